Background: an optimization exercise with open tools, aiming at small area, a short achievable clock period and few clock cycles per item. Do not read the settings as production practice. Where RTL was checked, it was by simulation tests only, not by an equivalence proof against the original. Runs are listed by start time; runs that overlapped did not see each other's results, and the first one shown may already differ from the original design. Some runs may be left out. An edit can pass the tests and still lose a function that they never use. Only the layout flow was run in runs 3 and 4; the RTL was not checked for function there. Power figures rest on the tool's default switching activity, not on a simulated workload.

==> flow/design.v <==
package kit_pkg;
  localparam int CAPACITY = 64;
  localparam int IDX_W    = (CAPACITY > 1) ? $clog2(CAPACITY) : 1;
  localparam int CNT_W    = $clog2(CAPACITY + 1);
  typedef enum logic [1:0] {
    CMD_INSERT   = 2'd0,
    CMD_REMOVE   = 2'd1,
    CMD_LOOKUP   = 2'd2,
    CMD_CHEAPEST = 2'd3
  } cmd_t;
  typedef enum logic [2:0] {
    ST_OK       = 3'd0,
    ST_FULL     = 3'd1,
    ST_DUP      = 3'd2,
    ST_EMPTY    = 3'd3,
    ST_NOTFOUND = 3'd4,
    ST_INSTOCK  = 3'd5
  } status_t;
  typedef enum logic [1:0] {
    S_IDLE,
    S_SCAN,
    S_FINISH
  } state_t;
  typedef struct packed {
    logic signed [31:0] key;
    logic [15:0]        qty;
    logic [31:0]        price;
  } entry_t;
  typedef struct packed {
    logic             rotate;
    logic             load;
    logic             compact;
    logic [CNT_W-1:0] idx;
  } cell_ctl_t;
endpackage
module kit_cell (
  input  logic               clk,
  input  kit_pkg::cell_ctl_t ctl,
  input  logic [kit_pkg::IDX_W-1:0] idx,
  input  kit_pkg::entry_t    right,
  input  kit_pkg::entry_t    fresh,
  output kit_pkg::entry_t    q
);
  localparam int CAPACITY = kit_pkg::CAPACITY;
  localparam int IDX_W    = kit_pkg::IDX_W;
  localparam int CNT_W    = kit_pkg::CNT_W;
  logic load_hit;
  logic shift;
  assign load_hit = ctl.load && (CNT_W'(idx) == ctl.idx);
  assign shift    = ctl.rotate || (ctl.compact && (CNT_W'(idx) >= ctl.idx));
  always_ff @(posedge clk) begin
    if (load_hit) begin
      q <= fresh;
    end else if (shift) begin
      q <= right;
    end
  end
endmodule
module kit_ctrl (
  input  logic               clk,
  input  logic               rst,
  input  logic               req_valid,
  output logic               req_ready,
  input  logic [1:0]         req_command,
  input  logic [31:0]        req_item_key,
  input  logic [15:0]        req_item_quantity,
  input  logic [31:0]        req_item_price,
  output logic               rsp_valid,
  input  logic               rsp_ready,
  output logic [2:0]         rsp_status,
  output logic [31:0]        rsp_found_key,
  output logic [15:0]        rsp_found_quantity,
  output logic [31:0]        rsp_found_price,
  output logic [6:0]         rsp_entry_count,
  input  kit_pkg::entry_t    head,
  output kit_pkg::entry_t    fresh,
  output kit_pkg::cell_ctl_t ctl
);
  localparam int CAPACITY = kit_pkg::CAPACITY;
  localparam int IDX_W    = kit_pkg::IDX_W;
  localparam int CNT_W    = kit_pkg::CNT_W;
  typedef kit_pkg::cmd_t cmd_t;
  kit_pkg::state_t             state;
  kit_pkg::state_t             state_next;
  logic [IDX_W-1:0]   step;
  logic [CNT_W-1:0]   fill, fill_next;
  kit_pkg::cmd_t               cmd;
  logic signed [31:0] key;
  logic [15:0]        qty;
  logic [31:0]        price;
  logic               hit;
  logic [IDX_W-1:0]   pos;
  kit_pkg::entry_t             cap;
  logic               rsp_vld;
  kit_pkg::status_t            res_status;
  kit_pkg::entry_t             res_entry;
  logic [6:0]         res_count;
  logic               active;
  logic               take;
  logic               fire;
  kit_pkg::status_t            st;
  logic               give;
  logic [CNT_W+6:0]   cnt_wide;
  assign fresh  = {key, qty, price};
  assign active = CNT_W'(step) < fill;
  assign take   = active && ((cmd == kit_pkg::CMD_CHEAPEST) ?
                  ((step == '0) || (head.price < cap.price)) :
                  (!hit && (head.key == key)));
  assign fire   = !rsp_vld || rsp_ready;
  assign req_ready          = (state == kit_pkg::S_IDLE);
  assign rsp_valid          = rsp_vld;
  assign rsp_status         = res_status;
  assign rsp_found_key      = res_entry.key;
  assign rsp_found_quantity = res_entry.qty;
  assign rsp_found_price    = res_entry.price;
  assign rsp_entry_count    = res_count;
  assign cnt_wide           = {7'd0, fill_next};
  always_comb begin
    state_next  = state;
    fill_next   = fill;
    ctl         = '0;
    st          = kit_pkg::ST_OK;
    give        = 1'b0;
    case (cmd)
      kit_pkg::CMD_INSERT: begin
        if (fill == CNT_W'(CAPACITY)) begin
          st = kit_pkg::ST_FULL;
        end else if (hit) begin
          st = kit_pkg::ST_DUP;
        end
      end
      kit_pkg::CMD_REMOVE: begin
        if (fill == '0) begin
          st = kit_pkg::ST_EMPTY;
        end else if (!hit) begin
          st = kit_pkg::ST_NOTFOUND;
        end else if (cap.qty != '0) begin
          st = kit_pkg::ST_INSTOCK;
        end
      end
      kit_pkg::CMD_LOOKUP: begin
        if (!hit) begin
          st = kit_pkg::ST_NOTFOUND;
        end else begin
          give = 1'b1;
        end
      end
      default: begin
        if (fill == '0) begin
          st = kit_pkg::ST_EMPTY;
        end else begin
          give = 1'b1;
        end
      end
    endcase
    case (state)
      kit_pkg::S_IDLE: begin
        if (req_valid) begin
          state_next = kit_pkg::S_SCAN;
        end
      end
      kit_pkg::S_SCAN: begin
        ctl.rotate = 1'b1;
        if (step == IDX_W'(CAPACITY - 1)) begin
          state_next = kit_pkg::S_FINISH;
        end
      end
      kit_pkg::S_FINISH: begin
        if (fire) begin
          state_next = kit_pkg::S_IDLE;
          if (st == kit_pkg::ST_OK && cmd == kit_pkg::CMD_INSERT) begin
            ctl.load  = 1'b1;
            ctl.idx   = fill;
            fill_next = fill + 1'b1;
          end else if (st == kit_pkg::ST_OK && cmd == kit_pkg::CMD_REMOVE) begin
            ctl.compact = 1'b1;
            ctl.idx     = CNT_W'(pos);
            fill_next   = fill - 1'b1;
          end
        end
      end
      default: begin
        state_next = kit_pkg::S_IDLE;
      end
    endcase
  end
  always_ff @(posedge clk) begin
    if (rst) begin
      state     <= kit_pkg::S_IDLE;
      fill      <= '0;
      rsp_vld   <= 1'b0;
    end else begin
      state <= state_next;
      fill  <= fill_next;
      if (state == kit_pkg::S_FINISH && fire) begin
        rsp_vld   <= 1'b1;
      end else if (rsp_ready) begin
        rsp_vld   <= 1'b0;
      end
    end
  end
  always_ff @(posedge clk) begin
    if (state == kit_pkg::S_IDLE && req_valid) begin
      cmd   <= cmd_t'(req_command);
      key   <= req_item_key;
      qty   <= req_item_quantity;
      price <= req_item_price;
      hit   <= 1'b0;
      step  <= '0;
    end else if (state == kit_pkg::S_SCAN) begin
      step <= step + 1'b1;
      if (take) begin
        hit <= 1'b1;
        pos <= step;
        cap <= head;
      end
    end
    if (state == kit_pkg::S_FINISH && fire) begin
      res_status <= st;
      res_entry  <= give ? cap : '0;
      res_count  <= cnt_wide[6:0];
    end
  end
endmodule
module keyed_item_table (
  input  logic        clk,
  input  logic        rst,
  input  logic        req_valid,
  output logic        req_ready,
  input  logic [1:0]  req_command,
  input  logic [31:0] req_item_key,
  input  logic [15:0] req_item_quantity,
  input  logic [31:0] req_item_price,
  output logic        rsp_valid,
  input  logic        rsp_ready,
  output logic [2:0]  rsp_status,
  output logic [31:0] rsp_found_key,
  output logic [15:0] rsp_found_quantity,
  output logic [31:0] rsp_found_price,
  output logic [6:0]  rsp_entry_count
);
  localparam int CAPACITY = kit_pkg::CAPACITY;
  localparam int IDX_W    = kit_pkg::IDX_W;
  localparam int CNT_W    = kit_pkg::CNT_W;
  localparam int EW = 80;
  logic [CAPACITY*EW-1:0] cells;
  kit_pkg::entry_t    fresh;
  kit_pkg::cell_ctl_t ctl;
  kit_ctrl u_ctrl (
    .clk                (clk),
    .rst                (rst),
    .req_valid          (req_valid),
    .req_ready          (req_ready),
    .req_command        (req_command),
    .req_item_key       (req_item_key),
    .req_item_quantity  (req_item_quantity),
    .req_item_price     (req_item_price),
    .rsp_valid          (rsp_valid),
    .rsp_ready          (rsp_ready),
    .rsp_status         (rsp_status),
    .rsp_found_key      (rsp_found_key),
    .rsp_found_quantity (rsp_found_quantity),
    .rsp_found_price    (rsp_found_price),
    .rsp_entry_count    (rsp_entry_count),
    .head               (cells[EW-1:0]),
    .fresh              (fresh),
    .ctl                (ctl)
  );
  for (genvar i = 0; i < CAPACITY; i++) begin : g_cell
    kit_cell u_cell (
      .clk   (clk),
      .ctl   (ctl),
      .idx   (IDX_W'(i)),
      .right (cells[((i + 1) % CAPACITY)*EW +: EW]),
      .fresh (fresh),
      .q     (cells[i*EW +: EW])
    );
  end
endmodule
==> flow/run.sh <==
#!/bin/bash
# synth_recipe.tcl (not shown) runs the flow's synth.tcl, then flattens the netlist and writes it again
# the make line also repeats each setting of config.mk as NAME=value (left out here)
make -C /OpenROAD-flow-scripts/flow DESIGN_CONFIG=/design/flow/config.mk WORK_HOME=/design/flow/orfs CLKGATE_MAP_FILE= SYNTH_SCRIPT=/design/flow/synth_recipe.tcl finish
==> flow/config.mk <==
export PLATFORM = sky130hd
export DESIGN_NAME = keyed_item_table
export DESIGN_NICKNAME = keyed_item_table
export VERILOG_FILES = /design/flow/design.v
export SDC_FILE = /design/flow/constraint.sdc
export NUM_CORES = 4
export LEC_CHECK = 0
export CAP_MARGIN = 20
export CORE_MARGIN = 2
export CORE_UTILIZATION = 45
export SLEW_MARGIN = 20
==> flow/constraint.sdc <==
create_clock -name core_clock -period 8.0 [get_ports {clk}]
set_input_delay 1.6000 -clock core_clock [delete_from_list [all_inputs] [get_ports {clk}]]
set_output_delay 1.6000 -clock core_clock [all_outputs]
set_load 0.01 [all_outputs]
==> results of run 1 <==
==> layout make-up <==
type | count | area, um2
Tap cell | 6706 | 8390
Inverter | 46 | 173
Antenna cell | 30 | 75.1
Sequential cell | 5395 | 162000
Multi-Input combinational cell | 5718 | 63000
Timing Repair Buffer | 562 | 5680
Clock inverter | 301 | 2910
Fill cell | 40000 | 249000
Clock buffer | 729 | 15200
==> final timing paths <==
check             cells after the start  slack (ns)                      end                    from
setup / recovery                     10        1.60  g_cell[34].u_cell.q[33]           u_ctrl.cmd[0]
hold / removal                        1        0.49   g_cell[0].u_cell.q[22]  g_cell[1].u_cell.q[22]
setup reg to reg                     10        1.60  g_cell[34].u_cell.q[33]           u_ctrl.cmd[0]
hold reg to reg                       1        0.49   g_cell[0].u_cell.q[22]  g_cell[1].u_cell.q[22]
==> worst reg2reg max path: cells and delay by family (launching register included) <==
kind / cells / cell delay, ns
buffers and inverters: 2 / 0.90
AOI/OAI and AO/OA: 2 / 0.99
and+or+nand+nor: 6 / 3.24
DFF: 1 / 0.79
==> power by group through the flow <==
stage               logic (mW)  registers, mW  clock network (mW)
floorplan                 2.16           34.1                   0
global placement          3.72           34.3                   0
detailed placement        3.78           34.3                   0
CTS                       3.82           33.8                26.4
global route              4.01           33.9                27.5
finish                    3.79           33.8                26.1
==> layer usage <==
layer | track usage [%] | wire length, um | up-vias
li1 | - | - | 48100
met1 | 34.0 | 271000 | 61300
met2 | 38.9 | 297000 | 4430
met3 | 4.40 | 47200 | 909
met4 | 7.88 | 22500 | 16
met5 | 0 | 108 | -
==> stage by stage <==
stage,hold slack (ns),setup WS (ns)
after floorplan,0.419,-1.12
after global placement,0.504,1.14
after detailed placement,0.507,1.08
after CTS,0.499,1.64
after global routing,0.498,1.39
final,0.487,1.60
==> flip-flops by register name, summed over array words and instances (netlist names) <==
signal,flops
u_ctrl.price,32
u_ctrl.fill,7
u_ctrl.step,6
u_ctrl.res_count,7
u_ctrl.hit,1
u_ctrl.res_status,3
u_ctrl.res_entry,80
u_ctrl.rsp_vld,1
u_ctrl.pos,6
u_ctrl.key,32
u_ctrl.state,2
u_ctrl.cmd,2
g_cell.u_cell.q,5120
u_ctrl.cap,80
u_ctrl.qty,16
==> synth_stat cells (3+ instances only) <==
cell type and count:
sky130_fd_sc_hd__o31ai_1 8, sky130_fd_sc_hd__mux2_2 4937, sky130_fd_sc_hd__mux2_1 103, sky130_fd_sc_hd__and4_1 3, sky130_fd_sc_hd__nand2_1 76, sky130_fd_sc_hd__dfxtp_1 17
sky130_fd_sc_hd__xor2_1 18, sky130_fd_sc_hd__a211oi_1 6, sky130_fd_sc_hd__buf_6 8, sky130_fd_sc_hd__nand4_1 20, sky130_fd_sc_hd__nor2b_1 14, sky130_fd_sc_hd__nor4_1 11
sky130_fd_sc_hd__edfxtp_1 5378, sky130_fd_sc_hd__buf_2 458, sky130_fd_sc_hd__and3_1 16, sky130_fd_sc_hd__inv_1 44, sky130_fd_sc_hd__nor2_2 3, sky130_fd_sc_hd__nand3_1 54
sky130_fd_sc_hd__buf_1 50, sky130_fd_sc_hd__o21ai_0 36, sky130_fd_sc_hd__a22o_1 3, sky130_fd_sc_hd__nor3_1 10, sky130_fd_sc_hd__nor4_2 6, sky130_fd_sc_hd__clkbuf_1 600
sky130_fd_sc_hd__a21o_1 12, sky130_fd_sc_hd__o211ai_1 14, sky130_fd_sc_hd__xnor2_1 23, sky130_fd_sc_hd__and2_1 85, sky130_fd_sc_hd__or3_1 3, sky130_fd_sc_hd__buf_4 9
sky130_fd_sc_hd__nor2_1 43, sky130_fd_sc_hd__nand2b_1 9, sky130_fd_sc_hd__a21oi_1 40, sky130_fd_sc_hd__a32o_1 3, sky130_fd_sc_hd__ha_1 40, sky130_fd_sc_hd__mux2_4 80
==> cells by family after synthesis <==
kind of cell	Yosys count	share of synthesized area (%)
compound gates	152	0.450
fa+ha+maj	40	0.219
mux	5121	25.3
xor+xnor	41	0.157
buf+inv	1171	2.21
flops	5395	70.8
simple gates	364	0.866
==> results.yml, run 1 <==
clock_tree:
  cts_hold_buf: 0
  htree_levels: 6
  cts.sink_count: 5395
  clk_transition_reported_paths_ns: 0.06
  cts.repair.resized: 0
  cts_setup_buffers: 0
  clockRootBuffer: "sky130_fd_sc_hd__clkbuf_16"
  tritoncts: "built"
  ctsLongestPathBuffers: 4
  clk-insertion-delay-late_ns: 1.11
  cts_inserted_buffers: 576
logic_synthesis:
  yosys.cell_types.count: 71
  post_synth_inst_count: 12300
  synth_flop_cell: "sky130_fd_sc_hd__edfxtp_1"
  yosysTopAreaCellShare_pct: 70.6
  avgSynthCellArea_um2: 18.6
  synth_edf_count: 5378
  yosysTopAreaCell: "sky130_fd_sc_hd__edfxtp_1"
  synthArstFlopShare_pct: 0
  mappedNetlistArea_mm2: 0.229
  postSynthNetCount: 12400
  netlist_top_cells_area: "sky130_fd_sc_hd__edfxtp_1 (71%), sky130_fd_sc_hd__mux2_2 (24%), sky130_fd_sc_hd__buf_2 (1.0%), sky130_fd_sc_hd__clkbuf_1 (0.98%), sky130_fd_sc_hd__mux2_4 (0.53%)"
  synth.yosys.warnings: 2
  synth.ff_latch_count: 5395
  yosysSeqAreaShare_pct: 70.8
die:
  rows: 261
  chipHeight_um: 717
  die-area_mm2: 0.514
  fp.dieW_um: 717
  initial_utilization_pct: 45.2
  core_area_mm2: 0.506
  top_ports: 178
grt:
  first_global_vias: 118000
  number_of_antenna_violations_at_the_first_check_in_global_routing: 61
  global_route.overflow_total: 0
  grt_pass1_wl_mm: 904
  track_usage_pct: 24.4
  largest_net_degree_at_the_start_of_global_routing: 81
final_layout:
  instances_no_fill: 19500
  commonest_non_fill_non_tap_cell_in_the_layout: "sky130_fd_sc_hd__edfxtp_1"
  drive_above_1_share_pct: 49.5
  flow.area_growth_from_synthesis_pct: 12.5
  final_design_area_no_fill_mm2: 0.257
  finalNetCount: 12400
  utilization_pct: 50.9
  final_cell_mix: "sky130_fd_sc_hd__edfxtp_1 (5378), sky130_fd_sc_hd__mux2_2 (4937), sky130_fd_sc_hd__clkbuf_16 (586)"
setup_path:
  crit_family: "simple AND/OR/NAND/NOR gates"
  critPathSlowestCell: "sky130_fd_sc_hd__nor2b_1"
  path_common_cell: "sky130_fd_sc_hd__buf_4"
  worst_stage_delay_on_the_critical_path_ns: 0.85
  timing.critical_path.arrival_ns: 7.06
  cp.buffers_inverters: 2
  timing.critical_path.cells: "nor2b_1 > nand2_1 > o211a_1 > and4_1 > buf_4 > a22oi_4 > and3_1 > nand2_4 > nand3_4 > buf_4"
  cp_max_fo: 45
  worst_setup_end_kind: "flip-flop"
  critical_path_class: "reg -> reg"
  start_kind: "flip-flop"
  worst-endpoint-required_ns: 8.66
sta:
  finalSetupTns_ns: 0
  maxSlewHeadroom_pct: 19.5
  hold_viol: 0
  finalClockSkew_ns: 0.118
  report.final.setup_viol: 0
  fraction_of_the_cycle_the_final_worst_path_needs_pct: 80.0
  grt_setup_unrepaired: "no"
  final.min_clock_period_ns: 6.40
  worst_pin_slew_ns: 1.21
  max_transition_viols_final: 0
  achievable_clock_frequency_mhz: 156
hold_path:
  min-delay-path-class: "reg -> reg"
power:
  seqPwrFrac_pct: 53.1
  power.switching_mw: 14.5
  power_leakage_nw: 86.8
  finalPower_mw: 63.6
  intPower_mw: 49.1
  net_switching_share_of_the_total_power_pct: 22.8
  p_clk_share_pct: 41.0
  pwr-share-comb_pct: 6.0
  worst_ir_drop_vdd_mv: 0.254
  power_density_mw_per_mm2: 247
placement:
  post-place-cells: 18400
  dpl.hpwl_mm: 381
  placedInstanceArea_mm2: 0.239
  globalplace.congestion: 0.888
  port_buffers: 177
route:
  total_via_count_after_detailed_routing: 115000
  final_antenna_net_count: 0
  drt_pre_antenna_iters: 5
  drt_first_iter_violations: 12700
  route.final.wire_length_mm: 637
  route.detailed.drc: 0
  routed_vias_inst: 5.89
  routed_wire_length_per_instance_um: 32.7
flow_run:
  max_cap_violations: 0
outcome:
  outcome: "timing/DRC/antenna clean"
Testbench counts, summed over its fixed seeds: cycles 316,808, requests 4,800.
==> inputs of run 2 (changes only) <==
==> flow/design.v (replaced) <==
package kit_pkg;
  localparam int CAPACITY = 64;
  localparam int IDX_W    = (CAPACITY > 1) ? $clog2(CAPACITY) : 1;
  localparam int CNT_W    = $clog2(CAPACITY + 1);
  localparam logic [1:0] CMD_INSERT   = 2'd0;
  localparam logic [1:0] CMD_REMOVE   = 2'd1;
  localparam logic [1:0] CMD_LOOKUP   = 2'd2;
  localparam logic [1:0] CMD_CHEAPEST = 2'd3;
  localparam logic [2:0] ST_OK       = 3'd0;
  localparam logic [2:0] ST_FULL     = 3'd1;
  localparam logic [2:0] ST_DUP      = 3'd2;
  localparam logic [2:0] ST_EMPTY    = 3'd3;
  localparam logic [2:0] ST_NOTFOUND = 3'd4;
  localparam logic [2:0] ST_INSTOCK  = 3'd5;
endpackage
module keyed_item_table (
  input  logic        clk,
  input  logic        rst,
  input  logic        req_valid,
  output logic        req_ready,
  input  logic [1:0]  req_command,
  input  logic [31:0] req_item_key,
  input  logic [15:0] req_item_quantity,
  input  logic [31:0] req_item_price,
  output logic        rsp_valid,
  input  logic        rsp_ready,
  output logic [2:0]  rsp_status,
  output logic [31:0] rsp_found_key,
  output logic [15:0] rsp_found_quantity,
  output logic [31:0] rsp_found_price,
  output logic [6:0]  rsp_entry_count
);
  localparam int N = kit_pkg::CAPACITY;
  logic [31:0] s_key   [N];
  logic [15:0] s_qty   [N];
  logic [31:0] s_price [N];
  logic [N-1:0] valid;
  logic [6:0]  fill;
  logic        a_v, b_v;
  logic [5:0]  a_idx, b_idx;
  logic [31:0] a_price, b_price;
  logic        scan;           
  logic        full_scan;      
  logic [5:0]  ptr;
  logic        wait_cheap;     
  logic        rsp_vld;
  logic [2:0]  rsp_st;
  logic [5:0]  sel;
  logic        give;
  logic [N-1:0] match;
  logic [N-1:0] qzero;
  logic [N-1:0] below;       
  logic         hit;
  logic         hit_qz;
  logic [5:0]   hidx;
  logic         take;
  logic         full, empty;
  logic         ins_ok, rem_ok;
  always_comb begin
    for (int i = 0; i < N; i++) begin
      match[i] = valid[i] && (s_key[i] == req_item_key);
      qzero[i] = (s_qty[i] == 16'd0);
    end
    below[0] = 1'b1;
    for (int i = 1; i < N; i++) below[i] = below[i-1] && valid[i-1];
    hidx = '0;
    for (int i = 0; i < N; i++) if (match[i]) hidx = hidx | 6'(i);
  end
  assign hit       = |match;
  assign hit_qz    = |(match & qzero);
  assign full      = fill[6];
  assign empty     = (fill == 7'd0);
  assign take      = req_valid && req_ready;
  assign ins_ok    = take && req_command == kit_pkg::CMD_INSERT && !full && !hit;
  assign rem_ok    = take && req_command == kit_pkg::CMD_REMOVE && hit && hit_qz;
  logic        mux_busy;
  logic        step;
  logic [5:0]  rd_idx;
  logic [31:0] rd_price;
  logic        a_ok;
  logic        x_ok, x_lt_a, x_lt_b;
  logic        rem_a, rem_b;
  logic        new_lt_a, new_lt_b;
  logic        moved;
  logic [6:0]  nxt;
  logic [6:0]  ptr_next;
  logic [N:0]  below_x;
  logic [5:0]  a_sh, b_sh, x_sh;
  assign below_x  = {1'b0, below};
  assign mux_busy = rsp_vld && give;
  assign step     = scan && !mux_busy;
  assign rd_idx   = mux_busy ? sel : ptr;
  assign rd_price = s_price[rd_idx];
  assign a_ok     = a_v && !(scan && full_scan);
  assign x_ok     = step && valid[ptr] && !(rem_ok && match[ptr]) && !(a_v && a_idx == ptr);
  assign x_lt_a   = !a_v || rd_price < a_price;
  assign x_lt_b   = !b_v || rd_price < b_price;
  assign rem_a    = rem_ok && a_v && (hidx == a_idx);
  assign rem_b    = rem_ok && b_v && (hidx == b_idx);
  assign new_lt_a = req_item_price < a_price;
  assign new_lt_b = !b_v || req_item_price < b_price;
  assign a_sh     = a_idx + {5'd0, ins_ok && below[a_idx]};
  assign b_sh     = b_idx + {5'd0, ins_ok && below[b_idx]};
  assign x_sh     = ptr   + {5'd0, ins_ok && below[ptr]};
  assign nxt      = step ? {1'b0, ptr} - 7'd1 : {1'b0, ptr};
  assign moved    = ins_ok && (step ? below[ptr] : below_x[{1'b0, ptr} + 7'd1]);
  assign ptr_next = nxt + {6'd0, moved};
  assign rsp_valid          = rsp_vld;
  assign rsp_status         = rsp_st;
  assign rsp_entry_count    = fill;
  assign rsp_found_key      = give ? s_key[sel]   : 32'd0;
  assign rsp_found_quantity = give ? s_qty[sel]   : 16'd0;
  assign rsp_found_price    = give ? rd_price     : 32'd0;
  always_ff @(posedge clk) begin
    if (ins_ok) begin
      s_key[0]   <= req_item_key;
      s_qty[0]   <= req_item_quantity;
      s_price[0] <= req_item_price;
      for (int i = 1; i < N; i++) begin
        if (below[i]) begin
          s_key[i]   <= s_key[i-1];
          s_qty[i]   <= s_qty[i-1];
          s_price[i] <= s_price[i-1];
        end
      end
    end
  end
  always_ff @(posedge clk) begin
    if (rst) begin
      valid <= '0;
      fill  <= '0;
    end else if (ins_ok) begin
      valid[0] <= 1'b1;
      for (int i = 1; i < N; i++) if (below[i]) valid[i] <= valid[i-1];
      fill <= fill + 7'd1;
    end else if (rem_ok) begin
      valid <= valid & ~match;
      fill  <= fill - 7'd1;
    end
  end
  assign req_ready = !wait_cheap && (!rsp_vld || rsp_ready);
  always_ff @(posedge clk) begin
    if (rst) begin
      rsp_vld    <= 1'b0;
      scan       <= 1'b0;
      full_scan  <= 1'b0;
      a_v        <= 1'b0;
      b_v        <= 1'b0;
      wait_cheap <= 1'b0;
    end else begin
      if (rsp_ready) rsp_vld <= 1'b0;
      if (ins_ok && empty) begin
        scan    <= 1'b0;
        a_v     <= 1'b1;
        a_idx   <= 6'd0;
        a_price <= req_item_price;
        b_v     <= 1'b0;
      end else if (ins_ok && a_ok && new_lt_a) begin
        scan    <= 1'b0;
        a_idx   <= 6'd0;
        a_price <= req_item_price;
        b_v     <= 1'b1;
        b_idx   <= a_sh;
        b_price <= a_price;
      end else if (ins_ok && !scan) begin
        a_idx <= a_sh;
        if (new_lt_b) begin
          b_v     <= 1'b1;
          b_idx   <= 6'd0;
          b_price <= req_item_price;
        end else begin
          b_idx <= b_sh;
        end
      end else if (rem_ok && !scan && (rem_a || rem_b)) begin
        if (rem_a) begin
          a_v     <= b_v;
          a_idx   <= b_idx;
          a_price <= b_price;
        end
        b_v       <= 1'b0;
        scan      <= b_v;
        full_scan <= 1'b0;
        ptr       <= 6'd63;
      end else if (scan && (rem_a || (rem_b && full_scan))) begin
        a_v       <= 1'b0;
        b_v       <= 1'b0;
        full_scan <= 1'b1;
        ptr       <= 6'd63;
      end else if (scan && rem_b) begin
        b_v <= 1'b0;
        ptr <= 6'd63;
      end else if (scan) begin
        if (ptr_next[6]) begin
          scan      <= 1'b0;
          full_scan <= 1'b0;
        end
        ptr <= ptr_next[5:0];
        if (x_ok && x_lt_a) begin
          a_v     <= 1'b1;
          a_idx   <= x_sh;
          a_price <= rd_price;
          b_v     <= a_v;
          b_idx   <= a_sh;
          b_price <= a_price;
        end else if (x_ok && x_lt_b) begin
          a_idx   <= a_sh;
          b_v     <= 1'b1;
          b_idx   <= x_sh;
          b_price <= rd_price;
        end else begin
          a_idx <= a_sh;
          b_idx <= b_sh;
        end
      end
      if (wait_cheap) begin
        if (!scan) begin
          wait_cheap <= 1'b0;
          rsp_vld    <= 1'b1;
          rsp_st     <= kit_pkg::ST_OK;
          give       <= 1'b1;
          sel        <= a_idx;
        end
      end else if (take) begin
        rsp_vld <= 1'b1;
        give    <= 1'b0;
        rsp_st  <= kit_pkg::ST_OK;
        case (req_command)
          kit_pkg::CMD_INSERT: begin
            if (full) rsp_st <= kit_pkg::ST_FULL;
            else if (hit) rsp_st <= kit_pkg::ST_DUP;
          end
          kit_pkg::CMD_REMOVE: begin
            if (empty) rsp_st <= kit_pkg::ST_EMPTY;
            else if (!hit) rsp_st <= kit_pkg::ST_NOTFOUND;
            else if (!hit_qz) rsp_st <= kit_pkg::ST_INSTOCK;
          end
          kit_pkg::CMD_LOOKUP: begin
            if (!hit) rsp_st <= kit_pkg::ST_NOTFOUND;
            else begin
              give <= 1'b1;
              sel  <= hidx;
            end
          end
          default: begin
            if (empty) rsp_st <= kit_pkg::ST_EMPTY;
            else if (a_ok) begin
              give <= 1'b1;
              sel  <= a_idx;
            end else begin
              rsp_vld    <= 1'b0;
              wait_cheap <= 1'b1;
            end
          end
        endcase
      end
    end
  end
endmodule
==> results.yml, run 2 <==
outcome:
  outcome: "did not finish"
  last-stage-reached: "global routing"
  error: "[ERROR GRT-0116] Global routing finished with congestion. Check the congestion regions in the DRC Viewer."
logic_synthesis:
  synthArstFlopShare_pct: 0
  post_synth_inst_count: 15300
  avgSynthCellArea_um2: 14.9
  synth_edf_count: 5212
  netlist_top_cells_area: "sky130_fd_sc_hd__edfxtp_1 (69%), sky130_fd_sc_hd__xor2_1 (7.3%), sky130_fd_sc_hd__a22oi_1 (5.6%), sky130_fd_sc_hd__nor4_1 (2.7%), sky130_fd_sc_hd__nand4_1 (1.7%)"
  yosys.cell_types.count: 96
  synth_flop_cell: "sky130_fd_sc_hd__edfxtp_1"
  postSynthNetCount: 15500
  yosysSeqAreaShare_pct: 69.2
  yosysTopAreaCellShare_pct: 68.6
  yosysTopAreaCell: "sky130_fd_sc_hd__edfxtp_1"
  synth.yosys.warnings: 4
  post_synth_top_cells: "sky130_fd_sc_hd__edfxtp_1 (5212), sky130_fd_sc_hd__xor2_1 (1897), sky130_fd_sc_hd__a22oi_1 (1698)"
  mappedNetlistArea_mm2: 0.228
  yosys.cell_count.top_type: "sky130_fd_sc_hd__edfxtp_1"
  synth.ff_latch_count: 5289
clock_tree:
  clockRootBuffer: "sky130_fd_sc_hd__clkbuf_16"
  cts_inserted_buffers: 575
  cts_hold_buf: 0
  cts_setup_buffers: 0
  htree_levels: 6
  cts.repair.resized: 0
  ctsLongestPathBuffers: 4
  cts.sink_count: 5289
grt:
  global_route.overflow_total: 467
  grt_pass1_wl_mm: 2590
  first_global_vias: 216000
  largest_net_degree_at_the_start_of_global_routing: 63
  track_usage_pct: 78.4
placement:
  port_buffers: 177
  post-place-cells: 24000
  dpl.hpwl_mm: 1420
  globalplace.congestion: 1.45
die:
  top_ports: 178
  initial_utilization_pct: 45.2
  rows: 261
  chipHeight_um: 716
  fp.dieW_um: 716
## run 2: metal layers
layer,GRT overflow,track usage [%]
met5,5,47.6
met4,219,67.6
met3,17,71.1
met2,215,87.5
met1,11,82.3
## run 2: power groups by stage
| stage | clock, mW | combinational [mW] | sequential [mW] |
|---|---|---|---|
| 4_1_cts | 27.1 | 3.22 | 30.1 |
| 3_5_place_dp | 0 | 3.20 | 30.6 |
| 3_3_place_gp | 0 | 3.21 | 30.6 |
| 2_1_floorplan | 0 | 1.02 | 30.6 |
## run 2: worst max-delay path by stage
stage | start | end | slack (ns) | cells after the start
after CTS | rsp_vld | rsp_found_price[22] | 0.06 | 16
after detailed placement | rsp_vld | a_price[22] | 0.21 | 30
after global placement | req_item_key[13] | full_scan | -0.11 | 20
after floorplan | req_item_key[15] | s_key[50][0] | -2.40 | 14
## run 2: kinds of logic after synthesis
| kind of cell | after synthesis | synth area share (%) |
|---|---|---|
| flops | 5289 | 69.2 |
| compound gates | 3414 | 11.3 |
| simple gates | 3203 | 7.91 |
| xor+xnor | 2084 | 7.99 |
| buf+inv | 1120 | 2.31 |
| fa+ha+maj | 139 | 0.765 |
| mux | 74 | 0.495 |
## run 2: per-stage QoR
step / setup WS, ns / area, um2 / util, %
CTS: 0.0554 / 284000 / 56.3
detailed placement: 0.211 / 266000 / 52.6
global placement: -0.107 / 265000 / 52.4
floorplan: -2.40 / 229000 / -
Testbench counts for the RTL of run 2, summed over its fixed seeds: cycles 4,935, requests 4,800.
==> inputs of run 3 (changes only) <==
==> flow/design.v (replaced) <==
package kit_pkg;
  localparam int CAPACITY = 64;
  localparam int IDX_W    = (CAPACITY > 1) ? $clog2(CAPACITY) : 1;
  localparam int CNT_W    = $clog2(CAPACITY + 1);
  localparam logic [1:0] CMD_INSERT   = 2'd0;
  localparam logic [1:0] CMD_REMOVE   = 2'd1;
  localparam logic [1:0] CMD_LOOKUP   = 2'd2;
  localparam logic [1:0] CMD_CHEAPEST = 2'd3;
  localparam logic [2:0] ST_OK       = 3'd0;
  localparam logic [2:0] ST_FULL     = 3'd1;
  localparam logic [2:0] ST_DUP      = 3'd2;
  localparam logic [2:0] ST_EMPTY    = 3'd3;
  localparam logic [2:0] ST_NOTFOUND = 3'd4;
  localparam logic [2:0] ST_INSTOCK  = 3'd5;
endpackage
module keyed_item_table (
  input  logic        clk,
  input  logic        rst,
  input  logic        req_valid,
  output logic        req_ready,
  input  logic [1:0]  req_command,
  input  logic [31:0] req_item_key,
  input  logic [15:0] req_item_quantity,
  input  logic [31:0] req_item_price,
  output logic        rsp_valid,
  input  logic        rsp_ready,
  output logic [2:0]  rsp_status,
  output logic [31:0] rsp_found_key,
  output logic [15:0] rsp_found_quantity,
  output logic [31:0] rsp_found_price,
  output logic [6:0]  rsp_entry_count
);
  localparam int N = kit_pkg::CAPACITY;
  logic [31:0]  s_key   [N];
  logic [15:0]  s_qty   [N];
  logic [31:0]  s_price [N];
  logic [N-1:0] valid;
  logic [6:0]   fill;
  logic         v1;
  logic [1:0]   cmd1;
  logic [31:0]  key1;
  logic [15:0]  qty1;
  logic [31:0]  price1;
  logic [N-1:0] m1;              
  logic         rdy;
  logic         rv;
  logic [2:0]   r_st;
  logic [79:0]  r_found;
  logic [6:0]   r_cnt;
  logic         sv;
  logic [2:0]   s_st;
  logic [6:0]   s_cnt;
  logic         s_give;
  logic [5:0]   s_idx;
  logic         a_v, b_v;
  logic [5:0]   a_idx, b_idx;
  logic [31:0]  a_price, b_price;
  logic         scan;            
  logic         full_scan;       
  logic [5:0]   ptr;
  logic         sc_p;            
  logic         sc_v;            
  logic [5:0]   sc_idx;
  logic [31:0]  sc_price;
  logic [N-1:0] match;
  logic [N-1:0] match_in;
  logic [N-1:0] qzero;
  logic [N-1:0] below;           
  logic [N:0]   below_x;
  logic [5:0]   hidx;
  always_comb begin
    for (int i = 0; i < N; i++) begin
      match_in[i] = valid[i] && (s_key[i] == req_item_key);
      qzero[i] = (s_qty[i] == 16'd0);
    end
    hidx = '0;
    for (int i = 0; i < N; i++) if (match[i]) hidx = hidx | 6'(i);
  end
  logic [N-1:0] pre [7];
  assign pre[0] = valid;
  for (genvar l = 0; l < 6; l++) begin : g_pre
    for (genvar i = 0; i < N; i++) begin : g_bit
      if ((i >> l) & 1) begin : g_and
        assign pre[l+1][i] = pre[l][i] & pre[l][((i >> l) << l) - 1];
      end else begin : g_pass
        assign pre[l+1][i] = pre[l][i];
      end
    end
  end
  assign below   = {pre[6][N-2:0], 1'b1};
  assign below_x = {1'b0, below};
  assign match   = m1;
  logic hit, hit_qz, full, empty, busy, a_ok;
  logic is_ins, is_rem, is_look, is_cheap;
  logic go, ins_ok, rem_ok, give;
  logic [2:0] st;
  logic [6:0] fill_next;
  assign hit      = |match;
  assign hit_qz   = |(match & qzero);
  assign full     = fill[6];
  assign empty    = (fill == 7'd0);
  assign busy     = scan || sc_p;
  assign a_ok     = a_v && !(busy && full_scan);
  assign is_ins   = (cmd1 == kit_pkg::CMD_INSERT);
  assign is_rem   = (cmd1 == kit_pkg::CMD_REMOVE);
  assign is_look  = (cmd1 == kit_pkg::CMD_LOOKUP);
  assign is_cheap = (cmd1 == kit_pkg::CMD_CHEAPEST);
  assign go       = v1 && !sv && !(is_cheap && !empty && !a_ok);
  assign ins_ok   = go && is_ins && !full && !hit;
  assign rem_ok   = go && is_rem && hit && hit_qz;
  assign give     = go && ((is_look && hit) || (is_cheap && a_v));
  always_comb begin
    st = kit_pkg::ST_OK;
    case (cmd1)
      kit_pkg::CMD_INSERT: begin
        if (full) st = kit_pkg::ST_FULL;
        else if (hit) st = kit_pkg::ST_DUP;
      end
      kit_pkg::CMD_REMOVE: begin
        if (empty) st = kit_pkg::ST_EMPTY;
        else if (!hit) st = kit_pkg::ST_NOTFOUND;
        else if (!hit_qz) st = kit_pkg::ST_INSTOCK;
      end
      kit_pkg::CMD_LOOKUP: begin
        if (!hit) st = kit_pkg::ST_NOTFOUND;
      end
      default: begin
        if (empty) st = kit_pkg::ST_EMPTY;
      end
    endcase
  end
  assign fill_next = ins_ok ? fill + 7'd1 : rem_ok ? fill - 7'd1 : fill;
  logic         look_go, cheap_go, step;
  logic [N-1:0] rd_sel;
  logic [79:0]  rd;
  assign look_go  = go && is_look;
  assign cheap_go = go && is_cheap && a_v;
  assign step     = scan && !sv && !(go && (is_look || is_cheap));
  always_comb begin
    for (int i = 0; i < N; i++)
      rd_sel[i] = (sv && s_give && s_idx == 6'(i)) || (look_go && match[i]) ||
                  (cheap_go && a_idx == 6'(i)) || (step && ptr == 6'(i));
    rd = '0;
    for (int i = 0; i < N; i++)
      rd = rd | ({s_key[i], s_qty[i], s_price[i]} & {80{rd_sel[i]}});
  end
  logic        x_ok, x_lt_a, x_lt_b;
  logic        rem_a, rem_b;
  logic        new_lt_a, new_lt_b;
  logic        moved;
  logic [6:0]  nxt, ptr_next;
  logic [5:0]  a_sh, b_sh, x_sh, p_sh;
  assign x_ok     = sc_p && sc_v && !(a_v && a_idx == sc_idx) && !(rem_ok && match[sc_idx]);
  assign x_lt_a   = !a_v || sc_price < a_price;
  assign x_lt_b   = !b_v || sc_price < b_price;
  assign rem_a    = rem_ok && a_v && match[a_idx];
  assign rem_b    = rem_ok && b_v && match[b_idx];
  assign new_lt_a = price1 < a_price;
  assign new_lt_b = !b_v || price1 < b_price;
  assign a_sh     = a_idx  + {5'd0, ins_ok && below[a_idx]};
  assign b_sh     = b_idx  + {5'd0, ins_ok && below[b_idx]};
  assign x_sh     = sc_idx + {5'd0, ins_ok && below[sc_idx]};
  assign p_sh     = ptr    + {5'd0, ins_ok && below[ptr]};
  assign nxt      = step ? {1'b0, ptr} - 7'd1 : {1'b0, ptr};
  assign moved    = ins_ok && (step ? below[ptr] : below_x[{1'b0, ptr} + 7'd1]);
  assign ptr_next = nxt + {6'd0, moved};
  always_ff @(posedge clk) begin
    if (ins_ok) begin
      s_key[0]   <= key1;
      s_qty[0]   <= qty1;
      s_price[0] <= price1;
      for (int i = 1; i < N; i++) begin
        if (below[i]) begin
          s_key[i]   <= s_key[i-1];
          s_qty[i]   <= s_qty[i-1];
          s_price[i] <= s_price[i-1];
        end
      end
    end
  end
  always_ff @(posedge clk) begin
    if (rst) begin
      valid <= '0;
      fill  <= '0;
    end else begin
      if (ins_ok) begin
        valid[0] <= 1'b1;
        for (int i = 1; i < N; i++) if (below[i]) valid[i] <= valid[i-1];
      end else if (rem_ok) begin
        valid <= valid & ~match;
      end
      fill <= fill_next;
    end
  end
  logic       take;
  logic       v1_next;
  logic [1:0] cmd1_next;
  logic       r_free, sv_next;
  logic       busy_next, full_next, a_v_next;
  logic         same;
  logic [N-1:0] m_corr;
  assign take      = req_valid && rdy;
  assign same      = (req_item_key == key1);
  always_comb begin
    for (int i = 0; i < N; i++) begin
      if (ins_ok) m_corr[i] = (i == 0) ? same : below[i] ? match_in[i-1] : match_in[i];
      else        m_corr[i] = match_in[i] && !(rem_ok && m1[i]);
    end
  end
  assign v1_next   = take || (v1 && !go);
  assign cmd1_next = take ? req_command : cmd1;
  assign r_free    = !rv || rsp_ready;
  assign sv_next   = sv ? !r_free : (go && !r_free);
  assign req_ready = rdy;
  always_ff @(posedge clk) begin
    if (rst) begin
      v1  <= 1'b0;
      rdy <= 1'b1;
    end else begin
      v1  <= v1_next;
      rdy <= !v1_next || (!sv_next && !(cmd1_next == kit_pkg::CMD_CHEAPEST &&
                                        busy_next && full_next));
    end
    if (take) begin
      m1     <= m_corr;
      cmd1   <= req_command;
      key1   <= req_item_key;
      qty1   <= req_item_quantity;
      price1 <= req_item_price;
    end
  end
  assign rsp_valid          = rv;
  assign rsp_status         = r_st;
  assign rsp_found_key      = r_found[79:48];
  assign rsp_found_quantity = r_found[47:32];
  assign rsp_found_price    = r_found[31:0];
  assign rsp_entry_count    = r_cnt;
  always_ff @(posedge clk) begin
    if (rst) begin
      rv <= 1'b0;
      sv <= 1'b0;
    end else begin
      if (r_free) begin
        if (sv) begin
          rv      <= 1'b1;
          r_st    <= s_st;
          r_cnt   <= s_cnt;
          r_found <= rd & {80{s_give}};
          sv      <= 1'b0;
        end else if (go) begin
          rv      <= 1'b1;
          r_st    <= st;
          r_cnt   <= fill_next;
          r_found <= rd & {80{give}};
        end else begin
          rv      <= 1'b0;
        end
      end else if (go) begin
        sv     <= 1'b1;
        s_st   <= st;
        s_cnt  <= fill_next;
        s_give <= give;
        s_idx  <= is_look ? hidx : a_idx;
      end
    end
  end
  logic scan_n, sc_p_n, full_scan_n;
  always_comb begin
    scan_n      = scan;
    sc_p_n      = sc_p;
    full_scan_n = full_scan;
    a_v_next    = a_v;
    if (ins_ok && empty) begin
      scan_n = 1'b0; sc_p_n = 1'b0; a_v_next = 1'b1;
    end else if (ins_ok && a_ok && new_lt_a) begin
      scan_n = 1'b0; sc_p_n = 1'b0;
    end else if (ins_ok && !busy) begin
    end else if (rem_ok && !busy && (rem_a || rem_b)) begin
      if (rem_a) a_v_next = b_v;
      scan_n = b_v; sc_p_n = 1'b0; full_scan_n = 1'b0;
    end else if (busy && (rem_a || (rem_b && full_scan))) begin
      a_v_next = 1'b0; scan_n = 1'b1; sc_p_n = 1'b0; full_scan_n = 1'b1;
    end else if (busy && rem_b) begin
      scan_n = 1'b1; sc_p_n = 1'b0;
    end else if (busy) begin
      sc_p_n = step;
      if (scan ? ptr_next[6] : !ins_ok) scan_n = 1'b0;
      else scan_n = 1'b1;
      if (x_ok && x_lt_a) a_v_next = 1'b1;
    end
  end
  assign busy_next = scan_n || sc_p_n;
  assign full_next = full_scan_n;
  always_ff @(posedge clk) begin
    if (rst) begin
      scan      <= 1'b0;
      sc_p      <= 1'b0;
      full_scan <= 1'b0;
      a_v       <= 1'b0;
      b_v       <= 1'b0;
    end else begin
      scan      <= scan_n;
      sc_p      <= sc_p_n;
      full_scan <= full_scan_n;
      a_v       <= a_v_next;
      if (ins_ok && empty) begin
        a_idx   <= 6'd0;
        a_price <= price1;
        b_v     <= 1'b0;
      end else if (ins_ok && a_ok && new_lt_a) begin
        a_idx   <= 6'd0;
        a_price <= price1;
        b_v     <= 1'b1;
        b_idx   <= a_sh;
        b_price <= a_price;
      end else if (ins_ok && !busy) begin
        a_idx <= a_sh;
        if (new_lt_b) begin
          b_v     <= 1'b1;
          b_idx   <= 6'd0;
          b_price <= price1;
        end else begin
          b_idx <= b_sh;
        end
      end else if (rem_ok && !busy && (rem_a || rem_b)) begin
        if (rem_a) begin
          a_idx   <= b_idx;
          a_price <= b_price;
        end
        b_v <= 1'b0;
        ptr <= 6'd63;
      end else if (busy && (rem_a || (rem_b && full_scan))) begin
        b_v <= 1'b0;
        ptr <= 6'd63;
      end else if (busy && rem_b) begin
        b_v <= 1'b0;
        ptr <= 6'd63;
      end else if (busy) begin
        ptr      <= scan ? ptr_next[5:0] : 6'd0;
        sc_v     <= valid[ptr] && !(rem_ok && match[ptr]);
        sc_idx   <= p_sh;
        sc_price <= rd[31:0];
        if (x_ok && x_lt_a) begin
          a_idx   <= x_sh;
          a_price <= sc_price;
          b_v     <= a_v;
          b_idx   <= a_sh;
          b_price <= a_price;
        end else if (x_ok && x_lt_b) begin
          a_idx   <= a_sh;
          b_v     <= 1'b1;
          b_idx   <= x_sh;
          b_price <= sc_price;
        end else begin
          a_idx <= a_sh;
          b_idx <= b_sh;
        end
      end else if (ins_ok) begin
        a_idx <= a_sh;
        b_idx <= b_sh;
      end
    end
  end
endmodule
--- a/flow/config.mk
+++ b/flow/config.mk
@@ -5,7 +5,9 @@
 export SDC_FILE = /design/flow/constraint.sdc
 export NUM_CORES = 4
 export LEC_CHECK = 0
+export ABC_CLOCK_PERIOD_IN_PS = 3000
 export CAP_MARGIN = 20
 export CORE_MARGIN = 2
-export CORE_UTILIZATION = 45
+export CORE_UTILIZATION = 32
+export SETUP_SLACK_MARGIN = 4.5
 export SLEW_MARGIN = 20
==> results.yml, run 3 <==
outcome:
  outcome: "did not finish"
  last-stage-reached: "global routing"
  error: "[ERROR GRT-0116] Global routing finished with congestion. Check the congestion regions in the DRC Viewer."
logic_synthesis:
  yosysSeqAreaShare_pct: 68.1
  synthArstFlopShare_pct: 0
  synth.yosys.warnings: 5
  postSynthNetCount: 16800
  yosysTopAreaCell: "sky130_fd_sc_hd__edfxtp_1"
  yosys.cell_types.count: 93
  avgSynthCellArea_um2: 14.8
  synth.ff_latch_count: 5574
  synth_edf_count: 5492
  post_synth_top_cells: "sky130_fd_sc_hd__edfxtp_1 (5492), sky130_fd_sc_hd__xnor2_1 (1659), sky130_fd_sc_hd__a22oi_1 (1382)"
  yosysTopAreaCellShare_pct: 67.5
  synth_flop_cell: "sky130_fd_sc_hd__edfxtp_1"
  post_synth_inst_count: 16600
  yosys.cell_count.top_type: "sky130_fd_sc_hd__edfxtp_1"
  netlist_top_cells_area: "sky130_fd_sc_hd__edfxtp_1 (67%), sky130_fd_sc_hd__xnor2_1 (5.9%), sky130_fd_sc_hd__a22oi_1 (4.2%), sky130_fd_sc_hd__nand4_1 (2.1%), sky130_fd_sc_hd__a22o_1 (1.8%)"
  mappedNetlistArea_mm2: 0.244
clock_tree:
  cts_inserted_buffers: 642
  clockRootBuffer: "sky130_fd_sc_hd__clkbuf_16"
  ctsLongestPathBuffers: 4
  htree_levels: 6
  cts.sink_count: 5574
grt:
  first_global_vias: 317000
  global_route.overflow_total: 13200
  grt_pass1_wl_mm: 4570
  track_usage_pct: 89.0
  largest_net_degree_at_the_start_of_global_routing: 48
placement:
  port_buffers: 177
  globalplace.congestion: 1.24
  dpl.hpwl_mm: 1960
die:
  fp.dieW_um: 878
  top_ports: 178
  rows: 321
  initial_utilization_pct: 32.1
  chipHeight_um: 878
[run 3: changes by cell type after synthesis, moves of 280 or more]
| cell | delta |
|---|---|
| sky130_fd_sc_hd__a22oi_1 | -316 |
| sky130_fd_sc_hd__xor2_1 | -1451 |
| sky130_fd_sc_hd__nor4_1 | -503 |
| sky130_fd_sc_hd__edfxtp_1 | +280 |
| sky130_fd_sc_hd__xnor2_1 | +1472 |
| sky130_fd_sc_hd__a222oi_1 | +336 |
[run 3: how the worst max path moves through the flow]
| stage | from | to | slack [ns] | cells after the start |
|---|---|---|---|---|
| floorplan | m1[9] | s_key[63][0] | 2.12 | 13 |
| global placement | req_item_key[2] | m1[4] | 0.07 | 12 |
| detailed placement | m1[57] | s_key[15][12] | 0.45 | 11 |
| CTS | req_item_key[2] | m1[4] | 3.41 | 13 |
[run 3: power groups by stage]
stage	Combinational, mW	Sequential (mW)	Clock [mW]
2_1_floorplan	1.41	32.3	0
3_3_place_gp	4.51	32.4	0
3_5_place_dp	4.51	32.4	0
4_1_cts	5.56	31.7	30.3
[run 3: what timing repair did]
item / CTS
hold buffers: 0
pin swaps: 819
setup buffers: 2288
gates resized for setup: 5113
cloned: 570
setup endpoints to repair: 5784
[run 3: per-stage QoR]
stage          setup WS [ns]  area, um2  hold WS (ns)  cells
4_1_cts                 3.41     360000         0.405  31600
3_5_place_dp           0.451     277000         0.405  27600
2_1_floorplan           2.12     245000         0.400  16600
3_3_place_gp          0.0715     275000         0.406  27600
[run 3: cell families after synthesis]
family | synth area share (%)
muxes | 1.26
xor gates and xnor gates | 7.54
buffers and inverters | 2.16
and+or+nand+nor | 7.48
AOI/OAI and AO/OA | 12.7
DFF | 68.1
adders and majority gates | 0.722
[run 3: metal layers]
metal	overflow	global-route usage, %
met3	759	82.2
met2	7444	97.3
met5	87	62.2
met1	770	89.6
met4	4181	86.8
==> inputs of run 4 (changes only) <==
--- a/flow/design.v
+++ b/flow/design.v
@@ -36,6 +36,11 @@
   logic [31:0]  s_price [N];
   logic [N-1:0] valid;
   logic [6:0]   fill;
+  logic         v0;
+  logic [1:0]   cmd0;
+  logic [31:0]  key0;
+  logic [15:0]  qty0;
+  logic [31:0]  price0;
   logic         v1;
   logic [1:0]   cmd1;
   logic [31:0]  key1;
@@ -70,7 +75,7 @@
   logic [5:0]   hidx;
   always_comb begin
     for (int i = 0; i < N; i++) begin
-      match_in[i] = valid[i] && (s_key[i] == req_item_key);
+      match_in[i] = valid[i] && (s_key[i] == key0);
       qzero[i] = (s_qty[i] == 16'd0);
     end
     hidx = '0;
@@ -192,41 +197,51 @@
       fill <= fill_next;
     end
   end
-  logic       take;
-  logic       v1_next;
+  logic       take, mv;
+  logic       v0_next, v1_next;
   logic [1:0] cmd1_next;
   logic       r_free, sv_next;
   logic       busy_next, full_next, a_v_next;
   logic         same;
   logic [N-1:0] m_corr;
   assign take      = req_valid && rdy;
-  assign same      = (req_item_key == key1);
+  assign same      = (key0 == key1);
   always_comb begin
     for (int i = 0; i < N; i++) begin
       if (ins_ok) m_corr[i] = (i == 0) ? same : below[i] ? match_in[i-1] : match_in[i];
       else        m_corr[i] = match_in[i] && !(rem_ok && m1[i]);
     end
   end
-  assign v1_next   = take || (v1 && !go);
-  assign cmd1_next = take ? req_command : cmd1;
+  assign mv        = v0 && (!v1 || go);
+  assign v0_next   = take || (v0 && !mv);
+  assign v1_next   = mv || (v1 && !go);
+  assign cmd1_next = mv ? cmd0 : cmd1;
   assign r_free    = !rv || rsp_ready;
   assign sv_next   = sv ? !r_free : (go && !r_free);
   assign req_ready = rdy;
   always_ff @(posedge clk) begin
     if (rst) begin
+      v0  <= 1'b0;
       v1  <= 1'b0;
       rdy <= 1'b1;
     end else begin
+      v0  <= v0_next;
       v1  <= v1_next;
-      rdy <= !v1_next || (!sv_next && !(cmd1_next == kit_pkg::CMD_CHEAPEST &&
-                                        busy_next && full_next));
+      rdy <= !v0_next || !v1_next ||
+             (!sv_next && !(cmd1_next == kit_pkg::CMD_CHEAPEST && busy_next && full_next));
     end
     if (take) begin
+      cmd0   <= req_command;
+      key0   <= req_item_key;
+      qty0   <= req_item_quantity;
+      price0 <= req_item_price;
+    end
+    if (mv) begin
       m1     <= m_corr;
-      cmd1   <= req_command;
-      key1   <= req_item_key;
-      qty1   <= req_item_quantity;
-      price1 <= req_item_price;
+      cmd1   <= cmd0;
+      key1   <= key0;
+      qty1   <= qty0;
+      price1 <= price0;
     end
   end
   assign rsp_valid          = rv;
==> flow/config.mk (replaced) <==
export PLATFORM = sky130hd
export DESIGN_NAME = keyed_item_table
export DESIGN_NICKNAME = keyed_item_table
export VERILOG_FILES = /design/flow/design.v
export SDC_FILE = /design/flow/constraint.sdc
export NUM_CORES = 4
export LEC_CHECK = 0
export ABC_CLOCK_PERIOD_IN_PS = 3500
export CAP_MARGIN = 20
export CORE_MARGIN = 2
export CORE_UTILIZATION = 35
export SETUP_SLACK_MARGIN = 4.0
export SLEW_MARGIN = 20
==> results.yml, run 4 <==
placement:
  dpl.hpwl_mm: 1620
  preCtsSetupSlack_ns: 2.15
  globalplace.congestion: 1.23
  placedInstanceArea_mm2: 0.266
  post-place-cells: 25300
  port_buffers: 177
logic_synthesis:
  netlist_top_cells_area: "sky130_fd_sc_hd__edfxtp_1 (69%), sky130_fd_sc_hd__xnor2_1 (6.5%), sky130_fd_sc_hd__a22oi_1 (3.6%), sky130_fd_sc_hd__a22o_1 (2.3%), sky130_fd_sc_hd__nand4_1 (2.1%)"
  synth_edf_count: 5574
  mappedNetlistArea_mm2: 0.241
  synth.yosys.warnings: 5
  post_synth_inst_count: 15800
  postSynthNetCount: 16000
  post_synth_top_cells: "sky130_fd_sc_hd__edfxtp_1 (5574), sky130_fd_sc_hd__xnor2_1 (1784), sky130_fd_sc_hd__a22oi_1 (1158)"
  synth_flop_cell: "sky130_fd_sc_hd__edfxtp_1"
  yosysTopAreaCell: "sky130_fd_sc_hd__edfxtp_1"
  yosys.cell_types.count: 89
  avgSynthCellArea_um2: 15.3
  synth.ff_latch_count: 5657
  yosys.cell_count.top_type: "sky130_fd_sc_hd__edfxtp_1"
  synthArstFlopShare_pct: 0
  yosysTopAreaCellShare_pct: 69.3
  yosysSeqAreaShare_pct: 70.0
outcome:
  outcome: "did not finish"
  error: "[ERROR GRT-0116] Global routing finished with congestion. Check the congestion regions in the DRC Viewer."
  last-stage-reached: "global routing"
clock_tree:
  cts_hold_buf: 0
  htree_levels: 6
  clockRootBuffer: "sky130_fd_sc_hd__clkbuf_16"
  ctsLongestPathBuffers: 4
  cts_inserted_buffers: 644
  cts.sink_count: 5657
die:
  rows: 305
  fp.dieW_um: 834
  initial_utilization_pct: 35.1
  top_ports: 178
  chipHeight_um: 834
grt:
  grt_pass1_wl_mm: 3280
  first_global_vias: 232000
  global_route.overflow_total: 218
  track_usage_pct: 74.6
  largest_net_degree_at_the_start_of_global_routing: 64
## run 4: cell types whose count changed after synthesis, sizes merged, moves of 125 or more
cell	before	now
xor2	446	319
nand2	568	235
a222oi	339	172
a22o	495	643
o21ai	385	242
a22oi	1382	1159
xnor2	1659	1784
## run 4: cell families after synthesis
family | count (synthesis) | share of synthesized area, %
buf+inv | 1290 | 2.12
simple gates | 2846 | 6.83
xor+xnor | 2103 | 7.63
mux | 163 | 1.16
fa+ha+maj | 141 | 0.731
flops | 5657 | 70.0
compound gates | 3583 | 11.5
## run 4: timing repair
item	CTS
pin swaps	762
cloned	203
setup endpoints to repair	5312
setup buffers	1230
resized for setup	2555
## run 4: layer usage
metal | overflow | global-route usage (%)
met4 | 109 | 71.8
met5 | 0 | 34.8
met3 | 0 | 63.6
met2 | 108 | 86.1
met1 | 1 | 76.6
## run 4: power groups by stage
stage                     combinational, mW  sequential (mW)  clock [mW]
after floorplan                        1.87             32.9           0
after global placement                 5.20             33.0           0
after detailed placement               5.18             33.0           0
after CTS                              6.44             32.3        30.7
## run 4: worst max path at each step
| stage | start | cells past startpoint | end |
|---|---|---|---|
| 2_1_floorplan | m1[43] | 11 | s_key[61][0] |
| 3_3_place_gp | key0[19] | 9 | m1[20] |
| 3_5_place_dp | a_idx[2] | 10 | r_found[17] |
| 4_1_cts | key0[2] | 9 | m1[35] |
## run 4: through the flow
step | TNS (ns) | power (mW)
floorplan | -50.70 | 34.7
global placement | 0 | 38.2
detailed placement | 0 | 38.2
CTS | 0 | 69.4
==> inputs of run 5 (changes only) <==
--- a/flow/design.v
+++ b/flow/design.v
@@ -138,12 +138,9 @@
   logic         look_go, cheap_go, step;
   logic [N-1:0] rd_sel;
   logic [79:0]  rd;
-  assign look_go  = go && is_look;
-  assign cheap_go = go && is_cheap && a_v;
-  assign step     = scan && !sv && !(go && (is_look || is_cheap));
   always_comb begin
     for (int i = 0; i < N; i++)
-      rd_sel[i] = (sv && s_give && s_idx == 6'(i)) || (look_go && match[i]) ||
+      rd_sel[i] = (sv && s_idx == 6'(i)) || (look_go && match[i]) ||
                   (cheap_go && a_idx == 6'(i)) || (step && ptr == 6'(i));
     rd = '0;
     for (int i = 0; i < N; i++)
@@ -201,7 +198,7 @@
   logic       v0_next, v1_next;
   logic [1:0] cmd1_next;
   logic       r_free, sv_next;
-  logic       busy_next, full_next, a_v_next;
+  logic       busy_next, full_next, a_v_next, go_next;
   logic         same;
   logic [N-1:0] m_corr;
   assign take      = req_valid && rdy;
@@ -221,14 +218,21 @@
   assign req_ready = rdy;
   always_ff @(posedge clk) begin
     if (rst) begin
-      v0  <= 1'b0;
-      v1  <= 1'b0;
-      rdy <= 1'b1;
+      v0       <= 1'b0;
+      v1       <= 1'b0;
+      rdy      <= 1'b1;
+      look_go  <= 1'b0;
+      cheap_go <= 1'b0;
+      step     <= 1'b0;
     end else begin
       v0  <= v0_next;
       v1  <= v1_next;
       rdy <= !v0_next || !v1_next ||
              (!sv_next && !(cmd1_next == kit_pkg::CMD_CHEAPEST && busy_next && full_next));
+      look_go  <= go_next && cmd1_next == kit_pkg::CMD_LOOKUP;
+      cheap_go <= go_next && cmd1_next == kit_pkg::CMD_CHEAPEST;
+      step     <= scan_n && !sv_next && !(go_next && (cmd1_next == kit_pkg::CMD_LOOKUP ||
+                                                      cmd1_next == kit_pkg::CMD_CHEAPEST));
     end
     if (take) begin
       cmd0   <= req_command;
@@ -280,11 +284,14 @@
     end
   end
   logic scan_n, sc_p_n, full_scan_n;
+  logic redo_b;                  
+  logic redo_now;                
   always_comb begin
     scan_n      = scan;
     sc_p_n      = sc_p;
     full_scan_n = full_scan;
     a_v_next    = a_v;
+    redo_now    = 1'b0;
     if (ins_ok && empty) begin
       scan_n = 1'b0; sc_p_n = 1'b0; a_v_next = 1'b1;
     end else if (ins_ok && a_ok && new_lt_a) begin
@@ -293,6 +300,8 @@
     end else if (rem_ok && !busy && (rem_a || rem_b)) begin
       if (rem_a) a_v_next = b_v;
       scan_n = b_v; sc_p_n = 1'b0; full_scan_n = 1'b0;
+    end else if (busy && rem_a && !full_scan) begin
+      a_v_next = b_v; scan_n = 1'b1; sc_p_n = 1'b0; full_scan_n = 1'b1;
     end else if (busy && (rem_a || (rem_b && full_scan))) begin
       a_v_next = 1'b0; scan_n = 1'b1; sc_p_n = 1'b0; full_scan_n = 1'b1;
     end else if (busy && rem_b) begin
@@ -302,15 +311,22 @@
       if (scan ? ptr_next[6] : !ins_ok) scan_n = 1'b0;
       else scan_n = 1'b1;
       if (x_ok && x_lt_a) a_v_next = 1'b1;
+      if (redo_b && !scan_n && !step) begin
+        redo_now = 1'b1; scan_n = 1'b1; full_scan_n = 1'b0;
+      end
     end
   end
   assign busy_next = scan_n || sc_p_n;
   assign full_next = full_scan_n;
+  assign go_next   = v1_next && !sv_next &&
+                     !(cmd1_next == kit_pkg::CMD_CHEAPEST && fill_next != 7'd0 &&
+                       !(a_v_next && !(busy_next && full_next)));
   always_ff @(posedge clk) begin
     if (rst) begin
       scan      <= 1'b0;
       sc_p      <= 1'b0;
       full_scan <= 1'b0;
+      redo_b    <= 1'b0;
       a_v       <= 1'b0;
       b_v       <= 1'b0;
     end else begin
@@ -322,6 +338,7 @@
         a_idx   <= 6'd0;
         a_price <= price1;
         b_v     <= 1'b0;
+        redo_b  <= 1'b0;
       end else if (ins_ok && a_ok && new_lt_a) begin
         a_idx   <= 6'd0;
         a_price <= price1;
@@ -344,9 +361,16 @@
         end
         b_v <= 1'b0;
         ptr <= 6'd63;
+      end else if (busy && rem_a && !full_scan) begin
+        a_idx   <= b_idx;
+        a_price <= b_price;
+        b_v     <= 1'b0;
+        redo_b  <= 1'b1;
+        if (sc_p) ptr <= sc_idx;
       end else if (busy && (rem_a || (rem_b && full_scan))) begin
-        b_v <= 1'b0;
-        ptr <= 6'd63;
+        b_v    <= 1'b0;
+        ptr    <= 6'd63;
+        redo_b <= 1'b0;
       end else if (busy && rem_b) begin
         b_v <= 1'b0;
         ptr <= 6'd63;
@@ -370,6 +394,11 @@
           a_idx <= a_sh;
           b_idx <= b_sh;
         end
+        if (redo_now) begin
+          b_v    <= 1'b0;
+          ptr    <= 6'd63;
+          redo_b <= 1'b0;
+        end
       end else if (ins_ok) begin
         a_idx <= a_sh;
         b_idx <= b_sh;
==> flow/config.mk (replaced) <==
export PLATFORM = sky130hd
export DESIGN_NAME = keyed_item_table
export DESIGN_NICKNAME = keyed_item_table
export VERILOG_FILES = /design/flow/design.v
export SDC_FILE = /design/flow/constraint.sdc
export NUM_CORES = 4
export LEC_CHECK = 0
export ABC_CLOCK_PERIOD_IN_PS = 5000
export CAP_MARGIN = 20
export CELL_PAD_IN_SITES_DETAIL_PLACEMENT = 2
export CORE_MARGIN = 2
export CORE_UTILIZATION = 18
export PLACE_DENSITY = 0.3
export SLEW_MARGIN = 20
==> results.yml, run 5 <==
setup_path:
  timing.critical_path.arrival_ns: 8.26
  worst-endpoint-required_ns: 9.00
  critical_path_class: "reg -> reg"
  worst_setup_end_kind: "flip-flop"
  cp_max_fo: 8
  start_kind: "flip-flop"
die:
  die-area_mm2: 1.34
  core_area_mm2: 1.33
  top_ports: 178
  initial_utilization_pct: 18.0
  chipHeight_mm: 1.16
  rows: 424
  fp.dieW_mm: 1.16
sta:
  fin_ws_ns: 0.734
  max_transition_viols_final: 3
  final.min_clock_period_ns: 7.27
  maxSlewHeadroom_pct: -3.84
  fraction_of_the_cycle_the_final_worst_path_needs_pct: 90.8
  hold_viol: 0
  report.final.setup_viol: 0
  worst_pin_slew_ns: 1.55
  finalClockSkew_ns: 0.106
  hold_slack_ns: 0.389
  achievable_clock_frequency_mhz: 138
  grt_setup_unrepaired: "no"
logic_synthesis:
  yosys.cell_types.count: 85
  synth.ff_latch_count: 5661
  netlist_top_cells_area: "sky130_fd_sc_hd__edfxtp_1 (70%), sky130_fd_sc_hd__xnor2_1 (6.4%), sky130_fd_sc_hd__a221oi_1 (3.8%), sky130_fd_sc_hd__a22o_1 (3.8%), sky130_fd_sc_hd__nand4_1 (2.1%)"
  synth_flop_cell: "sky130_fd_sc_hd__edfxtp_1"
  yosysTopAreaCell: "sky130_fd_sc_hd__edfxtp_1"
  postSynthNetCount: 15800
  post_synth_top_cells: "sky130_fd_sc_hd__edfxtp_1 (5574), sky130_fd_sc_hd__xnor2_1 (1755), sky130_fd_sc_hd__a221oi_1 (1043)"
  yosys.cell_count.top_type: "sky130_fd_sc_hd__edfxtp_1"
  synth_edf_count: 5574
  synthArstFlopShare_pct: 0
  synth.yosys.warnings: 5
  post_synth_inst_count: 15500
  yosysTopAreaCellShare_pct: 69.6
  avgSynthCellArea_um2: 15.5
  yosysSeqAreaShare_pct: 70.3
  mappedNetlistArea_mm2: 0.240
hold_path:
  min-delay-path-class: "reg -> reg"
power:
  worst_ir_drop_vdd_mv: 0.175
  pwr-share-comb_pct: 9.3
  power_leakage_nw: 90.0
  power_density_mw_per_mm2: 240
  net_switching_share_of_the_total_power_pct: 28.5
  intPower_mw: 52.2
  p_clk_share_pct: 46.4
  power.switching_mw: 20.8
  finalPower_mw: 73.0
  seqPwrFrac_pct: 44.3
clock_tree:
  cts_setup_buffers: 0
  cts_inserted_buffers: 725
  clk_transition_reported_paths_ns: 0.06
  htree_levels: 6
  cts.repair.resized: 0
  cts.sink_count: 5661
  tritoncts: "built"
  clockRootBuffer: "sky130_fd_sc_hd__clkbuf_16"
  clk-insertion-delay-late_ns: 1.24
  cts_hold_buf: 0
  ctsLongestPathBuffers: 5
route:
  route.detailed.drc: 0
  drt_pre_antenna_iters: 8
  final_antenna_net_count: 1
  route.final.wire_length_mm: 2470
  routed_vias_inst: 5.90
  routed_wire_length_per_instance_um: 69.4
  total_via_count_after_detailed_routing: 210000
  drt_first_iter_violations: 45900
grt:
  number_of_antenna_violations_at_the_first_check_in_global_routing: 648
  track_usage_pct: 35.2
  largest_net_degree_at_the_start_of_global_routing: 77
  first_global_vias: 182000
  global_route.overflow_total: 0
  grt_pass1_wl_mm: 2900
final_layout:
  largestRegisters: "s_key (2048), s_price (2048), s_qty (1024)"
  final_cell_mix: "sky130_fd_sc_hd__edfxtp_1 (5574), sky130_fd_sc_hd__xnor2_1 (1463), sky130_fd_sc_hd__buf_4 (1124)"
  commonest_non_fill_non_tap_cell_in_the_layout: "sky130_fd_sc_hd__edfxtp_1"
  flow.area_growth_from_synthesis_pct: 26.4
  final_design_area_no_fill_mm2: 0.304
  drive_above_1_share_pct: 18.5
  finalNetCount: 17000
placement:
  placedInstanceArea_mm2: 0.279
  dpl.hpwl_mm: 1800
  preCtsSetupSlack_ns: 0.966
  port_buffers: 177
  globalplace.congestion: 1.07
flow_run:
  max_cap_violations: 4
outcome:
  outcome: "complete, but fails checks"
  check.faults: "antenna violations, max-capacitance violations, max-slew violations"
run 5: power by group through the flow:
| stage | Clock (mW) | Sequential [mW] | Combinational, mW |
|---|---|---|---|
| floorplan | 0 | 32.9 | 1.84 |
| global placement | 0 | 33.0 | 6.29 |
| detailed placement | 0 | 33.0 | 6.29 |
| CTS | 34.1 | 32.4 | 6.31 |
| global route | 35.0 | 32.3 | 6.39 |
| finish | 33.9 | 32.3 | 6.76 |
run 5: cell type report:
type | count | area [um2]
fillers | 142000 | 1030000
flip-flops and latches | 5661 | 169000
multi-input cells | 8686 | 72000
well taps | 17700 | 22100
clock buffers | 900 | 19000
repair buffers | 1565 | 15400
clock inverters | 423 | 4040
diodes | 601 | 1500
inverters | 146 | 718
run 5: worst paths after layout:
path	from	endpoint	slack [ns]	cells after the start
setup reg to reg	valid[5]	ptr[1]	0.73	23
setup / recovery	valid[5]	ptr[1]	0.73	23
hold reg to reg	qty0[6]	qty1[6]	0.39	0
hold / removal	qty0[6]	qty1[6]	0.39	0
run 5: kinds of logic (layout without fill, tap and decap cells):
group | Yosys count | count (layout) | share of synthesized area, %
buffers and inverters | 1202 | 3034 | 1.91
AND/OR/NAND/NOR | 2717 | 2717 | 6.44
other | 0 | 601 | 0
multiplexers | 198 | 198 | 1.33
XOR/XNOR | 2098 | 2098 | 7.64
adder cells (fa/ha/maj) | 142 | 142 | 0.739
flip-flops | 5661 | 5661 | 70.3
AO/OA/AOI/OAI | 3531 | 3531 | 11.6
run 5: routing by layer:
layer  track usage [%]  share of wire [%]  wire [um]
met3              12.0                 11     278000
met2              50.8                 42    1030000
met1              45.3                 40     988000
met4              21.5                7.3     180000
met5                 0              0.046       1140
run 5: critical path, cell delays in order (launching register included):
cell	delay, ns
sky130_fd_sc_hd__dfxtp_1	0.51
sky130_fd_sc_hd__nand2_1	0.20
sky130_fd_sc_hd__or3_1	0.51
sky130_fd_sc_hd__nor3_2	0.89
sky130_fd_sc_hd__nand3_1	0.48
sky130_fd_sc_hd__o22a_1	0.29
sky130_fd_sc_hd__o211ai_1	0.16
sky130_fd_sc_hd__nand4_1	0.26
sky130_fd_sc_hd__a32o_1	0.33
sky130_fd_sc_hd__nor3_1	0.21
sky130_fd_sc_hd__a21o_1	0.33
sky130_fd_sc_hd__ha_1	0.25
sky130_fd_sc_hd__ha_1	0.24
sky130_fd_sc_hd__o21ai_0	0.17
sky130_fd_sc_hd__a221oi_1	0.37
sky130_fd_sc_hd__xnor2_1	0.15
sky130_fd_sc_hd__mux2i_1	0.21
sky130_fd_sc_hd__buf_4	0.15
sky130_fd_sc_hd__nor3b_1	0.33
sky130_fd_sc_hd__nand2_1	0.18
sky130_fd_sc_hd__nor2_1	0.22
sky130_fd_sc_hd__a21o_1	0.27
sky130_fd_sc_hd__a21oi_1	0.09
sky130_fd_sc_hd__o21ai_0	0.23
run 5: stage by stage:
stage	utilization (%)	cells	TNS, ns
final	22.8	35700	0
after CTS	22.6	35000	0
after global placement	20.8	33700	0
after global routing	22.7	35300	0
after detailed placement	20.9	33700	0
after floorplan	-	15500	-436.53
Testbench counts for the RTL of run 5, summed over its fixed seeds: cycles 4,917, requests 4,800.
==> inputs of run 6 (changes only) <==
--- a/flow/config.mk
+++ b/flow/config.mk
@@ -7,8 +7,8 @@
 export LEC_CHECK = 0
 export ABC_CLOCK_PERIOD_IN_PS = 5000
 export CAP_MARGIN = 20
-export CELL_PAD_IN_SITES_DETAIL_PLACEMENT = 2
 export CORE_MARGIN = 2
-export CORE_UTILIZATION = 18
-export PLACE_DENSITY = 0.3
+export CORE_UTILIZATION = 25
+export MIN_ROUTING_LAYER = met2
+export PLACE_DENSITY = 0.45
 export SLEW_MARGIN = 20
==> results.yml, run 6 <==
outcome:
  outcome: "did not finish"
  last-stage-reached: "global routing"
  error: "[ERROR GRT-0116] Global routing finished with congestion. Check the congestion regions in the DRC Viewer."
logic_synthesis:
  post_synth_top_cells: "sky130_fd_sc_hd__edfxtp_1 (5574), sky130_fd_sc_hd__xnor2_1 (1755), sky130_fd_sc_hd__a221oi_1 (1043)"
  postSynthNetCount: 15800
  synth.ff_latch_count: 5661
  yosysTopAreaCellShare_pct: 69.6
  yosysTopAreaCell: "sky130_fd_sc_hd__edfxtp_1"
  netlist_top_cells_area: "sky130_fd_sc_hd__edfxtp_1 (70%), sky130_fd_sc_hd__xnor2_1 (6.4%), sky130_fd_sc_hd__a221oi_1 (3.8%), sky130_fd_sc_hd__a22o_1 (3.8%), sky130_fd_sc_hd__nand4_1 (2.1%)"
  yosys.cell_count.top_type: "sky130_fd_sc_hd__edfxtp_1"
  mappedNetlistArea_mm2: 0.240
  yosys.cell_types.count: 85
  post_synth_inst_count: 15500
  synth_flop_cell: "sky130_fd_sc_hd__edfxtp_1"
  avgSynthCellArea_um2: 15.5
  synth_edf_count: 5574
  synth.yosys.warnings: 5
  synthArstFlopShare_pct: 0
  yosysSeqAreaShare_pct: 70.3
placement:
  placedInstanceArea_mm2: 0.275
  port_buffers: 177
  preCtsSetupSlack_ns: 0.135
  dpl.hpwl_mm: 1910
  globalplace.congestion: 1.40
grt:
  largest_net_degree_at_the_start_of_global_routing: 76
  first_global_vias: 356000
  grt_pass1_wl_mm: 4050
  track_usage_pct: 94.2
  global_route.overflow_total: 21400
clock_tree:
  ctsLongestPathBuffers: 5
  cts_setup_buffers: 0
  cts_inserted_buffers: 698
  cts.repair.resized: 0
  cts.sink_count: 5661
  clockRootBuffer: "sky130_fd_sc_hd__clkbuf_16"
  htree_levels: 6
  cts_hold_buf: 0
die:
  rows: 360
  chipHeight_um: 985
  initial_utilization_pct: 25.0
  top_ports: 178
  fp.dieW_um: 985
-- run 6: how the worst min path moves through the flow --
| stage | slack, ns | cells past startpoint | from | end |
|---|---|---|---|---|
| floorplan | 0.40 | 0 | price0[0] | price1[0] |
| global placement | 0.40 | 0 | price0[14] | price1[14] |
| detailed placement | 0.41 | 0 | price0[22] | price1[22] |
| CTS | 0.35 | 0 | s_price[30][31] | s_price[31][31] |
-- run 6: cells by family after synthesis --
logic type | Yosys count | share of synthesized area, %
flip-flops | 5661 | 70.3
AO/OA/AOI/OAI | 3531 | 11.6
AND/OR/NAND/NOR | 2717 | 6.44
XOR/XNOR | 2098 | 7.64
buffers and inverters | 1202 | 1.91
multiplexers | 198 | 1.33
adder cells (fa/ha/maj) | 142 | 0.739
-- run 6: metrics by stage --
| stage | hold slack, ns | TNS [ns] | cells | total power, mW |
|---|---|---|---|---|
| floorplan | 0.400 | -436.53 | 15500 | 34.7 |
| detailed placement | 0.406 | 0 | 29200 | 39.2 |
| global placement | 0.404 | -0.728 | 29100 | 39.2 |
| CTS | 0.353 | 0 | 30400 | 71.3 |
-- run 6: power groups by stage --
stage / logic, mW / registers, mW / clock network (mW)
global placement: 6.18 / 33.0 / 0
CTS: 6.19 / 32.4 / 32.7
detailed placement: 6.16 / 33.0 / 0
floorplan: 1.84 / 32.9 / 0
-- run 6: per-layer routing --
metal,GRT overflow,global-route usage [%]
met5,2013,91.7
met4,1293,82.2
met3,15800,103
met2,2247,93.3
met1,-,-
==> inputs of run 7 (changes only) <==
==> flow/design.v: back to that of run 1 <==
==> flow/config.mk (replaced) <==
export PLATFORM = sky130hd
export DESIGN_NAME = keyed_item_table
export DESIGN_NICKNAME = keyed_item_table
export VERILOG_FILES = /design/flow/design.v
export SDC_FILE = /design/flow/constraint.sdc
export NUM_CORES = 4
export LEC_CHECK = 0
export CAP_MARGIN = 20
export CORE_MARGIN = 2
export CORE_UTILIZATION = 45
export SETUP_SLACK_MARGIN = 3.0
export SLEW_MARGIN = 20
==> results.yml, run 7 <==
placement:
  dpl.hpwl_mm: 378
  placedInstanceArea_mm2: 0.239
  port_buffers: 177
  globalplace.congestion: 0.898
setup_path:
  start_kind: "flip-flop"
  timing.critical_path.arrival_ns: 5.69
  worst_setup_end_kind: "flip-flop"
  cp_max_fo: 33
  critical_path_class: "reg -> reg"
  worst-endpoint-required_ns: 8.77
logic_synthesis:
  netlist_top_cells_area: "sky130_fd_sc_hd__edfxtp_1 (71%), sky130_fd_sc_hd__mux2_2 (24%), sky130_fd_sc_hd__buf_2 (1.0%), sky130_fd_sc_hd__clkbuf_1 (0.98%), sky130_fd_sc_hd__mux2_4 (0.53%)"
  synth_edf_count: 5378
  synth.yosys.warnings: 2
  mappedNetlistArea_mm2: 0.229
  synth_flop_cell: "sky130_fd_sc_hd__edfxtp_1"
  yosys.cell_types.count: 71
  yosys.cell_count.top_type: "sky130_fd_sc_hd__edfxtp_1"
  post_synth_top_cells: "sky130_fd_sc_hd__edfxtp_1 (5378), sky130_fd_sc_hd__mux2_2 (4937), sky130_fd_sc_hd__clkbuf_1 (600)"
  yosysTopAreaCellShare_pct: 70.6
  postSynthNetCount: 12400
  yosysSeqAreaShare_pct: 70.8
  post_synth_inst_count: 12300
  yosysTopAreaCell: "sky130_fd_sc_hd__edfxtp_1"
  synthArstFlopShare_pct: 0
  avgSynthCellArea_um2: 18.6
  synth.ff_latch_count: 5395
grt:
  track_usage_pct: 24.0
  number_of_antenna_violations_at_the_first_check_in_global_routing: 70
  global_route.overflow_total: 0
  largest_net_degree_at_the_start_of_global_routing: 82
  first_global_vias: 118000
  grt_pass1_wl_mm: 896
sta:
  achievable_clock_frequency_mhz: 203
  max_transition_viols_final: 0
  worst_pin_slew_ns: 1.27
  grt_setup_unrepaired: "yes"
  finalSetupTns_ns: 0
  finalClockSkew_ns: 0.0926
  report.final.setup_viol: 0
  maxSlewHeadroom_pct: 15.1
  hold_viol: 0
  fraction_of_the_cycle_the_final_worst_path_needs_pct: 61.4
  hold_slack_ns: 0.500
  final.min_clock_period_ns: 4.91
power:
  worst_ir_drop_vdd_mv: 0.261
  power_leakage_nw: 87.5
  finalPower_mw: 63.2
  power_density_mw_per_mm2: 244
final_layout:
  flow.area_growth_from_synthesis_pct: 13.2
  finalNetCount: 12500
  largest_register_ff_count: 5120
  commonest_non_fill_non_tap_cell_in_the_layout: "sky130_fd_sc_hd__edfxtp_1"
  max_flop_register: "g_cell.u_cell.q"
  drive_above_1_share_pct: 50.3
  utilization_pct: 51.2
  nFillCells: 39800
  final_cell_mix: "sky130_fd_sc_hd__edfxtp_1 (5378), sky130_fd_sc_hd__mux2_2 (4937), sky130_fd_sc_hd__clkbuf_16 (579)"
  final_design_area_no_fill_mm2: 0.259
  largestRegisters: "g_cell.u_cell.q (5120), u_ctrl.cap (80), u_ctrl.res_entry (80)"
die:
  core_area_mm2: 0.506
  rows: 261
  fp.dieW_um: 717
  initial_utilization_pct: 45.2
  die-area_mm2: 0.514
  chipHeight_um: 717
  top_ports: 178
clock_tree:
  htree_levels: 6
  cts_inserted_buffers: 574
  ctsLongestPathBuffers: 4
  clk_transition_reported_paths_ns: 0.07
  tritoncts: "built"
  cts_hold_buf: 0
  clockRootBuffer: "sky130_fd_sc_hd__clkbuf_16"
  cts.sink_count: 5395
  clk-insertion-delay-late_ns: 1.10
route:
  final_antenna_net_count: 0
  total_via_count_after_detailed_routing: 116000
  drt_pre_antenna_iters: 5
  drt_first_iter_violations: 12700
  routed_vias_inst: 5.90
  route.final.wire_length_mm: 640
  routed_wire_length_per_instance_um: 32.7
  route.detailed.drc: 0
hold_path:
  min-delay-path-class: "reg -> reg"
outcome:
  outcome: "timing/DRC/antenna clean"
flow_run:
  max_cap_violations: 0
run 7: worst paths after layout:
path	slack, ns	cells after the start	end	start
worst max-delay path	3.09	12	g_cell[29].u_cell.q[39]	u_ctrl.fill[1]
worst min-delay path	0.50	1	g_cell[4].u_cell.q[47]	g_cell[5].u_cell.q[47]
worst max register to register	3.09	12	g_cell[29].u_cell.q[39]	u_ctrl.fill[1]
worst min register to register	0.50	1	g_cell[4].u_cell.q[47]	g_cell[5].u_cell.q[47]
run 7: power breakdown:
group	internal, mW	total, mW	switching, mW
logic	1.34	3.86	2.52
registers	33.2	33.8	0.612
clock network	14.2	25.6	11.4
total	48.7	63.2	14.5
run 7: kinds of logic (layout without fill, tap and decap cells):
logic type	Yosys count	count (layout)	share of synthesized area, %
flip-flops	5395	5395	70.8
multiplexers	5121	5121	25.3
XOR/XNOR	41	41	0.157
buffers and inverters	1171	1735	2.21
AO/OA/AOI/OAI	152	153	0.450
adder cells (fa/ha/maj)	40	40	0.219
AND/OR/NAND/NOR	364	383	0.866
other	0	22	0
run 7: worst max-delay path: stages, from the launching register on:
cell                      delay [ns]
sky130_fd_sc_hd__dfxtp_2        0.39
sky130_fd_sc_hd__inv_1          0.16
sky130_fd_sc_hd__ha_1           0.22
sky130_fd_sc_hd__nor3b_4        0.36
sky130_fd_sc_hd__a311o_1        0.23
sky130_fd_sc_hd__a22o_1         0.31
sky130_fd_sc_hd__inv_2          0.23
sky130_fd_sc_hd__nor3_4         0.46
sky130_fd_sc_hd__a32o_2         0.45
sky130_fd_sc_hd__nand2_1        0.32
sky130_fd_sc_hd__o21ai_4        0.56
sky130_fd_sc_hd__nand3_4        0.45
sky130_fd_sc_hd__buf_12         0.39
run 7: final cells by class:
class	instances	area [um2]	share of cell area, %
diodes	22	55.1	0.0213
clock buffers	730	15100	5.83
clock inverters	292	2640	1.02
inverters	46	173	0.0667
multi-input cells	5738	63500	24.5
flip-flops and latches	5395	162000	62.5
well taps	6706	8390	3.24
repair buffers	667	7110	2.75
run 7: per-layer routing:
metal / global-route usage (%) / share of wire (%) / up-vias
met2: 38.2 / 47 / 4490
met3: 4.45 / 7.5 / 916
li1: - / - / 48300
met5: 0.252 / 0.042 / -
met4: 7.35 / 3.3 / 14
met1: 33.6 / 42 / 61800
run 7: through the flow:
| step | cells | worst slack [ns] |
|---|---|---|
| after global routing | 19600 | 2.98 |
| after floorplan | 12300 | -1.12 |
| after CTS | 19500 | 2.64 |
| final | 19600 | 3.09 |
| after detailed placement | 18400 | 1.70 |
| after global placement | 18400 | 1.72 |
run 7: what timing repair did:
| item | CTS | global route |
|---|---|---|
| pin swaps | 10 | 22 |
| setup endpoints to repair | 4275 | 4887 |
| setup buffers | 25 | 59 |
| gates cloned | 3 | 20 |
| hold endpoints to repair | 0 | 0 |
| gates resized for setup | 42 | 79 |
Testbench counts for the RTL of run 7, summed over its fixed seeds: cycles 316,808, requests 4,800.

[afterwards: timing with drivers on the ports]
Ports are ideal in the flow. The routed layouts listed here were re-timed in OpenROAD.
Step 1: set_driving_cell puts a clkbuf_16 on clk and a buf_2 on each other input, an assumption about the parent block.
Step 2 moves the port delays by t, midway between the first and last clock arrival at a register: inputs arrive t later, outputs are due t later. That takes back most of the time a late clock gives input paths.
Slacks: no drivers / after step 1 / after step 2; pairs: no drivers / after step 1.
run | t, ns | setup WS [ns] | hold slack, ns | slew at the worst register clock pin (ns) | worst slew at a driven data input, ns
run 1 | 1.171 | 1.598 / 1.598 / 1.149 | 0.487 / 0.487 / 0.487 | 0.07 / 0.07 | 0.08
run 5 | 1.358 | 0.734 / 0.734 / 0.734 | 0.389 / 0.389 / 0.389 | 0.07 / 0.07 | 0.20
run 7 | 1.171 | 3.086 / 3.086 / 2.037 | 0.500 / 0.500 / 0.500 | 0.07 / 0.07 | 0.05
The setup slack of run 7, which loses most, moves by 0.000 ns with the drivers and by -1.049 ns with both steps.
